Source: an optimization exercise on an open RTL-to-GDS flow (aim: small area). Production flows keep margins and buffers that such runs may drop. Where RTL was checked, it was by simulation tests only, not by an equivalence proof against the original. Runs are listed by start time; runs that overlapped did not see each other's results, and the first one shown may already differ from the original design. The series may have gaps, and a smaller design here may also do less where the tests do not look. Function not checked in runs 1 and 2: the RTL went through the layout flow alone. Power figures rest on the tool's default switching activity, not on a simulated workload.

File: design/flow/config.mk
export PLATFORM = sky130hd
export DESIGN_NAME = frogScene
export DESIGN_NICKNAME = frogScene
export VERILOG_FILES = /design/flow/design.v
export SDC_FILE = /design/flow/constraint.sdc
export NUM_CORES = 4
export LEC_CHECK = 0
export CAP_MARGIN = 20
export CORE_MARGIN = 2
export CORE_UTILIZATION = 40
export SLEW_MARGIN = 20
File: design/flow/constraint.sdc
create_clock -name core_clock -period 10.0 [get_ports {clk_4Hz}]
set_input_delay 2.0000 -clock core_clock [delete_from_list [all_inputs] [get_ports {clk_4Hz}]]
set_output_delay 2.0000 -clock core_clock [all_outputs]
set_load 0.01 [all_outputs]
File: design/flow/design.v
package froggerPkg;
	typedef logic [10-1:0] coord_t;
	typedef enum logic [5:0]
	{
		colWhite      = 6'd0,
		colGreen      = 6'd2,
		colRed        = 6'd3,
		colLightBlue  = 6'd4,
		colYellow     = 6'd5,
		colOrange     = 6'd7,
		colBrown      = 6'd8,
		colPurple     = 6'd9,
		colDarkBlue   = 6'd10,
		colLightGreen = 6'd12,
		colDarkGrey   = 6'd13
	} colorCode_t;
endpackage
`timescale 1ns/1ps
module trafficLane
#(
	parameter [10-1:0] spriteW = 1,
	parameter [0:0] moveLeft = 1'b1,
	parameter [10-1:0] start0  = 0,
	parameter [10-1:0] start1  = 0,
	parameter [10-1:0] start2  = 0,
	parameter [10-1:0] start3  = 0,
	parameter [10-1:0] start4  = 0
)
(
	input  froggerPkg::coord_t phase,
	input  logic signed [10+1:0] drawZ,
	input  logic signed [10+1:0] frogZ,
	output logic   drawHit,
	output logic   frogHit
);
	localparam int numVeh = 5;
	localparam int period = 640 + 1;
	localparam logic [numVeh*10-1:0] startPos = {start4, start3, start2, start1, start0};
	logic [numVeh-1:0] wrapped;
	always_comb
	begin
		for (int i = 0; i < numVeh; i++)
		begin
			if (moveLeft)
				wrapped[i] = phase > startPos[i*10 +: 10];
			else
				wrapped[i] = phase >= 10'(period) - startPos[i*10 +: 10];
		end
	end
	function automatic logic onVehicle(input logic signed [10+1:0] z, input logic [numVeh-1:0] wr);
		int s;
		int sw;
		onVehicle = 1'b0;
		for (int i = 0; i < numVeh; i++)
		begin
			s = int'(startPos[i*10 +: 10]);
			sw = moveLeft ? s + period : s - period;
			onVehicle = onVehicle |
				(!wr[i] && (z >= s) && (z < s + int'(spriteW))) |
				(wr[i] && (z >= sw) && (z < sw + int'(spriteW)));
		end
	endfunction
	assign drawHit = onVehicle(drawZ, wrapped);
	assign frogHit = onVehicle(frogZ, wrapped);
endmodule
`timescale 1ns/1ps
module timeBar
(
	input  logic   clk_4Hz,
	input  logic   arstN,
	input  froggerPkg::coord_t drawX,
	input  froggerPkg::coord_t drawY,
	output logic   barHit
);
	localparam int divW   = $clog2(4);
	localparam int widthW = $clog2(160 + 1);
	logic [divW-1:0]   divCnt;
	logic [widthW-1:0] barWidth;
	always_ff @(posedge clk_4Hz or negedge arstN)
	begin
		if (!arstN)
		begin
			divCnt   <= '0;
			barWidth <= widthW'(160);
		end
		else
		begin
			divCnt <= divCnt + 1'b1;
			if (divCnt == divW'(4 - 1))
				barWidth <= (barWidth == '0) ? widthW'(160) : barWidth - 1'b1;
		end
	end
	logic [10:0] rel;
	logic c;
	logic inBar;
	always_comb
	begin
		rel = {1'b0, drawX} - 430;
		c = 1'b0;
		for (int i = 0; i < widthW; i++)
			c = (~rel[i] & barWidth[i]) | (c & ~(rel[i] ^ barWidth[i]));
		inBar = c && (rel[10:widthW] == '0);
	end
	assign barHit = inBar && (drawY >= 400) && (drawY < 400 + 15);
endmodule
`timescale 1ns/1ps
module hudOverlay
(
	input  froggerPkg::coord_t     drawX,
	input  froggerPkg::coord_t     drawY,
	input  logic [2:0] lives,
	output logic       heartHit,
	output logic       lineHit,
	output logic       waterHit
);
	localparam int numHearts = 3;
	logic [numHearts-1:0] heartVec;
	for (genvar k = 0; k < numHearts; k++)
	begin : genHeart
		localparam froggerPkg::coord_t heartX = 10'(100 + k * 20);
		assign heartVec[k] = (lives > k) && (lives <= 3'd3) &&
			(drawX >= heartX) && (drawX < heartX + 14) &&
			(drawY >= 400) && (drawY < 400 + 12);
	end
	assign heartHit = |heartVec;
	assign lineHit = ((drawY >= 240) && (drawY <= 260)) ||
		((drawY >= 360) && (drawY <= 380));
	assign waterHit = drawY < 240;
endmodule
`timescale 1ns/1ps
module sceneMixer
(
	input  froggerPkg::coord_t     frogX,
	input  froggerPkg::coord_t     frogY,
	input  froggerPkg::coord_t     drawX,
	input  froggerPkg::coord_t     drawY,
	input  logic [4:0] laneDrawHit,
	input  logic       barHit,
	input  logic       heartHit,
	input  logic       lineHit,
	input  logic       waterHit,
	output froggerPkg::colorCode_t colorCode
);
	function automatic logic [10:0] subRipple(input froggerPkg::coord_t a, input froggerPkg::coord_t b);
		logic c;
		c = 1'b1;
		for (int i = 0; i < 10; i++)
		begin
			subRipple[i] = a[i] ^ ~b[i] ^ c;
			c = (a[i] & ~b[i]) | (c & (a[i] ^ ~b[i]));
		end
		subRipple[10] = ~c;
	endfunction
	logic [10:0] dx;
	logic [10:0] dy;
	logic frogBox;
	assign dx = subRipple(drawX, frogX);
	assign dy = subRipple(drawY, frogY);
	assign frogBox = (dx < 17) && (dy < 16);
	always_comb
	begin
		colorCode = froggerPkg::colDarkGrey;
		if (frogBox)
			colorCode = froggerPkg::colLightGreen;
		else if (laneDrawHit[0])
			colorCode = froggerPkg::colRed;
		else if (laneDrawHit[1])
			colorCode = froggerPkg::colYellow;
		else if (laneDrawHit[2])
			colorCode = froggerPkg::colOrange;
		else if (laneDrawHit[3])
			colorCode = froggerPkg::colDarkBlue;
		else if (laneDrawHit[4])
			colorCode = froggerPkg::colBrown;
		else if (lineHit)
			colorCode = froggerPkg::colPurple;
		else if (barHit)
			colorCode = froggerPkg::colGreen;
		else if (heartHit)
			colorCode = froggerPkg::colRed;
		else if (waterHit)
			colorCode = froggerPkg::colLightBlue;
	end
endmodule
`timescale 1ns/1ps
module frogScene
(
	input  logic       clk_4Hz,
	input  logic       arstN,
	input  froggerPkg::coord_t     frogX,
	input  froggerPkg::coord_t     frogY,
	input  froggerPkg::coord_t     drawX,
	input  froggerPkg::coord_t     drawY,
	input  logic [2:0] lives,
	output froggerPkg::colorCode_t colorCode,
	output logic       collision
);
	logic [4:0] laneDrawHit;
	logic [4:0] laneFrogHit;
	logic [4:0] laneDrawX;
	logic [4:0] laneFrogX;
	logic [4:0] drawRow;
	logic [4:0] frogRow;
	logic barHit;
	logic heartHit;
	logic lineHit;
	logic waterHit;
	froggerPkg::coord_t phase;
	always_ff @(posedge clk_4Hz or negedge arstN)
	begin
		if (!arstN)
		begin
			phase     <= '0;
			collision <= 1'b0;
		end
		else
		begin
			phase     <= (phase == 10'(640)) ? '0 : phase + 1'b1;
			collision <= |laneFrogHit;
		end
	end
	function automatic logic [4:0] rowOf(input froggerPkg::coord_t py);
		rowOf[0] = (py >= 342) && (py < 342 + 16);
		rowOf[1] = (py >= 323) && (py < 323 + 14);
		rowOf[2] = (py >= 302) && (py < 302 + 16);
		rowOf[3] = (py >= 284) && (py < 284 + 12);
		rowOf[4] = (py >= 263) && (py < 263 + 14);
	endfunction
	function automatic logic rightRow(input froggerPkg::coord_t py);
		logic [4:0] r;
		r = rowOf(py);
		rightRow = (r[0] && !1'b1) || (r[1] && !1'b0) || (r[2] && !1'b1) ||
			(r[3] && !1'b0) || (r[4] && !1'b1);
	endfunction
	assign drawRow = rowOf(drawY);
	assign frogRow = rowOf(frogY);
	logic signed [10+1:0] drawZ;
	logic signed [10+1:0] frogZ;
	assign drawZ = rightRow(drawY) ? $signed({2'b0, drawX}) - $signed({2'b0, phase}) :
		$signed({2'b0, drawX}) + $signed({2'b0, phase});
	assign frogZ = rightRow(frogY) ? $signed({2'b0, frogX}) - $signed({2'b0, phase}) :
		$signed({2'b0, frogX}) + $signed({2'b0, phase});
	trafficLane #(
		.spriteW(25), .moveLeft(1'b1),
		.start0(440), .start1(400), .start2(280),
		.start3(200), .start4(100)
	) i_fireLane (.phase, .drawZ, .frogZ, .drawHit(laneDrawX[0]), .frogHit(laneFrogX[0]));
	trafficLane #(
		.spriteW(19), .moveLeft(1'b0),
		.start0(440), .start1(400), .start2(300),
		.start3(180), .start4(60)
	) i_busLane (.phase, .drawZ, .frogZ, .drawHit(laneDrawX[1]), .frogHit(laneFrogX[1]));
	trafficLane #(
		.spriteW(23), .moveLeft(1'b1),
		.start0(440), .start1(400), .start2(300),
		.start3(250), .start4(120)
	) i_motoLane (.phase, .drawZ, .frogZ, .drawHit(laneDrawX[2]), .frogHit(laneFrogX[2]));
	trafficLane #(
		.spriteW(28), .moveLeft(1'b0),
		.start0(440), .start1(60), .start2(380),
		.start3(600), .start4(560)
	) i_policeLane (.phase, .drawZ, .frogZ, .drawHit(laneDrawX[3]), .frogHit(laneFrogX[3]));
	trafficLane #(
		.spriteW(25), .moveLeft(1'b1),
		.start0(440), .start1(380), .start2(300),
		.start3(150), .start4(90)
	) i_truckLane (.phase, .drawZ, .frogZ, .drawHit(laneDrawX[4]), .frogHit(laneFrogX[4]));
	assign laneDrawHit = laneDrawX & drawRow;
	assign laneFrogHit = laneFrogX & frogRow;
	timeBar i_timeBar (.clk_4Hz, .arstN, .drawX, .drawY, .barHit);
	hudOverlay i_hudOverlay (.drawX, .drawY, .lives, .heartHit, .lineHit, .waterHit);
	sceneMixer i_sceneMixer (
		.frogX, .frogY, .drawX, .drawY, .laneDrawHit,
		.barHit, .heartHit, .lineHit, .waterHit,
		.colorCode
	);
endmodule
File: design/flow/run.sh
#!/bin/bash
# synth_recipe.tcl (not shown) runs the flow's synth.tcl, then flattens the netlist and writes it again
# the make line also repeats each setting of config.mk as NAME=value (left out here)
make -C /OpenROAD-flow-scripts/flow DESIGN_CONFIG=/design/flow/config.mk WORK_HOME=/design/flow/orfs CLKGATE_MAP_FILE= SYNTH_SCRIPT=/design/flow/synth_recipe.tcl finish
==> impl_results.md, run 1 <==
- CTS Buffer Depth: 2
- Final setup fails: 0
- Most frequent cell after synthesis: nor2_1
- Worst r2r path cells: 13
- Clk latency of the worst-skew pair: 0.25 ns
- Diode count: 0
- Layout area overhead: 11.3%
- Crit path largest cell delay: 0.57 ns
- Row count: 51
- Fillcell total: 2,029
- Hold Path Stages: 1
- Adder-cell share of the synthesized area: 0.143
- Finished Core Util: 0.454
- Grt total ovfl: 0
- # DRC: 0
- Die ar.: 0.0209 mm^2
- Synthesized area per cell: 7.07 um^2
- Post-CTS Repair Setup Buffers: 0
- Number of synthesized register bits: 21
- Largest net degree at the start of global routing: 22
- Inserted Clock Buffers: 3
- H-tree depth: 1
- Pwr/cell area: 61.4 mW/mm^2
- Crit path kind: in -> out
- RSZ-0062 raised after global routing: false
- Status: timing/DRC/antenna clean
- Mux contribution to synthesized area: 0.0217
- CP endpoint kind: output pin
- Post-synthesis simple-gate area fraction: 0.302
- Worst Hold Slack: 0.425 ns
- Routed len/inst: 22.4 um
- Max VDD drop: 57.0 uV
- Initial antenna violation count: 1
- CP max FO: 5
- Yosys cell types: 102
- Min-Delay Path Class: reg -> reg
- Worst slew margin: 0.259
- DR pass1 iterations: 9
- CP Launch Type: input pin
- Chip width: 145 um
- First-pass GRT wire length: 49,800 um
- Vias in the first global route: 8,954
- Largest family of logic cells by synthesized area: compound AO/OA/AOI/OAI gates
- Vias: 9,438
- Hpwl dp: 25,000 um
- Clock sink total: 21
- TritonCTS clock tree: done
- Starting density of the core: 0.407
- Max Fclk: 105 MHz
- IO Port Bufs: 49
- Core ar.: 0.0194 mm^2
- Yosys warns: 8
- Post-route clock period utilization: 0.956
- CP arrival: 7.56 ns
- Post-synthesis sequential area ratio: 0.0668
- Setup TNS: 0 ns
- Min Tclk post-route: 9.56 ns
- Synth Instances: 1,118
- Tot GR Track Use: 0.304
- Critical Path Slowest Stage Cell: clkdlybuf4s50_1
- Final wirelength: 31,700 um
- Share of Yosys cell area claimed by the top area cell type: 0.0950
- XOR/XNOR share of the synthesized area: 0.0552
- Levels on crit path: 27
- Cell taking the most area after synthesis: ha_1
- Actual slew at the worst max-slew pin: 1.11 ns
- Leakage: 3.38 nW
- Clock Skews: 0.00253 ns
- Final Hold Viols: 0
- Die Ht: 145 um
- Share of cells above drive strength 1: 0.0836
- Cell family with most CP delay: adder cells
- Final Max Slew Viols: 0
- Num ports: 52
- Max-Cap Viols: 0
- Post-synthesis compound-gate area fraction: 0.346
- Worst EP required: 8.00 ns
- Worst-path clk slew: 0.06 ns
- Vias per cell: 6.67
- Nets: 1,274
- Main flop type after synthesis: dfrtp_1
- Synth top area cells: ha_1 9.5%, dfrtp_1 6.0%, a21oi_1 5.4%, fa_1 4.8%, nor2_1 4.8%
- Async S/R FF share, synth: 1.00
- Drt first-iter violations: 1,396
- Root Driver: clkbuf_16
- Number of enable flip-flop cells after synthesis: 0
- Antenna Nets Post-Route: 0
- Synth Cell Area: 0.00790 mm^2
- Crit path buffers/inverters: 11
- Synth top cells by count: 101 x nor2_1, 89 x nand2_1, 86 x a21oi_1
- Cell mode on critical path: fa_1
- GPL Wtd Cong: 1.05
==> path summary, 6_finish.rpt <==
kind,from,end,slack (ns)
worst max register to register,phase[2]$_DFF_PN0_,collision$_DFF_PN0_,4.58
worst max-delay path,frogX[0],colorCode[1],0.44
max in group asynchronous,arstN,phase[9]$_DFF_PN0_,7.16
min in group asynchronous,arstN,i_timeBar.barWidth[1]$_DFFE_PN0N_,2.27
worst min register to register,i_timeBar.divCnt[0]$_DFF_PN0_,i_timeBar.divCnt[0]$_DFF_PN0_,0.42
worst min-delay path,i_timeBar.divCnt[0]$_DFF_PN0_,i_timeBar.divCnt[0]$_DFF_PN0_,0.42
==> metal layers <==
metal  wire length (um)  global-route usage
met5                  0                   0
met4               1590               0.128
met2              13800               0.475
met1              13200               0.413
met3               3140              0.0497
==> final cells by class <==
type                       count  area (um^2)  area share
clock buffer                   3         75.1     0.00853
clock inverter                 1         5.00    0.000569
inverter                      66          248      0.0282
multi-input combinational    976         6870       0.781
sequential                    21          528      0.0600
tap                          265          332      0.0377
timing repair buffer          82          743      0.0845
==> power breakdown <==
part           internal [mW]  total [mW]  switching (mW)
registers             0.0851      0.0852       0.0000241
clock network         0.0536      0.0829          0.0293
logic                  0.128       0.372           0.244
total                  0.267       0.540           0.273
==> layout by cell type, fill, tap and decap left out, types with 7 or more instances in the layout <==
cell type        Yosys  routed
a211oi_1            15      15
a21o_1              16      16
a21oi_1             86      86
a221oi_1             8       8
a31oi_1             29      29
a41oi_1              7       7
and2_1              12      12
and3_1              18      18
buf_4                3      33
clkdlybuf4s50_1      0      47
dfrtp_1             19      19
fa_1                19      19
ha_1                60      60
inv_1               65      64
mux2i_1              9       9
nand2_1             89      89
nand2b_1            12      12
nand3_1             49      49
nand4_1             21      21
nand4b_1             8       8
nor2_1             101     101
nor2b_1             17      17
nor3_1              40      40
nor3b_1              8       8
nor4_1              18      18
nor4b_1              8       8
o2111ai_1            9       9
o211ai_1            22      22
o21a_1              16      16
o21ai_0             62      62
o22ai_1              9       9
o31ai_1             11      11
or2_2                7       7
or4_1                8       8
xnor2_1             23      23
xor2_1              10      10
==> registers in the layout, summed over array words and instances (netlist names) <==
register and count:
i_timeBar.barWidth 8, i_timeBar.divCnt 2, phase 10, collision 1
==> timing repair <==
item                                    in CTS  in global routing
hold buffers                                 0                  0
endpoints found under the setup margin       0                  2
resized for setup                            0                  4
==> stage by stage <==
stage	instances	setup WS (ns)	instance area, um^2	power [mW]
after global placement	1410	0.422	8710	0.448
after detailed placement	1410	0.388	8710	0.441
after CTS	1414	0.388	8790	0.526
after global routing	1414	0.0170	8800	0.573
after floorplan	1119	1.54	7910	0.321
final	1414	0.440	8800	0.540
==> worst register-to-register path: stages (launching register included) <==
cell and delay, ns:
dfrtp_1 0.63, clkinv_1 0.44, ha_1 0.68, nor2b_1 0.11, or2_2 0.30, mux2i_1 0.77, o21ai_1 0.37, a41oi_1 0.34
o311ai_1 0.13, a211oi_1 0.40, o31a_1 0.19, o311ai_0 0.13, o41ai_1 0.43, nand4_1 0.29
==> kinds of logic after synthesis <==
group / Yosys count
buffers and inverters: 122
flip-flops: 21
multiplexers: 14
adder cells (fa/ha/maj): 79
other: 1
AND/OR/NAND/NOR: 451
AO/OA/AOI/OAI: 390
XOR/XNOR: 40
==> inputs of run 2 (changes only) <==
==> design/flow/flow/run.sh (new file) <==
#!/bin/bash
# Layout flow: the standard ORFS flow, with an area-oriented ABC mapping script in
# synthesis and no separate full/half-adder extraction (ABC maps the adders with the rest).
# Everything after synthesis is the standard flow.
set -euo pipefail
HERE=$(pwd)

# synthesis script: the standard flow's own, with the abc command pointed at our script
{
	head -n 1 synth_recipe.tcl
	cat flow/abc_override.tcl
	tail -n +2 synth_recipe.tcl
} > my_synth.tcl
export MY_ABC_SCRIPT=$HERE/flow/area.abc

bash standard.sh SYNTH_SCRIPT=$HERE/my_synth.tcl ADDER_MAP_FILE= finish > flow.log 2>&1
==> design/flow/flow/abc_override.tcl (new file) <==
# run abc with the flow's own mapping script
proc abc {args} {
	set i [lsearch -exact $args -script]
	if { $i >= 0 } {
		lset args [expr { $i + 1 }] $::env(MY_ABC_SCRIPT)
	}
	yosys abc {*}$args
}
==> design/flow/flow/area.abc (new file) <==
strash
ifraig
dc2
dc2
dch -f
amap
topo
stime
==> design/flow/standard.sh (new file) <==
#!/bin/bash
# synth_recipe.tcl (not shown) runs the flow's synth.tcl, then flattens the netlist and writes it again
# the make line also repeats each setting of config.mk as NAME=value (left out here)
make -C /OpenROAD-flow-scripts/flow DESIGN_CONFIG=/design/flow/config.mk WORK_HOME=/design/flow/orfs CLKGATE_MAP_FILE= SYNTH_SCRIPT=/design/flow/synth_recipe.tcl "${@:-finish}"
removed: design/flow/run.sh
==> run 2 against run 1 <==
Still clean. Sequential share of layout area increased by 1.1 points. Non-clock buffer count increased by 63. Register-to-register slack got worse by 1.6 ns. Critical path type unchanged. Critical endpoint is now colorCode[3].
==> impl_results.md, run 2 <==
- Max-Cap Viols: 0 (unchanged)
- CP max FO: 9 (+4)
- Status: timing/DRC/antenna clean
- Antenna Nets Post-Route: 0 (unchanged)
- Drt first-iter violations: 1,216 (-13%)
- Final wirelength: 29,400 um (-7.3%)
- Hpwl dp: 23,900 um (-4.4%)
- Share of cells above drive strength 1: 0.105 (+0.0215)
- Main flop type after synthesis: dfrtp_1
- Inserted Clock Buffers: 3 (unchanged)
- Synth top area cells: nor2_1 19%, clkinv_1 9.5%, o21ai_0 8.5%, dfrtp_1 8.2%, nand2_1 6.5%
- Sequential cell area: 528 um^2 (unchanged)
- Actual slew at the worst max-slew pin: 0.982 ns (-0.129 ns)
- Worst EP required: 8.00 ns (about the same)
- Max VDD drop: 116 uV (+100%)
- Cell family with most CP delay: compound AO/OA/AOI/OAI gates
- Chip width: 124 um (-14%)
- Post-Place Worst Slack: 0.0783 ns (-0.310 ns)
- Synth Instances: 1,080 (-3.4%)
- Dpl cells: 1,404 (-0.43%)
- Leakage: 2.65 nW (-21%)
- Min-Delay Path Class: reg -> reg
- Cell taking the most area after synthesis: nor2_1
- Yosys warns: 8 (unchanged)
- DR pass1 iterations: 8 (-1)
- Diode count: 0 (unchanged)
- Vias: 9,165 (-2.9%)
- Most frequent cell after synthesis: nor2_1
- Yosys cell types: 48 (-53%)
- Worst slew margin: 0.329 (+0.0693)
- Core ar.: 0.0140 mm^2 (-28%)
- Num ports: 52 (unchanged)
- Cell mode on critical path: o22ai_2
- Number of synthesized register bits: 21 (unchanged)
- CTS Hold Bufs: 0 (unchanged)
- CTS resizes: 0 (unchanged)
- Most frequent cells in the layout: 287 x nor2_1, 142 x clkinv_1, 100 x nand2_1
- CP Launch Type: input pin
- Clock sink total: 21 (unchanged)
- PnR worst setup slack: 0.289 ns (-0.151 ns)
- Largest net degree at the start of global routing: 22 (unchanged)
- H-tree depth: 1 (unchanged)
- Pwr/cell area: 68.9 mW/mm^2 (+12%)
- Post-route clock period utilization: 0.971 (+0.0151)
- Largest registers: phase (10), i_timeBar.barWidth (8), i_timeBar.divCnt (2)
- TritonCTS clock tree: done
- Worst-path clk slew: 0.06 ns (about the same)
- Final Hold Viols: 0 (unchanged)
- Die ar.: 0.0154 mm^2 (-26%)
- Biggest register: phase
- Clk latency of the worst-skew pair: 0.26 ns (about the same)
- Most common cell after layout, fill and taps aside: nor2_1
- Max Fclk: 103 MHz (-1.6%)
- Crit path largest cell delay: 0.53 ns (-0.04 ns)
- Synth top cells by count: 290 x nor2_1, 146 x clkinv_1, 100 x nand2_1
- Synthesized area per cell: 5.34 um^2 (-24%)
- Post-CTS Repair Setup Buffers: 0 (unchanged)
- Max reg flops: 10 (unchanged)
- Initial antenna violation count: 0 (-1)
- Clock Skews: 0.00551 ns (+0.00298 ns)
- Share of Yosys cell area claimed by the top area cell type: 0.189 (+0.0937)
- Starting density of the core: 0.412 (+0.00499)
- Final Max Slew Viols: 0 (unchanged)
- Row count: 43 (-16%)
- Crit path kind: in -> out
- Crit path buffers/inverters: 5 (-6)
- Nets: 1,274 (unchanged)
- Fillcell total: 1,487 (-27%)
- Final setup fails: 0 (unchanged)
- CP endpoint kind: output pin
- # DRC: 0 (unchanged)
- Routed len/inst: 20.8 um (-6.9%)
- Area occupied by multi-input gates: 0.00479 mm^2 (-30%)
- GPL Wtd Cong: 1.09 (+4.5%)
- Number of enable flip-flop cells after synthesis: 0 (unchanged)
- Root Driver: clkbuf_16
- CTS Buffer Depth: 2 (unchanged)
- Async S/R FF share, synth: 1.00 (unchanged)
- Layout area overhead: 28.1%
- Post-synthesis sequential area ratio: 0.0915 (+0.0247)
- Vias in the first global route: 8,298 (-7.3%)
- Die Ht: 124 um (-14%)
- Vias per cell: 6.51 (-2.5%)
- Synth Cell Area: 0.00577 mm^2 (-27%)
- Tot GR Track Use: 0.379 (+0.0751)
- Finished Core Util: 0.528 (+0.0746)
- Critical Path Slowest Stage Cell: clkdlybuf4s50_1
- Finished Layout Cells: 1,408 (-0.42%)
- CP arrival: 7.71 ns (+0.15 ns)
- IO Port Bufs: 49 (unchanged)
- Min Tclk post-route: 9.71 ns (+0.151 ns)
- Grt total ovfl: 0 (unchanged)
- First-pass GRT wire length: 44,900 um (-9.8%)
run 2: changes by cell type in the layout (fill, tap and decap cells not counted), sizes merged, moves of 21 or more:
cell and change:
nor2 +187, clkinv +140, nand3 -21, xnor2 -27, o21ai +29, inv -61, buf +64, ha -60
o22ai +28, a21oi -21
run 2: kinds of logic after synthesis:
group	count (synthesis)	synth area share
AND/OR/NAND/NOR	560	0.425
AO/OA/AOI/OAI	349	0.384
buffers and inverters	148	0.0976
flip-flops	21	0.0915
XOR/XNOR	1	0.00152
other	1	0.000650
run 2: metrics by stage:
| step | hold WS, ns | power, mW | area [um^2] | setup TNS, ns |
|---|---|---|---|---|
| floorplan | 0.440 | 0.255 | 5770 | 0 |
| global placement | 0.447 | 0.411 | 7190 | 0 |
| detailed placement | 0.456 | 0.403 | 7190 | 0 |
| CTS | 0.469 | 0.491 | 7280 | 0 |
| global route | 0.482 | 0.534 | 7390 | -0.0750 |
| finish | 0.466 | 0.509 | 7390 | 0 |
run 2: area by class of cell:
| type | instances | area share |
|---|---|---|
| multi-input cells | 912 | 0.649 |
| repair buffers | 145 | 0.164 |
| inverters | 146 | 0.0742 |
| clock buffers | 3 | 0.0102 |
| clock inverters | 1 | 0.00102 |
| flip-flops and latches | 21 | 0.0715 |
| well taps | 180 | 0.0305 |
run 2: metal layers:
layer  global-route usage  routed length (um)  vias up
li1                     -                   -     4244
met1                0.488               11600     4088
met2                0.592               12600      695
met3               0.0742                3330      138
met4                0.207                1830        0
met5                    0                   0        -
run 2: worst paths after layout:
| check | end | slack (ns) | depth (start not counted) | from |
|---|---|---|---|---|
| worst max-delay path | colorCode[3] | 0.29 | 28 | drawX[1] |
| worst min-delay path | i_timeBar.divCnt[0]$_DFF_PN0_ | 0.47 | 1 | i_timeBar.divCnt[0]$_DFF_PN0_ |
| worst max register to register | collision$_DFF_PN0_ | 3.01 | 27 | phase[2]$_DFF_PN0_ |
| worst min register to register | i_timeBar.divCnt[0]$_DFF_PN0_ | 0.47 | 1 | i_timeBar.divCnt[0]$_DFF_PN0_ |
| max in group asynchronous | i_timeBar.barWidth[7]$_DFFE_PN1N_ | 7.94 | 1 | arstN |
| min in group asynchronous | i_timeBar.barWidth[4]$_DFFE_PN0N_ | 1.70 | 1 | arstN |
run 2: worst register-to-register path: stages (launching register included):
cell,delay (ns)
dfrtp_1,0.63
clkinv_1,0.44
nor2_1,0.24
nor2_1,0.10
clkinv_1,0.05
a22oi_1,0.07
o22ai_1,0.28
a22oi_1,0.16
o22ai_1,0.27
a221o_1,0.24
nor2_1,0.07
o32ai_1,0.29
nor2_1,0.07
a21oi_1,0.40
clkinv_1,0.30
nor2_1,0.20
buf_4,0.20
clkinv_1,0.29
nor2_1,0.34
clkinv_1,0.25
o311ai_0,0.21
or4_1,0.27
nor2_1,0.07
a2111oi_0,0.47
nand2_1,0.30
a311oi_1,0.34
nand2_1,0.07
or2_0,0.24
run 2: power breakdown:
| part | internal [mW] | switching (mW) | total, mW |
|---|---|---|---|
| clock network | 0.0542 | 0.0336 | 0.0878 |
| registers | 0.0852 | 0.0000413 | 0.0852 |
| logic | 0.120 | 0.217 | 0.336 |
| total | 0.259 | 0.250 | 0.509 |
==> inputs of run 3 (changes only) <==
--- a/design/flow/design.v
+++ b/design/flow/design.v
@@ -28,8 +28,8 @@
 )
 (
 	input  froggerPkg::coord_t phase,
-	input  logic signed [10+1:0] drawZ,
-	input  logic signed [10+1:0] frogZ,
+	input  logic [10:0] drawZ,
+	input  logic [10:0] frogZ,
 	output logic   drawHit,
 	output logic   frogHit
 );
@@ -47,17 +47,19 @@
 				wrapped[i] = phase >= 10'(period) - startPos[i*10 +: 10];
 		end
 	end
-	function automatic logic onVehicle(input logic signed [10+1:0] z, input logic [numVeh-1:0] wr);
-		int s;
-		int sw;
+	function automatic logic onVehicle(input logic [10:0] z, input logic [numVeh-1:0] wr);
+		logic [10:0] s;
+		logic [10:0] sw;
+		logic near;
 		onVehicle = 1'b0;
 		for (int i = 0; i < numVeh; i++)
 		begin
-			s = int'(startPos[i*10 +: 10]);
-			sw = moveLeft ? s + period : s - period;
+			s = {1'b0, startPos[i*10 +: 10]};
+			sw = s + period;
+			near = moveLeft ? !wr[i] : wr[i];
 			onVehicle = onVehicle |
-				(!wr[i] && (z >= s) && (z < s + int'(spriteW))) |
-				(wr[i] && (z >= sw) && (z < sw + int'(spriteW)));
+				(near && (z >= s) && (z < s + spriteW)) |
+				(!near && (z >= sw) && (z < sw + spriteW));
 		end
 	endfunction
 	assign drawHit = onVehicle(drawZ, wrapped);
@@ -234,12 +236,12 @@
 	endfunction
 	assign drawRow = rowOf(drawY);
 	assign frogRow = rowOf(frogY);
-	logic signed [10+1:0] drawZ;
-	logic signed [10+1:0] frogZ;
-	assign drawZ = rightRow(drawY) ? $signed({2'b0, drawX}) - $signed({2'b0, phase}) :
-		$signed({2'b0, drawX}) + $signed({2'b0, phase});
-	assign frogZ = rightRow(frogY) ? $signed({2'b0, frogX}) - $signed({2'b0, phase}) :
-		$signed({2'b0, frogX}) + $signed({2'b0, phase});
+	froggerPkg::coord_t phaseR;
+	logic [10:0] drawZ;
+	logic [10:0] frogZ;
+	assign phaseR = 10'(640 + 1) - phase;
+	assign drawZ = drawX + (rightRow(drawY) ? phaseR : phase);
+	assign frogZ = frogX + (rightRow(frogY) ? phaseR : phase);
 	trafficLane #(
 		.spriteW(25), .moveLeft(1'b1),
 		.start0(440), .start1(400), .start2(280),
--- a/design/flow/flow/run.sh
+++ b/design/flow/flow/run.sh
@@ -13,4 +13,4 @@
 } > my_synth.tcl
 export MY_ABC_SCRIPT=$HERE/flow/area.abc
 
-bash standard.sh SYNTH_SCRIPT=$HERE/my_synth.tcl ADDER_MAP_FILE= finish > flow.log 2>&1
+bash standard.sh SYNTH_SCRIPT=$HERE/my_synth.tcl ADDER_MAP_FILE= "BUFFER_PORTS_ARGS=-buffer_cell sky130_fd_sc_hd__buf_1" finish > flow.log 2>&1
--- a/design/flow/config.mk
+++ b/design/flow/config.mk
@@ -7,5 +7,7 @@
 export LEC_CHECK = 0
 export CAP_MARGIN = 20
 export CORE_MARGIN = 2
-export CORE_UTILIZATION = 40
+export CORE_UTILIZATION = 60
+export GPL_TIMING_DRIVEN = 0
+export PLACE_DENSITY = 0.7
 export SLEW_MARGIN = 20
==> run 3 against run 2 <==
Core utilization is 17 points higher. Cell area is 18% lower. Still clean. Routed wire length is 23% lower. Via count is 8.3% lower. Combinational power is 27% lower. Clock-buffer cell count stayed put. First-iteration DRC count is 2.3% lower. Sequential share of layout area is 1.6 points higher. Sequential cell count stayed put. Critical path depth is 5 higher.
==> impl_results.md, run 3 <==
- Status: timing/DRC/antenna clean
- R2r endpoint: collision$_DFF_PN0_
- Max reg flops: 10 (unchanged)
- Starting density of the core: 0.622 (+0.209)
- Max Fclk: 103 MHz (about the same)
- Layout area overhead: 11.7%
- RSZ-0062 raised after global routing: true
- Synth Cell Area: 0.00542 mm^2 (-6.1%)
- Share of cells above drive strength 1: 0.0495 (-0.0555)
- Post-DP Area: 0.00578 mm^2 (-20%)
- Routed len/inst: 19.2 um (-7.8%)
- Net Sw Power: 0.204 mW (-19%)
- Vias: 8,402 (-8.3%)
- PnR worst setup slack: 0.293 ns (+0.00495 ns)
- Worst setup path start: drawY[4]
- Worst reg2reg startpoint: phase[1]$_DFF_PN0_
- CTS Buffer Depth: 2 (unchanged)
- # DRC: 0 (unchanged)
- Number of synthesized register bits: 21 (unchanged)
- CP arrival: 7.71 ns (about the same)
- Hpwl dp: 17,600 um (-26%)
- Min-Delay Path Class: reg -> reg
- Cell mode on critical path: nand2_1
- Async S/R FF share, synth: 1.00 (unchanged)
- Clock power frac: 0.144 (-0.028)
- Min-delay src: i_timeBar.divCnt[0]$_DFF_PN0_
- Yosys cell types: 49 (+2.1%)
- Crit path kind: in -> out
- Cell taking the most area after synthesis: nor2_1
- Final Hold Viols: 0 (unchanged)
- Synthesized area per cell: 5.39 um^2 (+0.86%)
- Final setup fails: 0 (unchanged)
- Number of enable flip-flop cells after synthesis: 0 (unchanged)
- Max-Cap Viols: 0 (unchanged)
- CP endpoint kind: output pin
- Initial antenna violation count: 0 (unchanged)
- Sequential Power Share: 0.221 (+0.054)
- Sw frac: 0.530 (+0.0384)
- Final Power: 0.385 mW (-24%)
- Setup TNS: 0 ns (unchanged)
- Critical Path Slowest Stage Cell: or4_1
- Antenna Nets Post-Route: 0 (unchanged)
- Largest registers: phase (10), i_timeBar.barWidth (8), i_timeBar.divCnt (2)
- Clock Skews: 0.00953 ns (+0.00401 ns)
- Share of Yosys cell area claimed by the top area cell type: 0.168 (-0.0211)
- Most frequent cells in the layout: 234 x nor2_1, 137 x clkinv_1, 104 x nand2_1
- Vias in the first global route: 7,329 (-12%)
- Leakage: 2.01 nW (-24%)
- Biggest register: phase
- CP Launch Type: input pin
- Row count: 34 (-21%)
- CP max FO: 9 (unchanged)
- Clock sink total: 21 (unchanged)
- Most common cell after layout, fill and taps aside: nor2_1
- Worst slew margin: 0.207 (-0.122)
- IO Port Bufs: 49 (unchanged)
- DR pass1 iterations: 9 (+1)
- Dpl cells: 1,165 (-17%)
- Post-Place Worst Slack: -0.632 ns (-0.710 ns)
- Core ar.: 0.00872 mm^2 (-38%)
- Clk latency of the worst-skew pair: 0.26 ns (about the same)
- Min Tclk post-route: 9.71 ns (-0.00495 ns)
- Synth top cells by count: 242 x nor2_1, 141 x clkinv_1, 105 x nand2_1
- Vias per cell: 7.13 (+9.6%)
- Root Driver: clkbuf_8
- Nets: 1,116 (-12%)
- Final Max Slew Viols: 0 (unchanged)
- Tot GR Track Use: 0.435 (+0.0561)
- Logic pwr share: 0.635 (-0.025)
- Synth top area cells: nor2_1 17%, clkinv_1 9.8%, o21ai_0 9.1%, dfrtp_1 8.8%, nand2_1 7.3%
- Grt total ovfl: 0 (unchanged)
- Finished Cell Area: 0.00606 mm^2 (-18%)
- Diode count: 0 (unchanged)
- P_int: 0.181 mW (-30%)
- Post-synthesis sequential area ratio: 0.0974 (+0.00589)
- Most frequent cell after synthesis: nor2_1
- Worst Hold Slack: 0.479 ns (+0.0128 ns)
- Finished Layout Cells: 1,178 (-16%)
- Worst r2r path cells: 27 (unchanged)
- Chip width: 99.0 um (-20%)
- Inserted Clock Buffers: 3 (unchanged)
- TritonCTS clock tree: done
- Hold EP: i_timeBar.divCnt[0]$_DFF_PN0_
- Num ports: 52 (unchanged)
- Final wirelength: 22,600 um (-23%)
- GPL Wtd Cong: 1.18 (+8.0%)
- Pwr/cell area: 63.5 mW/mm^2 (-7.9%)
- Finished Core Util: 0.694 (+0.166)
- Largest net degree at the start of global routing: 22 (unchanged)
- H-tree depth: 1 (unchanged)
- Main flop type after synthesis: dfrtp_1
- Die ar.: 0.00981 mm^2 (-36%)
- Synth Instances: 1,006 (-6.9%)
- Worst EP required: 8.00 ns (about the same)
- Max VDD drop: 118 uV (+1.6%)
- Actual slew at the worst max-slew pin: 1.18 ns (+0.196 ns)
- Hold Path Stages: 1 (unchanged)
- Crit path largest cell delay: 0.60 ns (+0.07 ns)
- CTS Hold Bufs: 0 (unchanged)
- Die Ht: 99.0 um (-20%)
- Fillcell total: 780 (-48%)
- Drt first-iter violations: 1,188 (-2.3%)
- Yosys warns: 8 (unchanged)
- Worst-path clk slew: 0.08 ns (+0.02 ns)
- First-pass GRT wire length: 35,100 um (-22%)
- Reg2Reg Setup Slack: 3.83 ns (+0.82 ns)
- Post-route clock period utilization: 0.971 (about the same)
-- run 3: timing repair --
action                                  in CTS  in global routing
hold endpoints to repair                     0                  0
pin swaps                                    0                  3
resized for setup                           11                 32
setup buffers                                0                  9
endpoints found under the setup margin       4                  4
-- run 3: critical path: cells and delay by family --
| family | cells | cell delay, ns |
|---|---|---|
| AO/OA/AOI/OAI | 8 | 1.83 |
| buffers and inverters | 5 | 0.79 |
| AND/OR/NAND/NOR | 20 | 3.07 |
-- run 3: power groups by stage --
stage	Sequential, mW	Clock [mW]	Combinational (mW)
3_3_place_gp	0.0867	0	0.215
6_report	0.0850	0.0553	0.244
2_1_floorplan	0.0868	0	0.143
3_5_place_dp	0.0867	0	0.214
5_1_grt	0.0850	0.0586	0.259
4_1_cts	0.0850	0.0559	0.218
-- run 3: layout make-up --
type                            instances  area, um^2  area share
Inverter                              141         532      0.0878
Clock buffer                            3        41.3     0.00682
Clock inverter                          1        7.51     0.00124
Buffer                                  2        15.0     0.00248
Timing Repair Buffer                   59         264      0.0436
Sequential cell                        21         528      0.0872
Multi-Input combinational cell        843        4530       0.749
Tap cell                              108         135      0.0223
-- run 3: worst max path at each step --
stage | to | slack (ns) | cells after the start
floorplan | colorCode[1] | 0.90 | 31
global placement | colorCode[3] | -1.08 | 34
detailed placement | colorCode[3] | -0.63 | 34
CTS | colorCode[1] | 0.09 | 35
global route | colorCode[1] | -0.14 | 32
finish | colorCode[1] | 0.29 | 33
-- run 3: cells by family after synthesis --
| kind of cell | after synthesis | synth area share |
|---|---|---|
| other | 1 | 0.000692 |
| DFF | 21 | 0.0974 |
| AOI/OAI and AO/OA | 330 | 0.388 |
| buffers and inverters | 143 | 0.100 |
| xor gates and xnor gates | 1 | 0.00162 |
| and+or+nand+nor | 510 | 0.412 |
-- run 3: metal layers --
layer  up-vias  GRT usage  part of all wire
met5         -          0                 0
met4         0      0.300             0.090
met3       223      0.117              0.16
met2       815      0.637              0.40
met1      3576      0.553              0.36
li1       3788          -                 -
==> inputs of run 4 (changes only) <==
--- a/design/flow/flow/run.sh
+++ b/design/flow/flow/run.sh
@@ -1,7 +1,4 @@
 #!/bin/bash
-# Layout flow: the standard ORFS flow, with an area-oriented ABC mapping script in
-# synthesis and no separate full/half-adder extraction (ABC maps the adders with the rest).
-# Everything after synthesis is the standard flow.
 set -euo pipefail
 HERE=$(pwd)
 
==> design/flow/flow/area.abc (replaced) <==
strash
ifraig
&get -n
&deepsyn -T 120
&put
dch -f
amap
topo
stime
--- a/design/flow/config.mk
+++ b/design/flow/config.mk
@@ -10,4 +10,5 @@
 export CORE_UTILIZATION = 60
 export GPL_TIMING_DRIVEN = 0
 export PLACE_DENSITY = 0.7
+export SETUP_SLACK_MARGIN = 0.3
 export SLEW_MARGIN = 20
==> run 4 against run 3 <==
Worst hold slack improved by 0.012 ns. Largest power group unchanged. Routed wire length decreased by 3.9%. Synthesized cell count decreased by 8.3%. Worst setup slack got worse by 0.094 ns. Critical path depth increased by 1. Critical endpoint is now colorCode[3]. Sequential power about the same. Register-to-register slack got worse by 0.84 ns. Via count decreased by 8.3%. Critical path type unchanged.
==> impl_results.md, run 4 <==
- Crit path kind: in -> out
- Status: timing/DRC/antenna clean
- Actual slew at the worst max-slew pin: 1.13 ns (-0.0456 ns)
- Cell family with most CP delay: compound AO/OA/AOI/OAI gates
- Clk latency of the worst-skew pair: 0.26 ns (about the same)
- Finished Cell Area: 0.00567 mm^2 (-6.4%)
- Antenna Nets Post-Route: 0 (unchanged)
- Share of Yosys cell area claimed by the top area cell type: 0.190 (+0.0220)
- Levels on crit path: 34 (+3.0%)
- Vias: 7,702 (-8.3%)
- Die ar.: 0.00892 mm^2 (-9.0%)
- Nets: 1,039 (-6.9%)
- Worst slew margin: 0.242 (+0.0352)
- Setup TNS: 0 ns (unchanged)
- Vias per cell: 7.03 (-1.4%)
- Post-Place Worst Slack: -1.82 ns (-1.19 ns)
- Grt total ovfl: 0 (unchanged)
- Leakage: 1.96 nW (-2.7%)
- Tot GR Track Use: 0.481 (+0.0461)
- Final Hold Viols: 0 (unchanged)
- Die Ht: 94.5 um (-4.6%)
- Largest net degree at the start of global routing: 22 (unchanged)
- Pwr/cell area: 77.5 mW/mm^2 (+22%)
- # DRC: 0 (unchanged)
- CP max FO: 10 (+1)
- Synth Instances: 922 (-8.3%)
- Routed len/inst: 19.9 um (+3.3%)
- Final Power: 0.440 mW (+14%)
- Core ar.: 0.00785 mm^2 (-10%)
- Worst-path clk slew: 0.07 ns (about the same)
- CTS Hold Bufs: 0 (unchanged)
- Biggest register: phase
- Max-Cap Viols: 0 (unchanged)
- Max Fclk: 102 MHz (-0.96%)
- RSZ-0062 raised after global routing: true
- Initial antenna violation count: 0 (unchanged)
- Inserted Clock Buffers: 3 (unchanged)
- Worst Setup EP: colorCode[3]
- Max reg flops: 10 (unchanged)
- Final setup fails: 0 (unchanged)
- Root Driver: clkbuf_8
- Post-DP Area: 0.00523 mm^2 (-9.4%)
- Share of cells above drive strength 1: 0.0906 (+0.0411)
- Diode count: 0 (unchanged)
- Max VDD drop: 102 uV (-14%)
- Yosys warns: 8 (unchanged)
- Number of enable flip-flop cells after synthesis: 0 (unchanged)
- Post-route clock period utilization: 0.980 (+0.00944)
- First-pass GRT wire length: 34,000 um (-3.1%)
- Reg2Reg Setup Slack: 2.99 ns (-0.84 ns)
- Drt first-iter violations: 1,152 (-3.0%)
- Main flop type after synthesis: dfrtp_1
- Cell taking the most area after synthesis: nor2_1
- Number of synthesized register bits: 21 (unchanged)
- Worst EP required: 8.00 ns (about the same)
- Sequential cell area: 528 um^2 (unchanged)
- Critical Path Slowest Stage Cell: o21ai_2
- Finished Core Util: 0.722 (+0.0280)
- Vias in the first global route: 6,782 (-7.5%)
- CP Launch Type: input pin
- CP endpoint kind: output pin
- Most frequent cells in the layout: 242 x nor2_1, 137 x clkinv_1, 79 x nand2_1
- Post-synthesis sequential area ratio: 0.108 (+0.0101)
- R2r endpoint: collision$_DFF_PN0_
- Layout area overhead: 15.4%
- Num ports: 52 (unchanged)
- Row count: 32 (-5.9%)
- Area occupied by multi-input gates: 0.00407 mm^2 (-10%)
- GPL Wtd Cong: 1.18 (-0.37%)
- Yosys cell types: 48 (-2.0%)
- Cell mode on critical path: o21ai_2
- Min Tclk post-route: 9.80 ns (+0.0944 ns)
- Fillcell total: 662 (-15%)
- Crit path buffers/inverters: 5 (unchanged)
- CP arrival: 7.80 ns (+0.09 ns)
- Min-Delay Path Class: reg -> reg
- CTS Buffer Depth: 2 (unchanged)
- Async S/R FF share, synth: 1.00 (unchanged)
- Synth Cell Area: 0.00491 mm^2 (-9.4%)
- Final wirelength: 21,700 um (-3.9%)
- Synth top area cells: nor2_1 19%, clkinv_1 11%, o21ai_0 10%, dfrtp_1 9.7%, a21oi_1 7.1%
- Starting density of the core: 0.626 (+0.00428)
- Chip width: 94.5 um (-4.6%)
- DR pass1 iterations: 12 (+3)
- H-tree depth: 1 (unchanged)
- TritonCTS clock tree: done
- Clock Skews: 0.00869 ns (-0.000839 ns)
- Clock sink total: 21 (unchanged)
- Most frequent cell after synthesis: nor2_1
- Most common cell after layout, fill and taps aside: nor2_1
- Hpwl dp: 16,300 um (-7.4%)
- Synth top cells by count: 248 x nor2_1, 148 x clkinv_1, 98 x o21ai_0
- Worst reg2reg startpoint: phase[1]$_DFF_PN0_
- Worst setup path start: drawY[4]
- Largest registers: phase (10), i_timeBar.barWidth (8), i_timeBar.divCnt (2)
- Synthesized area per cell: 5.33 um^2 (-1.1%)
- PnR worst setup slack: 0.199 ns (-0.0944 ns)
- IO Port Bufs: 49 (unchanged)
- Worst r2r path cells: 32 (+19%)
- Final Max Slew Viols: 0 (unchanged)
- Crit path largest cell delay: 0.42 ns (-0.18 ns)
## run 4: repair_timing
action,CTS,global route
pin swaps,6,7
resized for setup,50,45
setup buffers,7,8
setup endpoints to repair,4,5
## run 4: worst reg2reg max path, delay by kind of cell (launching register included)
family                 cells  cell delay (ns)
DFF                        1             0.51
buffers and inverters      7             1.61
and+or+nand+nor           15             2.44
AOI/OAI and AO/OA         10             2.36
## run 4: final cells by class
| type | instances | area share |
|---|---|---|
| clock buffer | 4 | 0.00795 |
| sequential | 21 | 0.0931 |
| buffer | 2 | 0.00265 |
| inverter | 148 | 0.0989 |
| timing repair buffer | 66 | 0.0567 |
| multi-input combinational | 752 | 0.718 |
| tap | 102 | 0.0225 |
## run 4: power by group
group | internal [mW] | leakage [nW] | switching [mW] | total, mW
Sequential | 0.0850 | 0.252 | 0.0000233 | 0.0850
Combinational | 0.0868 | 1.68 | 0.212 | 0.299
Clock | 0.0284 | 0.0228 | 0.0273 | 0.0557
## run 4: cells by family (layout without fill, tap and decap cells)
logic type	Yosys count	after routing	synth area share
other	1	2	0.000764
and+or+nand+nor	439	439	0.377
AOI/OAI and AO/OA	311	311	0.398
DFF	21	21	0.108
buffers and inverters	150	220	0.116
## run 4: stage by stage
step | std cells | hold slack [ns]
6_report | 1095 | 0.491
5_1_grt | 1095 | 0.511
4_1_cts | 1086 | 0.496
3_5_place_dp | 1075 | 0.478
3_3_place_gp | 1074 | 0.456
2_1_floorplan | 923 | 0.443
## run 4: worst min path at each step
stage,from,end,slack [ns],depth (start not counted)
after floorplan,i_timeBar.divCnt[0]$_DFF_PN0_,i_timeBar.divCnt[0]$_DFF_PN0_,0.44,1
after global routing,i_timeBar.divCnt[0]$_DFF_PN0_,i_timeBar.divCnt[0]$_DFF_PN0_,0.51,1
after CTS,i_timeBar.divCnt[0]$_DFF_PN0_,i_timeBar.divCnt[0]$_DFF_PN0_,0.50,1
after global placement,i_timeBar.divCnt[0]$_DFF_PN0_,i_timeBar.divCnt[0]$_DFF_PN0_,0.46,1
after detailed placement,i_timeBar.divCnt[0]$_DFF_PN0_,i_timeBar.divCnt[0]$_DFF_PN0_,0.48,1
final,i_timeBar.divCnt[0]$_DFF_PN0_,i_timeBar.divCnt[0]$_DFF_PN0_,0.49,1
## run 4: per-layer routing
metal	up-vias	part of all wire	track usage	wire [um]
met2	757	0.41	0.725	8820
met1	3269	0.35	0.596	7500
met3	240	0.16	0.168	3540
met4	0	0.087	0.269	1890
met5	-	0	0	0
li1	3436	-	-	-
==> inputs of run 5 (changes only) <==
--- a/design/flow/design.v
+++ b/design/flow/design.v
@@ -76,34 +76,28 @@
 );
 	localparam int divW   = $clog2(4);
 	localparam int widthW = $clog2(160 + 1);
-	logic [divW-1:0]   divCnt;
-	logic [widthW-1:0] barWidth;
+	localparam int endMax = 430 + 160 - 512;
+	localparam int endMin = 430 - 512;
+	logic [divW-1:0]     divCnt;
+	logic signed [widthW-1:0] barEnd;
 	always_ff @(posedge clk_4Hz or negedge arstN)
 	begin
 		if (!arstN)
 		begin
-			divCnt   <= '0;
-			barWidth <= widthW'(160);
+			divCnt <= '0;
+			barEnd <= widthW'(endMax);
 		end
 		else
 		begin
 			divCnt <= divCnt + 1'b1;
 			if (divCnt == divW'(4 - 1))
-				barWidth <= (barWidth == '0) ? widthW'(160) : barWidth - 1'b1;
-		end
-	end
-	logic [10:0] rel;
-	logic c;
-	logic inBar;
-	always_comb
-	begin
-		rel = {1'b0, drawX} - 430;
-		c = 1'b0;
-		for (int i = 0; i < widthW; i++)
-			c = (~rel[i] & barWidth[i]) | (c & ~(rel[i] ^ barWidth[i]));
-		inBar = c && (rel[10:widthW] == '0);
-	end
-	assign barHit = inBar && (drawY >= 400) && (drawY < 400 + 15);
+				barEnd <= (barEnd == widthW'(endMin)) ? widthW'(endMax) : barEnd - 1'b1;
+		end
+	end
+	logic signed [10-1:0] xRel;
+	assign xRel = {~drawX[10-1], drawX[10-2:0]};
+	assign barHit = (drawX >= 430) && (xRel < barEnd) &&
+		(drawY >= 400) && (drawY < 400 + 15);
 endmodule
 `timescale 1ns/1ps
 module hudOverlay
@@ -230,9 +224,8 @@
 	endfunction
 	function automatic logic rightRow(input froggerPkg::coord_t py);
 		logic [4:0] r;
-		r = rowOf(py);
-		rightRow = (r[0] && !1'b1) || (r[1] && !1'b0) || (r[2] && !1'b1) ||
-			(r[3] && !1'b0) || (r[4] && !1'b1);
+		r = py[6:2];
+		rightRow = ((r >= 5'd6) && (r <= 5'd10)) || ((r >= 5'd16) && (r <= 5'd20));
 	endfunction
 	assign drawRow = rowOf(drawY);
 	assign frogRow = rowOf(frogY);
==> run 5 against run 4 <==
Synthesized area shrank 1.7%. Clock power fell by 0.9%. Still clean. Highest routed layer unchanged. Critical path type unchanged. Sequential power barely moved.
==> impl_results.md, run 5 <==
- Status: timing/DRC/antenna clean
- Grt total ovfl: 0 (unchanged)
- Nets: 1,018 (-2.0%)
- Fillcell total: 657 (-0.76%)
- PnR worst setup slack: 0.334 ns (+0.135 ns)
- Max Fclk: 103 MHz (+1.4%)
- Antenna Nets Post-Route: 0 (unchanged)
- Routed len/inst: 20.3 um (+2.3%)
- CP Launch Type: input pin
- Pwr/cell area: 78.9 mW/mm^2 (+1.7%)
- Row count: 32 (unchanged)
- Most frequent cells in the layout: 217 x nor2_1, 129 x clkinv_1, 88 x o21ai_0
- Initial antenna violation count: 0 (unchanged)
- Clk latency of the worst-skew pair: 0.26 ns (about the same)
- Final wirelength: 21,800 um (+0.29%)
- Starting density of the core: 0.621 (-0.00434)
- Final setup fails: 0 (unchanged)
- Root Driver: clkbuf_8
- Clock sink total: 21 (unchanged)
- Sequential Power Share: 0.190 (-0.003)
- CTS Hold Bufs: 0 (unchanged)
- Crit path largest cell delay: 0.37 ns (-0.05 ns)
- Final Max Slew Viols: 0 (unchanged)
- Chip width: 93.7 um (-0.82%)
- Die Ht: 93.7 um (-0.82%)
- Post-route clock period utilization: 0.967 (-0.0135)
- P_int: 0.203 mW (+1.6%)
- Clock Skews: 0.00339 ns (-0.00530 ns)
- Async S/R FF share, synth: 1.00 (unchanged)
- CP arrival: 7.67 ns (-0.13 ns)
- Synth top cells by count: 227 x nor2_1, 143 x clkinv_1, 105 x o21ai_0
- Max VDD drop: 84.7 uV (-17%)
- Largest registers: phase (10), i_timeBar.barEnd (8), i_timeBar.divCnt (2)
- Net Sw Power: 0.244 mW (+1.9%)
- Num ports: 52 (unchanged)
- Worst r2r path cells: 20 (-38%)
- Vias in the first global route: 6,861 (+1.2%)
- Drt first-iter violations: 1,469 (+28%)
- # DRC: 0 (unchanged)
- Critical Path Slowest Stage Cell: a21oi_4
- Final Hold Viols: 0 (unchanged)
- Largest net degree at the start of global routing: 22 (unchanged)
- RSZ-0062 raised after global routing: false
- Worst slew margin: 0.111 (-0.131)
- CTS Buffer Depth: 2 (unchanged)
- Synth Cell Area: 0.00483 mm^2 (-1.7%)
- Layout area overhead: 17.4%
- Share of cells above drive strength 1: 0.104 (+0.0133)
- Logic pwr share: 0.686 (+0.006)
- Sw frac: 0.545 (+0.000682)
- Die ar.: 0.00878 mm^2 (-1.6%)
- Vias: 7,885 (+2.4%)
- Number of synthesized register bits: 21 (unchanged)
- Min Tclk post-route: 9.67 ns (-0.135 ns)
- Actual slew at the worst max-slew pin: 1.32 ns (+0.188 ns)
- Finished Core Util: 0.730 (+0.00729)
- Inserted Clock Buffers: 3 (unchanged)
- Share of Yosys cell area claimed by the top area cell type: 0.177 (-0.0130)
- Cell mode on critical path: nand2_2
- Crit path kind: in -> out
- Leakage: 1.93 nW (-1.5%)
- Worst-path clk slew: 0.07 ns (about the same)
- Max reg flops: 10 (unchanged)
- Post-Place Worst Slack: -1.88 ns (-0.0641 ns)
- Synthesized area per cell: 5.36 um^2 (+0.70%)
- IO Port Bufs: 49 (unchanged)
- Diode count: 0 (unchanged)
- Yosys warns: 8 (unchanged)
- Hold Path Stages: 1 (unchanged)
- Yosys cell types: 45 (-6.3%)
- Post-synthesis sequential area ratio: 0.110 (+0.00239)
- GPL Wtd Cong: 1.22 (+3.3%)
- Min-Delay Path Class: reg -> reg
- CP max FO: 8 (-2)
- DR pass1 iterations: 15 (+3)
- Vias per cell: 7.34 (+4.4%)
- Main flop type after synthesis: dfrtp_1
- H-tree depth: 1 (unchanged)
- CP endpoint kind: output pin
- Clock power frac: 0.123 (-0.004)
- Biggest register: phase
- Hpwl dp: 16,100 um (-1.1%)
- Tot GR Track Use: 0.477 (-0.00408)
- Number of enable flip-flop cells after synthesis: 0 (unchanged)
- Most common cell after layout, fill and taps aside: nor2_1
- Most frequent cell after synthesis: nor2_1
- Synth top area cells: nor2_1 18%, clkinv_1 11%, o21ai_0 11%, dfrtp_1 8.8%, nand2_1 7.2%
- Max-Cap Viols: 0 (unchanged)
- Cell taking the most area after synthesis: nor2_1
- Core ar.: 0.00777 mm^2 (-1.0%)
- Synth Instances: 900 (-2.4%)
- First-pass GRT wire length: 33,300 um (-2.1%)
- Worst EP required: 8.00 ns (about the same)
- TritonCTS clock tree: done
==> run 5: cell families (layout without fill, tap and decap cells) <==
kind of cell,after synthesis,count (layout),share of synthesized area
and+or+nand+nor,415,415,0.360
AOI/OAI and AO/OA,318,318,0.415
other,1,2,0.000777
buffers and inverters,145,216,0.114
DFF,21,21,0.110
==> run 5: cell type report <==
type	instances	area (um^2)	area share
Timing Repair Buffer	67	332	0.0585
Clock buffer	4	45.0	0.00795
Inverter	143	561	0.0989
Buffer	2	15.0	0.00265
Multi-Input combinational cell	735	4060	0.716
Sequential cell	21	531	0.0936
Tap cell	102	128	0.0225
==> run 5: power groups by stage <==
stage	sequential (mW)	clock (mW)	combinational, mW
after floorplan	0.0868	0	0.163
after global placement	0.0867	0	0.239
after detailed placement	0.0867	0	0.241
after CTS	0.0851	0.0552	0.260
after global routing	0.0851	0.0580	0.324
final	0.0851	0.0552	0.307
==> run 5: stage by stage <==
step                      std cells  cell area [um^2]  power (mW)  TNS (ns)  hold WS (ns)
after detailed placement       1053              5150       0.328     -6.84         0.457
after global routing           1074              5670       0.467         0         0.499
after floorplan                 901              4830       0.250         0         0.440
after global placement         1052              5140       0.325     -7.42         0.449
final                          1074              5670       0.447         0         0.470
after CTS                      1062              5410       0.400         0         0.474
==> run 5: what timing repair did <==
item | 4_1_cts | 5_1_grt
setup buffers | 5 | 12
setup endpoints to repair | 4 | 4
resized for setup | 61 | 50
pin swaps | 12 | 24
==> run 5: path summary, 6_finish.rpt <==
kind / endpoint / slack [ns] / start
max in group asynchronous: i_timeBar.barEnd[1]$_DFFE_PN1N_ / 7.95 / arstN
max: colorCode[0] / 0.33 / drawY[3]
min reg2reg: i_timeBar.divCnt[0]$_DFF_PN0_ / 0.47 / i_timeBar.divCnt[0]$_DFF_PN0_
min: i_timeBar.divCnt[0]$_DFF_PN0_ / 0.47 / i_timeBar.divCnt[0]$_DFF_PN0_
max reg2reg: collision$_DFF_PN0_ / 3.85 / phase[1]$_DFF_PN0_
min in group asynchronous: i_timeBar.divCnt[0]$_DFF_PN0_ / 1.69 / arstN
==> run 5: worst max-delay path, delay by kind of cell <==
kind | cells | cell delay [ns]
buf+inv | 7 | 0.71
compound gates | 14 | 2.42
simple gates | 19 | 2.52
==> run 5: per-layer routing <==
metal,part of all wire,track usage
met2,0.39,0.703
met4,0.096,0.303
met1,0.34,0.602
met5,0,0
met3,0.17,0.144
==> inputs of run 6 (changes only) <==
--- a/design/flow/config.mk
+++ b/design/flow/config.mk
@@ -8,6 +8,8 @@
 export CAP_MARGIN = 20
 export CORE_MARGIN = 2
 export CORE_UTILIZATION = 60
+export CTS_CLUSTER_DIAMETER = 200
+export CTS_CLUSTER_SIZE = 30
 export GPL_TIMING_DRIVEN = 0
 export PLACE_DENSITY = 0.7
 export SETUP_SLACK_MARGIN = 0.3
==> run 6 against run 5 <==
Final cell count stayed put. Clock-buffer cell count stayed put. Clock skew stayed put. Register-to-register slack hardly changed. First-iteration DRC count stayed put. Critical path depth stayed put. Core utilization stayed put. Synthesized cell count stayed put. Critical endpoint unchanged. Largest power group unchanged.
==> impl_results.md, run 6 <==
- Min-delay src: i_timeBar.divCnt[0]$_DFF_PN0_
- TritonCTS clock tree: done
- Post-synthesis sequential area ratio: 0.110 (unchanged)
- CP arrival: 7.67 ns (about the same)
- Adder-cell share of the synthesized area: 0 (unchanged)
- Clock Skews: 0.00339 ns (unchanged)
- IO Port Bufs: 49 (unchanged)
- Vias per cell: 7.34 (unchanged)
- Yosys warns: 8 (unchanged)
- Actual slew at the worst max-slew pin: 1.32 ns (unchanged)
- Mux contribution to synthesized area: 0 (unchanged)
- Synthesized area per cell: 5.36 um^2 (unchanged)
- Worst EP required: 8.00 ns (about the same)
- Most frequent cells in the layout: 217 x nor2_1, 129 x clkinv_1, 88 x o21ai_0
- Cell mode on critical path: nand2_2
- Sw frac: 0.545 (unchanged)
- Most common cell after layout, fill and taps aside: nor2_1
- Chip width: 93.7 um (unchanged)
- Final wirelength: 21,800 um (unchanged)
- Max reg flops: 10 (unchanged)
- Largest net degree at the start of global routing: 22 (unchanged)
- CTS Hold Bufs: 0 (unchanged)
- Routed len/inst: 20.3 um (unchanged)
- R2r endpoint: collision$_DFF_PN0_
- Post-route clock period utilization: 0.967 (unchanged)
- Crit path kind: in -> out
- Pwr/cell area: 78.9 mW/mm^2 (unchanged)
- Largest family of logic cells by synthesized area: compound AO/OA/AOI/OAI gates
- P_int: 0.203 mW (unchanged)
- Share of Yosys cell area claimed by the top area cell type: 0.177 (unchanged)
- Synth Cell Area: 0.00483 mm^2 (unchanged)
- Starting density of the core: 0.621 (unchanged)
- Min-Delay Path Class: reg -> reg
- H-tree depth: 1 (unchanged)
- Finished Core Util: 0.730 (unchanged)
- Final Power: 0.447 mW (unchanged)
- Initial antenna violation count: 0 (unchanged)
- Synth top cells by count: 227 x nor2_1, 143 x clkinv_1, 105 x o21ai_0
- Final Max Slew Viols: 0 (unchanged)
- Crit path largest cell delay: 0.37 ns (about the same)
- Grt total ovfl: 0 (unchanged)
- Max VDD drop: 84.7 uV (unchanged)
- CP max FO: 8 (unchanged)
- Inserted Clock Buffers: 3 (unchanged)
- Cell taking the most area after synthesis: nor2_1
- Final setup fails: 0 (unchanged)
- Hold Path Stages: 1 (unchanged)
- Largest registers: phase (10), i_timeBar.barEnd (8), i_timeBar.divCnt (2)
- # DRC: 0 (unchanged)
- Main flop type after synthesis: dfrtp_1
- Core ar.: 0.00777 mm^2 (unchanged)
- Share of cells above drive strength 1: 0.104 (unchanged)
- Synth Instances: 900 (unchanged)
- First-pass GRT wire length: 33,300 um (unchanged)
- Status: timing/DRC/antenna clean
- Layout area overhead: 17.4% (unchanged)
- Number of enable flip-flop cells after synthesis: 0 (unchanged)
- Max Fclk: 103 MHz (unchanged)
- Num ports: 52 (unchanged)
- RSZ-0062 raised after global routing: false
- Reg2Reg Setup Slack: 3.85 ns (about the same)
- CP Launch Type: input pin
- Max-Cap Viols: 0 (unchanged)
- Final Hold Viols: 0 (unchanged)
- Antenna Nets Post-Route: 0 (unchanged)
- Tot GR Track Use: 0.477 (unchanged)
- CP endpoint kind: output pin
- Vias: 7,885 (unchanged)
- Vias in the first global route: 6,861 (unchanged)
- Biggest register: phase
- Clk latency of the worst-skew pair: 0.26 ns (about the same)
- Nets: 1,018 (unchanged)
- Die Ht: 93.7 um (unchanged)
- GPL Wtd Cong: 1.22 (unchanged)
- Hold EP: i_timeBar.divCnt[0]$_DFF_PN0_
- Root Driver: clkbuf_8
- Leakage: 1.93 nW (unchanged)
- Async S/R FF share, synth: 1.00 (unchanged)
- Worst reg2reg startpoint: phase[1]$_DFF_PN0_
- Yosys cell types: 45 (unchanged)
- Drt first-iter violations: 1,469 (unchanged)
- Post-synthesis simple-gate area fraction: 0.360 (unchanged)
- Number of synthesized register bits: 21 (unchanged)
- DR pass1 iterations: 15 (unchanged)
- Diode count: 0 (unchanged)
- Clock power frac: 0.123 (about the same)
- Clock sink total: 21 (unchanged)
- Synth top area cells: nor2_1 18%, clkinv_1 11%, o21ai_0 11%, dfrtp_1 8.8%, nand2_1 7.2%
- Worst-path clk slew: 0.07 ns (about the same)
- Net Sw Power: 0.244 mW (unchanged)
- Sequential Power Share: 0.190 (about the same)
- Fillcell total: 657 (unchanged)
- Die ar.: 0.00878 mm^2 (unchanged)
- Worst slew margin: 0.111 (unchanged)
- XOR/XNOR share of the synthesized area: 0 (unchanged)
- Hpwl dp: 16,100 um (unchanged)
- Row count: 32 (unchanged)
- CTS Buffer Depth: 2 (unchanged)
- Min Tclk post-route: 9.67 ns (unchanged)
- Worst r2r path cells: 20 (unchanged)
- Critical Path Slowest Stage Cell: a21oi_4
- Most frequent cell after synthesis: nor2_1
- Logic pwr share: 0.686 (about the same)
- Post-synthesis compound-gate area fraction: 0.415 (unchanged)
run 6: cell counts after synthesis:
No cell type changed its count.
run 6: through the flow:
step                      TNS, ns  worst slack, ns  instance area (um^2)  hold slack, ns  cells
after detailed placement    -6.84            -1.88                  5150           0.457   1053
after global placement      -7.42            -1.96                  5140           0.449   1052
after global routing            0           0.0649                  5670           0.499   1074
final                           0            0.334                  5670           0.470   1074
after CTS                       0            0.339                  5410           0.474   1062
after floorplan                 0            0.469                  4830           0.440    901
run 6: routing by layer:
| layer | track usage | up-vias | routed length, um | share of wire |
|---|---|---|---|---|
| li1 | - | 3368 | - | - |
| met2 | 0.703 | 841 | 8620 | 0.39 |
| met5 | 0 | - | 0 | 0 |
| met4 | 0.303 | 0 | 2100 | 0.096 |
| met3 | 0.144 | 275 | 3650 | 0.17 |
| met1 | 0.602 | 3401 | 7440 | 0.34 |
run 6: kinds of logic (layout without fill, tap and decap cells):
logic type | after synthesis | in the layout
AOI/OAI and AO/OA | 318 | 318
buffers and inverters | 145 | 216
DFF | 21 | 21
other | 1 | 2
and+or+nand+nor | 415 | 415
run 6: power groups by stage:
| stage | Clock [mW] | Sequential, mW | Combinational, mW |
|---|---|---|---|
| after detailed placement | 0 | 0.0867 | 0.241 |
| after global placement | 0 | 0.0867 | 0.239 |
| after global routing | 0.0580 | 0.0851 | 0.324 |
| after floorplan | 0 | 0.0868 | 0.163 |
| final | 0.0552 | 0.0851 | 0.307 |
| after CTS | 0.0552 | 0.0851 | 0.260 |
run 6: worst max-delay path by stage:
stage / cells after the start / startpoint / to / slack (ns)
2_1_floorplan: 31 / drawY[2] / colorCode[3] / 0.47
3_3_place_gp: 36 / drawY[2] / colorCode[2] / -1.96
3_5_place_dp: 37 / drawY[2] / colorCode[3] / -1.88
4_1_cts: 40 / drawY[2] / colorCode[2] / 0.34
5_1_grt: 43 / drawY[3] / colorCode[2] / 0.06
6_report: 40 / drawY[3] / colorCode[0] / 0.33
run 6: worst max-delay path: cells and delay by family:
family	cells	cell delay (ns)
compound gates	14	2.42
simple gates	19	2.52
buf+inv	7	0.71
run 6: area by class of cell:
type | instances | area [um^2] | share of cell area
Sequential cell | 21 | 531 | 0.0936
Multi-Input combinational cell | 735 | 4060 | 0.716
Inverter | 143 | 561 | 0.0989
Buffer | 2 | 15.0 | 0.00265
Tap cell | 102 | 128 | 0.0225
Timing Repair Buffer | 67 | 332 | 0.0585
Clock buffer | 4 | 45.0 | 0.00795
run 6: timing repair:
| item | in CTS | in global routing |
|---|---|---|
| pin swaps | 12 | 24 |
| hold endpoints to repair | 0 | 0 |
| gates resized for setup | 61 | 50 |
| setup endpoints to repair | 4 | 4 |
| gates cloned | 0 | 0 |
| setup buffers | 5 | 12 |
==> inputs of run 7 (changes only) <==
--- a/design/flow/design.v
+++ b/design/flow/design.v
@@ -29,7 +29,8 @@
 (
 	input  froggerPkg::coord_t phase,
 	input  logic [10:0] drawZ,
-	input  logic [10:0] frogZ,
+	input  froggerPkg::coord_t frogV,
+	input  logic   frogWrap,
 	output logic   drawHit,
 	output logic   frogHit
 );
@@ -63,7 +64,19 @@
 		end
 	endfunction
 	assign drawHit = onVehicle(drawZ, wrapped);
-	assign frogHit = onVehicle(frogZ, wrapped);
+	function automatic logic onVehicleMod(input froggerPkg::coord_t v, input logic wrap,
+		input logic [numVeh-1:0] wr);
+		logic [10-1:0] s;
+		logic near;
+		onVehicleMod = 1'b0;
+		for (int i = 0; i < numVeh; i++)
+		begin
+			s = startPos[i*10 +: 10];
+			near = moveLeft ? !wr[i] : wr[i];
+			onVehicleMod = onVehicleMod | ((v >= s) && (v < s + spriteW) && (wrap != near));
+		end
+	endfunction
+	assign frogHit = onVehicleMod(frogV, frogWrap, wrapped);
 endmodule
 `timescale 1ns/1ps
 module timeBar
@@ -235,31 +248,35 @@
 	assign phaseR = 10'(640 + 1) - phase;
 	assign drawZ = drawX + (rightRow(drawY) ? phaseR : phase);
 	assign frogZ = frogX + (rightRow(frogY) ? phaseR : phase);
+	froggerPkg::coord_t frogV;
+	logic frogWrap;
+	assign frogWrap = frogZ >= 640 + 1;
+	assign frogV = frogWrap ? 10'(frogZ - (640 + 1)) : frogZ[10-1:0];
 	trafficLane #(
 		.spriteW(25), .moveLeft(1'b1),
 		.start0(440), .start1(400), .start2(280),
 		.start3(200), .start4(100)
-	) i_fireLane (.phase, .drawZ, .frogZ, .drawHit(laneDrawX[0]), .frogHit(laneFrogX[0]));
+	) i_fireLane (.phase, .drawZ, .frogV, .frogWrap, .drawHit(laneDrawX[0]), .frogHit(laneFrogX[0]));
 	trafficLane #(
 		.spriteW(19), .moveLeft(1'b0),
 		.start0(440), .start1(400), .start2(300),
 		.start3(180), .start4(60)
-	) i_busLane (.phase, .drawZ, .frogZ, .drawHit(laneDrawX[1]), .frogHit(laneFrogX[1]));
+	) i_busLane (.phase, .drawZ, .frogV, .frogWrap, .drawHit(laneDrawX[1]), .frogHit(laneFrogX[1]));
 	trafficLane #(
 		.spriteW(23), .moveLeft(1'b1),
 		.start0(440), .start1(400), .start2(300),
 		.start3(250), .start4(120)
-	) i_motoLane (.phase, .drawZ, .frogZ, .drawHit(laneDrawX[2]), .frogHit(laneFrogX[2]));
+	) i_motoLane (.phase, .drawZ, .frogV, .frogWrap, .drawHit(laneDrawX[2]), .frogHit(laneFrogX[2]));
 	trafficLane #(
 		.spriteW(28), .moveLeft(1'b0),
 		.start0(440), .start1(60), .start2(380),
 		.start3(600), .start4(560)
-	) i_policeLane (.phase, .drawZ, .frogZ, .drawHit(laneDrawX[3]), .frogHit(laneFrogX[3]));
+	) i_policeLane (.phase, .drawZ, .frogV, .frogWrap, .drawHit(laneDrawX[3]), .frogHit(laneFrogX[3]));
 	trafficLane #(
 		.spriteW(25), .moveLeft(1'b1),
 		.start0(440), .start1(380), .start2(300),
 		.start3(150), .start4(90)
-	) i_truckLane (.phase, .drawZ, .frogZ, .drawHit(laneDrawX[4]), .frogHit(laneFrogX[4]));
+	) i_truckLane (.phase, .drawZ, .frogV, .frogWrap, .drawHit(laneDrawX[4]), .frogHit(laneFrogX[4]));
 	assign laneDrawHit = laneDrawX & drawRow;
 	assign laneFrogHit = laneFrogX & frogRow;
 	timeBar i_timeBar (.clk_4Hz, .arstN, .drawX, .drawY, .barHit);
--- a/design/flow/flow/run.sh
+++ b/design/flow/flow/run.sh
@@ -9,5 +9,7 @@
 	tail -n +2 synth_recipe.tcl
 } > my_synth.tcl
 export MY_ABC_SCRIPT=$HERE/flow/area.abc
+export MY_ABC_SEEDS="1 2 3 4"
+export MY_ABC_DIR=$HERE
 
 bash standard.sh SYNTH_SCRIPT=$HERE/my_synth.tcl ADDER_MAP_FILE= "BUFFER_PORTS_ARGS=-buffer_cell sky130_fd_sc_hd__buf_1" finish > flow.log 2>&1
==> design/flow/flow/abc_override.tcl (replaced) <==
proc abc {args} {
	set i [lsearch -exact $args -script]
	if { $i < 0 } {
		yosys abc {*}$args
		return
	}
	set lib [lindex $args [expr { [lsearch -exact $args -liberty] + 1 }]]
	set fin [open $::env(MY_ABC_SCRIPT) r]
	set template [read $fin]
	close $fin
	yosys design -save pre_abc
	set bestArea 0
	set bestSeed ""
	foreach seed $::env(MY_ABC_SEEDS) {
		yosys design -load pre_abc
		set script $::env(MY_ABC_DIR)/area_s$seed.abc
		set fout [open $script w]
		puts $fout [string map [list @SEED@ $seed] $template]
		close $fout
		lset args [expr { $i + 1 }] $script
		yosys abc {*}$args
		yosys opt_clean
		set report [yosys tee -q -s result.string stat -liberty $lib]
		if { ![regexp {Chip area for module [^:]*: ([0-9.]+)} $report -> area] } {
			error "no area for seed $seed"
		}
		puts "abc seed $seed: area $area"
		if { $bestSeed eq "" || $area < $bestArea } {
			set bestArea $area
			set bestSeed $seed
			yosys design -save best_abc
		}
	}
	puts "abc: keeping seed $bestSeed, area $bestArea"
	yosys design -load best_abc
}
==> design/flow/flow/area.abc (replaced) <==
strash
ifraig
&get -n
&deepsyn -T 30 -S @SEED@
&put
dch -f
amap
topo
stime
--- a/design/flow/config.mk
+++ b/design/flow/config.mk
@@ -8,8 +8,6 @@
 export CAP_MARGIN = 20
 export CORE_MARGIN = 2
 export CORE_UTILIZATION = 60
-export CTS_CLUSTER_DIAMETER = 200
-export CTS_CLUSTER_SIZE = 30
 export GPL_TIMING_DRIVEN = 0
 export PLACE_DENSITY = 0.7
 export SETUP_SLACK_MARGIN = 0.3
==> run 7 against run 6 <==
Still clean. Core utilization shrank 1.0 points. Worst setup slack worse by 0.050 ns. Final cell count decreased by 4.3%. Sequential cell count stayed put. Die area down 3.8%. Critical path depth fell by 3. Cell area decreased by 3.4%. Global-route usage decreased by 3.3 points. Combinational power shrank 5%. Register-to-register slack got worse by 1.4 ns.
==> impl_results.md, run 7 <==
- Status: timing/DRC/antenna clean
- Max VDD drop: 92.5 uV (+9.2%)
- Worst slew margin: 0.220 (+0.109)
- Antenna Nets Post-Route: 0 (unchanged)
- Yosys warns: 8 (unchanged)
- WL met2: 8700 um (+1.0%)
- Drt first-iter violations: 959 (-35%)
- Vias per cell: 7.05 (-4.0%)
- Post-synthesis sequential area ratio: 0.114 (+0.00451)
- CP endpoint kind: output pin
- IO Port Bufs: 49 (unchanged)
- Biggest register: phase
- Final Hold Viols: 0 (unchanged)
- Share of cells above drive strength 1: 0.107 (+0.00300)
- Final Power: 0.434 mW (-2.9%)
- Critical Path Slowest Stage Cell: a2111oi_2
- Max reg flops: 10 (unchanged)
- Synthesized area per cell: 5.40 um^2 (+0.76%)
- Routed len/inst: 19.3 um (-4.8%)
- Tot GR Track Use: 0.444 (-0.0326)
- Num ports: 52 (unchanged)
- Vias in the first global route: 6,269 (-8.6%)
- Actual slew at the worst max-slew pin: 1.16 ns (-0.161 ns)
- Met1 WL: 6970 um (-6.4%)
- Post-route clock period utilization: 0.972 (+0.00499)
- Max-Cap Viols: 0 (unchanged)
- CP max FO: 7 (-1)
- CP Launch Type: input pin
- Chip width: 91.9 um (-1.9%)
- Finished Cell Area: 0.00548 mm^2 (-3.4%)
- Nets: 972 (-4.5%)
- CTS Hold Bufs: 0 (unchanged)
- Largest registers: phase (10), i_timeBar.barEnd (8), i_timeBar.divCnt (2)
- Post-Place Worst Slack: -1.58 ns (+0.307 ns)
- Starting density of the core: 0.610 (-0.0119)
- Diode count: 0 (unchanged)
- Share of Yosys cell area claimed by the top area cell type: 0.185 (+0.00805)
- Worst-path clk slew: 0.07 ns (about the same)
- Core ar.: 0.00761 mm^2 (-2.1%)
- Most common cell after layout, fill and taps aside: nor2_1
- Inserted Clock Buffers: 3 (unchanged)
- Met3 WL: 2620 um (-28%)
- Synth Cell Area: 0.00464 mm^2 (-3.9%)
- Clock sink total: 21 (unchanged)
- Final Max Slew Viols: 0 (unchanged)
- TritonCTS clock tree: done
- Hpwl dp: 14,800 um (-8.1%)
- Initial antenna violation count: 0 (unchanged)
- PnR worst setup slack: 0.284 ns (-0.0499 ns)
- First-pass GRT wire length: 30,400 um (-8.8%)
- Layout area overhead: 18.1%
- Final wirelength: 19,900 um (-8.9%)
- Largest net degree at the start of global routing: 23 (+4.5%)
- Worst Hold Slack: 0.479 ns (+0.00821 ns)
- Row count: 32 (unchanged)
- CP arrival: 7.72 ns (+0.05 ns)
- Synth top area cells: nor2_1 18%, clkinv_1 11%, a21oi_1 9.5%, dfrtp_1 9.2%, o21ai_0 8.5%
- Most frequent cells in the layout: 215 x nor2_1, 122 x clkinv_1, 81 x a21oi_1
- Crit path kind: in -> out
- GPL Wtd Cong: 1.14 (-6.0%)
- Vias: 7,249 (-8.1%)
- Die ar.: 0.00845 mm^2 (-3.8%)
- Number of synthesized register bits: 21 (unchanged)
- Grt total ovfl: 0 (unchanged)
- Top Metal Used: met4
- Final setup fails: 0 (unchanged)
- Clock Skews: 0.00328 ns (-0.000113 ns)
- Max Fclk: 103 MHz (-0.51%)
- Cell taking the most area after synthesis: nor2_1
- Yosys cell types: 46 (+2.2%)
- Synth Instances: 858 (-4.7%)
- Leakage: 1.86 nW (-3.8%)
- Main flop type after synthesis: dfrtp_1
- Worst EP required: 8.00 ns (about the same)
- Clk latency of the worst-skew pair: 0.26 ns (about the same)
- Die Ht: 91.9 um (-1.9%)
- Pwr/cell area: 79.3 mW/mm^2 (+0.50%)
- Most frequent cell after synthesis: nor2_1
- RSZ-0062 raised after global routing: true
- Fillcell total: 662 (+0.76%)
- Synth top cells by count: 228 x nor2_1, 133 x clkinv_1, 88 x a21oi_1
- Min Tclk post-route: 9.72 ns (+0.0499 ns)
- # DRC: 0 (unchanged)
- CTS Buffer Depth: 2 (unchanged)
- H-tree depth: 1 (unchanged)
- Number of enable flip-flop cells after synthesis: 0 (unchanged)
- Post-DP Area: 0.00496 mm^2 (-3.7%)
- Min-Delay Path Class: reg -> reg
- Root Driver: clkbuf_8
- Crit path largest cell delay: 0.32 ns (-0.05 ns)
- DR pass1 iterations: 9 (-6)
- Async S/R FF share, synth: 1.00 (unchanged)
==> run 7: cell types whose count changed after synthesis, moves of 5 or more <==
cell / delta
o21ai_0: -26
a21oi_1: +24
nand2_1: -16
clkinv_1: -10
nor2b_1: -7
o221ai_1: +6
nand3_1: -5
o32a_1: -5
==> run 7: cell families (layout without fill, tap and decap cells) <==
kind of cell / count (synthesis) / after routing / synth area share
simple gates: 392 / 393 / 0.354
compound gates: 309 / 309 / 0.420
buf+inv: 135 / 201 / 0.111
flops: 21 / 21 / 0.114
other cells: 1 / 2 / 0.000809
==> run 7: critical path, delay by kind of cell <==
kind	cells	cell delay [ns]
compound gates	17	3.19
buf+inv	7	1.07
simple gates	13	1.45
==> run 7: power by group <==
group | internal [mW] | switching (mW) | leakage (nW)
logic | 0.0861 | 0.207 | 1.59
clock network | 0.0284 | 0.0272 | 0.0228
registers | 0.0850 | 0.0000150 | 0.245
==> run 7: stage by stage <==
step                      cells  setup TNS (ns)   util
after floorplan             859               0      -
after global placement     1010           -5.62  0.651
after detailed placement   1010           -5.03  0.652
after CTS                  1020               0  0.680
after global routing       1028               0  0.720
final                      1028               0  0.720
==> run 7: timing repair <==
item / CTS / global route
gates cloned: 1 / 0
endpoints found under the setup margin: 5 / 5
pin swaps: 8 / 16
gates resized for setup: 34 / 72
setup buffers: 5 / 8
hold endpoints to repair: 0 / 0
==> run 7: layout make-up <==
| cell class | count | area, um^2 | area share |
|---|---|---|---|
| repair buffers | 62 | 309 | 0.0564 |
| well taps | 102 | 128 | 0.0233 |
| inverters | 133 | 519 | 0.0948 |
| flip-flops and latches | 21 | 531 | 0.0969 |
| plain buffers | 2 | 15.0 | 0.00274 |
| clock buffers | 4 | 45.0 | 0.00823 |
| multi-input cells | 704 | 3930 | 0.718 |
==> run 7: worst paths after layout <==
| check | from | to | slack, ns | cells past startpoint |
|---|---|---|---|---|
| worst max-delay path | drawY[5] | colorCode[1] | 0.28 | 37 |
| worst min-delay path | i_timeBar.divCnt[0]$_DFF_PN0_ | i_timeBar.divCnt[0]$_DFF_PN0_ | 0.48 | 1 |
| worst max register to register | phase[1]$_DFF_PN0_ | collision$_DFF_PN0_ | 2.45 | 41 |
| worst min register to register | i_timeBar.divCnt[0]$_DFF_PN0_ | i_timeBar.divCnt[0]$_DFF_PN0_ | 0.48 | 1 |
| max in group asynchronous | arstN | i_timeBar.barEnd[3]$_DFFE_PN1N_ | 7.93 | 1 |
| min in group asynchronous | arstN | phase[1]$_DFF_PN0_ | 1.69 | 1 |
==> run 7: per-layer routing <==
| metal | global-route usage | vias up |
|---|---|---|
| met3 | 0.0846 | 178 |
| met2 | 0.714 | 668 |
| met1 | 0.547 | 3154 |
| met5 | 0 | - |
| li1 | - | 3249 |
| met4 | 0.276 | 0 |
==> inputs of run 8 (changes only) <==
==> design/flow/design.v: back to that of run 5 <==
==> run 8 against run 7 <==
Still clean on timing, DRC and antenna. Sequential cell count unchanged. Cell area decreased by 1.8%. Sequential power about the same. Synthesized area increased by 3.6%. Synthesized cell count increased by 2.6%. Non-clock buffer count decreased by 5. Global-route usage increased by 2.2 points. Largest power group unchanged. Highest routed layer unchanged.
==> impl_results.md, run 8 <==
- CTS Buffer Depth: 2 (unchanged)
- Synth Instances: 880 (+2.6%)
- Pwr/cell area: 76.4 mW/mm^2 (-3.6%)
- Crit path buffers/inverters: 9 (+2)
- Antenna Nets Post-Route: 0 (unchanged)
- Die ar.: 0.00874 mm^2 (+3.5%)
- Levels on crit path: 34 (-8.1%)
- IO Port Bufs: 49 (unchanged)
- DR pass1 iterations: 9 (unchanged)
- Final wirelength: 20,600 um (+3.6%)
- Final Max Slew Viols: 0 (unchanged)
- Starting density of the core: 0.622 (+0.0122)
- Sequential cell area: 531 um^2 (unchanged)
- Final setup fails: 0 (unchanged)
- Clk latency of the worst-skew pair: 0.26 ns (about the same)
- Cell taking the most area after synthesis: nor2_1
- CP arrival: 7.48 ns (-0.24 ns)
- Leakage: 1.81 nW (-2.6%)
- Row count: 32 (unchanged)
- Diode count: 0 (unchanged)
- Worst EP required: 8.00 ns (about the same)
- Final Power: 0.411 mW (-5.3%)
- XOR/XNOR share of the synthesized area: 0 (unchanged)
- Status: timing/DRC/antenna clean
- Mux contribution to synthesized area: 0 (unchanged)
- Vias in the first global route: 6,910 (+10%)
- Crit path largest cell delay: 0.34 ns (+0.02 ns)
- Num ports: 52 (unchanged)
- Max Fclk: 105 MHz (+2.5%)
- Fillcell total: 635 (-4.1%)
- Layout area overhead: 11.9%
- Yosys cell types: 48 (+4.3%)
- Hold Path Stages: 1 (unchanged)
- Vias: 7,559 (+4.3%)
- Max reg flops: 10 (unchanged)
- Tot GR Track Use: 0.466 (+0.0223)
- Clock sink total: 21 (unchanged)
- Min Tclk post-route: 9.48 ns (-0.233 ns)
- Max VDD drop: 94.3 uV (+1.9%)
- TritonCTS clock tree: done
- Vias per cell: 7.24 (+2.7%)
- Worst r2r path cells: 24 (-41%)
- Synthesized area per cell: 5.46 um^2 (+1.0%)
- Grt total ovfl: 0 (unchanged)
- CTS Hold Bufs: 0 (unchanged)
- Final Hold Viols: 0 (unchanged)
- Root Driver: clkbuf_8
- Nets: 988 (+1.6%)
- Worst slew margin: 0.229 (+0.00955)
- Hpwl dp: 16,000 um (+8.4%)
- Worst Hold Slack: 0.509 ns (+0.0299 ns)
- Main flop type after synthesis: dfrtp_1
- Synth Cell Area: 0.00480 mm^2 (+3.6%)
- Number of synthesized register bits: 21 (unchanged)
- Most common cell after layout, fill and taps aside: nor2_1
- RSZ-0062 raised after global routing: false
- Yosys warns: 8 (unchanged)
- Most frequent cell after synthesis: nor2_1
- Inserted Clock Buffers: 3 (unchanged)
- Min-Delay Path Class: reg -> reg
- # DRC: 0 (unchanged)
- Async S/R FF share, synth: 1.00 (unchanged)
- Area occupied by multi-input gates: 0.00386 mm^2 (-1.8%)
- Largest net degree at the start of global routing: 22 (-4.3%)
- Adder-cell share of the synthesized area: 0 (unchanged)
- Initial antenna violation count: 0 (unchanged)
- Clock Skews: 0.00612 ns (+0.00285 ns)
- Post-synthesis simple-gate area fraction: 0.360 (+0.00667)
- Share of cells above drive strength 1: 0.0520 (-0.0549)
- Post-synthesis compound-gate area fraction: 0.412 (-0.00815)
- CP endpoint kind: output pin
- Cell family with most CP delay: simple AND/OR/NAND/NOR gates
- Die Ht: 93.5 um (+1.7%)
- Number of enable flip-flop cells after synthesis: 0 (unchanged)
- Critical Path Slowest Stage Cell: nor3_2
- Routed len/inst: 19.7 um (+2.0%)
- CP max FO: 11 (+4)
- Most frequent cells in the layout: 214 x nor2_1, 139 x clkinv_1, 86 x nand2_1
- CP Launch Type: input pin
- Core ar.: 0.00773 mm^2 (+1.6%)
- First-pass GRT wire length: 32,800 um (+7.9%)
- Largest registers: phase (10), i_timeBar.barEnd (8), i_timeBar.divCnt (2)
- H-tree depth: 1 (unchanged)
- Crit path kind: in -> out
- Post-synthesis sequential area ratio: 0.110 (-0.00399)
- Worst-path clk slew: 0.07 ns (about the same)
- Largest family of logic cells by synthesized area: compound AO/OA/AOI/OAI gates
- Share of Yosys cell area claimed by the top area cell type: 0.170 (-0.0150)
- GPL Wtd Cong: 1.25 (+9.3%)
- Synth top area cells: nor2_1 17%, clkinv_1 11%, dfrtp_1 8.9%, o21ai_0 8.6%, nand2_1 6.7%
- Chip width: 93.5 um (+1.7%)
- Actual slew at the worst max-slew pin: 1.15 ns (-0.0119 ns)
- Post-route clock period utilization: 0.948 (-0.0233)
- Biggest register: phase
- Drt first-iter violations: 1,286 (+34%)
- Setup TNS: 0 ns (unchanged)
- Synth top cells by count: 217 x nor2_1, 145 x clkinv_1, 86 x nand2_1
- Max-Cap Viols: 0 (unchanged)
==> run 8: cell count changes after synthesis, moves of 5 or more <==
cell,previous run,this run
a22oi_1,3,9
nor4_1,14,9
a221oi_1,7,1
a32oi_1,0,5
nor2_1,228,217
o2111ai_1,2,7
a21oi_1,88,56
nand2_1,76,86
nand3_1,10,24
clkinv_1,133,145
o21a_1,11,21
o221ai_1,10,3
o32a_1,3,8
==> run 8: layout make-up <==
cell class | instances | area share
Multi-Input combinational cell | 713 | 0.718
Inverter | 145 | 0.103
Sequential cell | 21 | 0.0987
Timing Repair Buffer | 57 | 0.0461
Tap cell | 102 | 0.0237
Clock buffer | 4 | 0.00838
Buffer | 2 | 0.00279
==> run 8: logic make-up after synthesis <==
| kind of cell | Yosys count |
|---|---|
| flops | 21 |
| other cells | 1 |
| simple gates | 408 |
| compound gates | 303 |
| buf+inv | 147 |
==> run 8: worst paths after layout <==
check                                              start                         endpoint  slack [ns]
max                                             drawY[2]                     colorCode[0]        0.52
min                        i_timeBar.divCnt[0]$_DFF_PN0_    i_timeBar.divCnt[0]$_DFF_PN0_        0.51
max reg2reg                           phase[1]$_DFF_PN0_              collision$_DFF_PN0_        3.98
min reg2reg                i_timeBar.divCnt[0]$_DFF_PN0_    i_timeBar.divCnt[0]$_DFF_PN0_        0.51
max in group asynchronous                          arstN  i_timeBar.barEnd[1]$_DFFE_PN1N_        7.94
min in group asynchronous                          arstN               phase[3]$_DFF_PN0_        1.70
==> run 8: timing repair <==
action	CTS	global route
gates resized for setup	25	22
setup endpoints to repair	4	4
setup buffers	4	2
pin swaps	4	5
==> run 8: routing by layer <==
layer	track usage	vias up	part of all wire
met3	0.119	245	0.16
met5	0	-	0
met1	0.567	3245	0.34
met2	0.711	770	0.41
li1	-	3299	-
met4	0.335	0	0.10
==> run 8: through the flow <==
stage                     instances  area (um^2)  worst slack [ns]   util
after floorplan                 881         4810              1.16      -
after global placement         1032         5120             -1.42  0.663
after detailed placement       1034         5130            -0.907  0.665
after CTS                      1042         5290             0.282  0.685
after global routing           1044         5380             0.332  0.696
final                          1044         5380             0.517  0.696
==> run 8: report_power, final <==
part           internal, mW  switching [mW]  leakage, nW
clock                0.0284          0.0264       0.0228
combinational        0.0753           0.196         1.54
sequential           0.0851       0.0000338        0.245
total                 0.189           0.222         1.81
==> inputs of run 9 (changes only) <==
==> design/flow/design.v: back to that of run 7 <==
==> design/flow/flow/run.sh (replaced) <==
#!/bin/bash
set -euo pipefail
HERE=$(pwd)
SEEDS="1 2 3 4"

# synthesis script: the standard flow's own, with the abc command pointed at our script
{
	head -n 1 synth_recipe.tcl
	cat flow/abc_override.tcl
	tail -n +2 synth_recipe.tcl
} > my_synth.tcl
export MY_ABC_SCRIPT=$HERE/flow/area.abc
MAKE_VARS=(SYNTH_SCRIPT=$HERE/my_synth.tcl ADDER_MAP_FILE= "BUFFER_PORTS_ARGS=-buffer_cell sky130_fd_sc_hd__buf_1")

# seed trials: the standard make line with a work folder of their own, synthesis only
for s in $SEEDS; do
	mkdir -p seed_$s
	sed "s#WORK_HOME=[^ ]*#WORK_HOME=$HERE/seed_$s/orfs#" standard.sh > seed_$s/standard.sh
	(
		export MY_ABC_SEEDS=$s MY_ABC_DIR=$HERE/seed_$s
		bash seed_$s/standard.sh "${MAKE_VARS[@]}" synth > seed_$s/synth.log 2>&1 || true
	) &
done
wait

best=""
bestArea=""
for s in $SEEDS; do
	stat=seed_$s/orfs/reports/$FLOW_PLATFORM/frogScene/base/synth_stat.txt
	[[ -f $stat ]] || continue
	area=$(sed -n "s/.*Chip area for module[^:]*: *\([0-9.]*\).*/\1/p" $stat | tail -n 1)
	echo "seed $s: area $area" >> seeds.txt
	if [[ -n $area ]] && { [[ -z $best ]] || awk -v a=$area -v b=$bestArea 'BEGIN { exit !(a < b) }'; }; then
		best=$s
		bestArea=$area
	fi
done
best=${best:-1}
echo "chosen seed $best" >> seeds.txt

export MY_ABC_SEEDS=$best MY_ABC_DIR=$HERE
bash standard.sh "${MAKE_VARS[@]}" finish > flow.log 2>&1
==> design/flow/flow/area.abc (replaced) <==
strash
ifraig
&get -n
&deepsyn -J 300 -S @SEED@
&put
dch -f
amap
topo
stime
==> run 9 against run 8 <==
Sequential share of layout area shrank 0.073 points. Synthesized cell count down 4.2%. Worst hold slack got worse by 0.029 ns. Critical path type unchanged.
==> impl_results.md, run 9 <==
- Status: timing/DRC/antenna clean
- Final Power: 0.431 mW (+5.0%)
- CP max FO: 10 (-1)
- Hpwl dp: 14,800 um (-7.4%)
- Layout area overhead: 17.7%
- Num ports: 52 (unchanged)
- Crit path largest cell delay: 0.57 ns (+0.23 ns)
- DR pass1 iterations: 10 (+1)
- Most frequent cells in the layout: 199 x nor2_1, 119 x clkinv_1, 80 x nand2_1
- Final Max Slew Viols: 0 (unchanged)
- Finished Core Util: 0.739 (+0.0431)
- CP endpoint kind: output pin
- Clk latency of the worst-skew pair: 0.26 ns (about the same)
- Diode count: 0 (unchanged)
- Worst slew margin: 0.158 (-0.0713)
- Nets: 957 (-3.1%)
- Synthesized area per cell: 5.46 um^2 (about the same)
- Chip width: 91.6 um (-2.0%)
- Met3 WL: 2830 um (-12%)
- Synth Cell Area: 0.00460 mm^2 (-4.2%)
- Synth top cells by count: 209 x nor2_1, 134 x clkinv_1, 94 x o21ai_0
- Final setup fails: 0 (unchanged)
- Pwr/cell area: 79.7 mW/mm^2 (+4.2%)
- Finished Layout Cells: 1,010 (-3.3%)
- Drt first-iter violations: 1,208 (-6.1%)
- Critical Path Slowest Stage Cell: nor2_1
- Worst-path clk slew: 0.08 ns (about the same)
- Clock Skews: 0.00166 ns (-0.00447 ns)
- Final wirelength: 19,800 um (-4.0%)
- Post-synthesis sequential area ratio: 0.115 (+0.00486)
- Clock sink total: 21 (unchanged)
- Root Driver: clkbuf_8
- Max Fclk: 105 MHz (-0.69%)
- CP Launch Type: input pin
- Actual slew at the worst max-slew pin: 1.25 ns (+0.104 ns)
- CTS Buffer Depth: 2 (unchanged)
- Max reg flops: 10 (unchanged)
- Vias: 7,291 (-3.5%)
- Leakage: 1.79 nW (-1.1%)
- Main flop type after synthesis: dfrtp_1
- Async S/R FF share, synth: 1.00 (unchanged)
- # DRC: 0 (unchanged)
- Routed len/inst: 19.6 um (-0.72%)
- Share of cells above drive strength 1: 0.111 (+0.0589)
- CP arrival: 7.55 ns (+0.07 ns)
- Largest net degree at the start of global routing: 22 (unchanged)
- Die ar.: 0.00839 mm^2 (-4.0%)
- Min-Delay Path Class: reg -> reg
- H-tree depth: 1 (unchanged)
- Yosys cell types: 50 (+4.2%)
- IO Port Bufs: 49 (unchanged)
- Min Tclk post-route: 9.55 ns (+0.0658 ns)
- Final Hold Viols: 0 (unchanged)
- Max VDD drop: 90.4 uV (-4.1%)
- Number of enable flip-flop cells after synthesis: 0 (unchanged)
- Worst EP required: 8.00 ns (about the same)
- Inserted Clock Buffers: 3 (unchanged)
- Biggest register: phase
- Post-route clock period utilization: 0.955 (+0.00658)
- Crit path kind: in -> out
- Dpl cells: 992 (-4.1%)
- Most common cell after layout, fill and taps aside: nor2_1
- Die Ht: 91.6 um (-2.0%)
- Grt total ovfl: 0 (unchanged)
- Share of Yosys cell area claimed by the top area cell type: 0.170 (+0.000942)
- Synth top area cells: nor2_1 17%, clkinv_1 11%, o21ai_0 10%, dfrtp_1 9.2%, a21oi_1 7.2%
- TritonCTS clock tree: done
- Most frequent cell after synthesis: nor2_1
- RSZ-0062 raised after global routing: false
- First-pass GRT wire length: 31,100 um (-5.3%)
- Vias per cell: 7.22 (-0.30%)
- Tot GR Track Use: 0.450 (-0.0168)
- Initial antenna violation count: 0 (unchanged)
- Number of synthesized register bits: 21 (unchanged)
- Max-Cap Viols: 0 (unchanged)
- Largest registers: phase (10), i_timeBar.barEnd (8), i_timeBar.divCnt (2)
- Synth Instances: 843 (-4.2%)
- Cell mode on critical path: nand2_1
- Core ar.: 0.00733 mm^2 (-5.1%)
- Cell taking the most area after synthesis: nor2_1
- Row count: 31 (-3.1%)
- Vias in the first global route: 6,426 (-7.0%)
- Top Metal Used: met4
- WL met2: 8210 um (-2.0%)
- Starting density of the core: 0.628 (+0.00599)
- Met1 WL: 7130 um (+2.9%)
- GPL Wtd Cong: 1.18 (-5.2%)
- Yosys warns: 8 (unchanged)
- Antenna Nets Post-Route: 0 (unchanged)
==> run 9: changes by cell type in the layout (fill, tap and decap cells not counted), sizes merged, moves of 9 or more <==
cell / before / now
nor3: 38 / 29
clkinv: 140 / 123
o22ai: 20 / 32
o21ai: 83 / 94
o21a: 21 / 8
a21oi: 56 / 66
nand3: 24 / 15
==> run 9: worst paths after layout <==
check                                              startpoint                               to  slack, ns  depth (start not counted)
worst max-delay path                                 drawY[3]                     colorCode[2]       0.45                         29
worst min register to register  i_timeBar.divCnt[0]$_DFF_PN0_    i_timeBar.divCnt[0]$_DFF_PN0_       0.48                          1
worst min-delay path            i_timeBar.divCnt[0]$_DFF_PN0_    i_timeBar.divCnt[0]$_DFF_PN0_       0.48                          1
min in group asynchronous                               arstN               phase[5]$_DFF_PN0_       1.69                          1
worst max register to register             phase[2]$_DFF_PN0_              collision$_DFF_PN0_       2.41                         41
max in group asynchronous                               arstN  i_timeBar.barEnd[1]$_DFFE_PN1N_       7.95                          1
==> run 9: area by class of cell <==
class / instances / area (um^2)
tap: 99 / 124
fill: 614 / 1920
clock buffer: 4 / 45.0
sequential: 21 / 531
buffer: 2 / 15.0
inverter: 134 / 510
multi-input combinational: 687 / 3890
timing repair buffer: 63 / 299
==> run 9: worst max-delay path, delay by kind of cell <==
kind	cells	cell delay (ns)
compound gates	13	2.32
buf+inv	6	0.89
simple gates	10	2.35
==> run 9: kinds of logic after synthesis <==
logic type | share of synthesized area
buffers and inverters | 0.113
other | 0.000815
and+or+nand+nor | 0.331
DFF | 0.115
AOI/OAI and AO/OA | 0.440
==> run 9: timing repair <==
item                                    4_1_cts  5_1_grt
setup buffers                                 6        8
endpoints found under the setup margin        5        5
gates resized for setup                      46       63
pin swaps                                     6       13
hold buffers                                  0        0
==> run 9: metal layers <==
| metal | global-route usage | up-vias |
|---|---|---|
| met5 | 0 | - |
| met4 | 0.250 | 0 |
| met3 | 0.0938 | 194 |
| met2 | 0.709 | 712 |
| met1 | 0.568 | 3178 |
| li1 | - | 3207 |
==> run 9: where the power goes <==
group / switching, mW / internal [mW] / total, mW
Combinational: 0.203 / 0.0870 / 0.290
Clock: 0.0283 / 0.0285 / 0.0568
Sequential: 0.0000140 / 0.0850 / 0.0850
Total: 0.231 / 0.200 / 0.431
==> run 9: per-stage QoR <==
step / cell area (um^2) / setup TNS (ns) / setup slack, ns / hold WS [ns]
after detailed placement: 4920 / -4.94 / -1.41 / 0.457
after global routing: 5420 / 0 / 0.156 / 0.492
after CTS: 5160 / 0 / 0.277 / 0.476
after floorplan: 4610 / 0 / 0.761 / 0.443
after global placement: 4910 / -6.81 / -1.71 / 0.453
final: 5420 / 0 / 0.451 / 0.479
==> inputs of run 10 (changes only) <==
==> design/flow/design.v: back to that of run 5 <==
--- a/design/flow/flow/run.sh
+++ b/design/flow/flow/run.sh
@@ -1,7 +1,7 @@
 #!/bin/bash
 set -euo pipefail
 HERE=$(pwd)
-SEEDS="1 2 3 4"
+SEEDS="1"
 
 # synthesis script: the standard flow's own, with the abc command pointed at our script
 {
@@ -12,8 +12,8 @@
 export MY_ABC_SCRIPT=$HERE/flow/area.abc
 MAKE_VARS=(SYNTH_SCRIPT=$HERE/my_synth.tcl ADDER_MAP_FILE= "BUFFER_PORTS_ARGS=-buffer_cell sky130_fd_sc_hd__buf_1")
 
-# seed trials: the standard make line with a work folder of their own, synthesis only
-for s in $SEEDS; do
+# seed trials (skipped for a single seed): the standard make line with a work folder of their own, synthesis only
+[[ $SEEDS == *" "* ]] && for s in $SEEDS; do
 	mkdir -p seed_$s
 	sed "s#WORK_HOME=[^ ]*#WORK_HOME=$HERE/seed_$s/orfs#" standard.sh > seed_$s/standard.sh
 	(
--- a/design/flow/config.mk
+++ b/design/flow/config.mk
@@ -10,5 +10,5 @@
 export CORE_UTILIZATION = 60
 export GPL_TIMING_DRIVEN = 0
 export PLACE_DENSITY = 0.7
-export SETUP_SLACK_MARGIN = 0.3
+export SETUP_SLACK_MARGIN = 0.4
 export SLEW_MARGIN = 20
==> run 10 against run 9 <==
Still clean on timing, DRC and antenna. Worst hold slack lost 0.0024 ns. Sequential share of layout area increased by 0.15 points. Via count increased by 5.0%. Global-route usage up 1.5 points. Die area rose by 3.1%. Core utilization decreased by 4.5 points. Synthesized cell count increased by 4.9%. Critical path type unchanged. Largest cell class unchanged. Highest routed layer unchanged.
==> impl_results.md, run 10 <==
- Final setup fails: 0 (unchanged)
- Drt first-iter violations: 1,401 (+16%)
- Setup TNS: 0 ns (unchanged)
- Biggest register: phase
- Worst-path clk slew: 0.08 ns (about the same)
- Worst r2r path cells: 30 (-27%)
- Die ar.: 0.00865 mm^2 (+3.1%)
- Number of enable flip-flop cells after synthesis: 0 (unchanged)
- Tot GR Track Use: 0.464 (+0.0149)
- Synthesized area per cell: 5.38 um^2 (-1.5%)
- Final Power: 0.397 mW (-7.9%)
- Inserted Clock Buffers: 3 (unchanged)
- Hpwl dp: 16,100 um (+8.3%)
- Final wirelength: 21,100 um (+6.7%)
- Crit path largest cell delay: 0.59 ns (+0.02 ns)
- Post-route clock period utilization: 0.962 (+0.00726)
- Min Tclk post-route: 9.62 ns (+0.0726 ns)
- Chip width: 93.0 um (+1.6%)
- Yosys warns: 8 (unchanged)
- Row count: 32 (+3.2%)
- Largest registers: phase (10), i_timeBar.barEnd (8), i_timeBar.divCnt (2)
- Worst reg2reg startpoint: phase[2]$_DFF_PN0_
- Vias: 7,652 (+5.0%)
- Adder-cell share of the synthesized area: 0 (unchanged)
- Largest net degree at the start of global routing: 22 (unchanged)
- Clk latency of the worst-skew pair: 0.27 ns (about the same)
- Core ar.: 0.00769 mm^2 (+4.9%)
- Hold Path Stages: 1 (unchanged)
- Routed len/inst: 20.1 um (+2.5%)
- Max Fclk: 104 MHz (-0.75%)
- Worst Hold Slack: 0.477 ns (-0.00238 ns)
- Clock Skews: 0.00269 ns (+0.00104 ns)
- Critical Path Slowest Stage Cell: a2111oi_0
- RSZ-0062 raised after global routing: false
- Largest family of logic cells by synthesized area: compound AO/OA/AOI/OAI gates
- Leakage: 1.79 nW (+0.20%)
- Post-synthesis simple-gate area fraction: 0.380 (+0.0493)
- Main flop type after synthesis: dfrtp_1
- Synth Instances: 884 (+4.9%)
- GPL Wtd Cong: 1.15 (-2.8%)
- Num ports: 52 (unchanged)
- Pwr/cell area: 74.5 mW/mm^2 (-6.4%)
- CP Launch Type: input pin
- Hold EP: i_timeBar.divCnt[0]$_DFF_PN0_
- Min-delay src: i_timeBar.divCnt[0]$_DFF_PN0_
- Synth Cell Area: 0.00475 mm^2 (+3.3%)
- Finished Core Util: 0.694 (-0.0452)
- Initial antenna violation count: 0 (unchanged)
- Mux contribution to synthesized area: 0 (unchanged)
- TritonCTS clock tree: done
- Max-Cap Viols: 0 (unchanged)
- Layout area overhead: 12.2%
- Max reg flops: 10 (unchanged)
- Worst slew margin: 0.277 (+0.119)
- H-tree depth: 1 (unchanged)
- Share of Yosys cell area claimed by the top area cell type: 0.180 (+0.00962)
- Starting density of the core: 0.618 (-0.00959)
- Min-Delay Path Class: reg -> reg
- Clock sink total: 21 (unchanged)
- Most common cell after layout, fill and taps aside: nor2_1
- Post-synthesis sequential area ratio: 0.112 (-0.00364)
- Worst EP required: 8.00 ns (about the same)
- Antenna Nets Post-Route: 0 (unchanged)
- Final Max Slew Viols: 0 (unchanged)
- Nets: 996 (+4.1%)
- Synth top cells by count: 228 x nor2_1, 129 x clkinv_1, 91 x o21ai_0
- Vias in the first global route: 6,566 (+2.2%)
- Cell mode on critical path: a21oi_1
- Synth top area cells: nor2_1 18%, clkinv_1 10%, o21ai_0 9.6%, dfrtp_1 9.0%, a21oi_1 8.4%
- Cell taking the most area after synthesis: nor2_1
- Async S/R FF share, synth: 1.00 (unchanged)
- CTS Buffer Depth: 2 (unchanged)
- # DRC: 0 (unchanged)
- Root Driver: clkbuf_8
- Diode count: 0 (unchanged)
- Grt total ovfl: 0 (unchanged)
- Vias per cell: 7.27 (+0.76%)
- Most frequent cells in the layout: 223 x nor2_1, 122 x clkinv_1, 82 x nand2_1
- CP arrival: 7.62 ns (+0.07 ns)
- R2r endpoint: collision$_DFF_PN0_
- Status: timing/DRC/antenna clean
- DR pass1 iterations: 20 (+10)
- Post-synthesis compound-gate area fraction: 0.402 (-0.0381)
- Reg2Reg Setup Slack: 3.33 ns (+0.92 ns)
- Most frequent cell after synthesis: nor2_1
- Final Hold Viols: 0 (unchanged)
- Actual slew at the worst max-slew pin: 1.07 ns (-0.177 ns)
- CP max FO: 10 (unchanged)
- Max VDD drop: 85.4 uV (-5.5%)
- CP endpoint kind: output pin
- Finished Cell Area: 0.00533 mm^2 (-1.5%)
- Share of cells above drive strength 1: 0.0589 (-0.0519)
- Die Ht: 93.0 um (+1.6%)
- Yosys cell types: 46 (-8.0%)
- Crit path kind: in -> out
- IO Port Bufs: 49 (unchanged)
- First-pass GRT wire length: 32,400 um (+4.2%)
- Post-DP Area: 0.00508 mm^2 (+3.4%)
- XOR/XNOR share of the synthesized area: 0 (unchanged)
- Number of synthesized register bits: 21 (unchanged)
run 10: what timing repair did:
action                                  4_1_cts  5_1_grt
cloned                                        0        1
pin swaps                                     2        5
hold buffers                                  0        0
resized for setup                            18       31
setup buffers                                 1        8
endpoints found under the hold margin         0        0
endpoints found under the setup margin        4        4
run 10: logic make-up (layout without fill, tap and decap cells):
kind of cell | after synthesis | after routing
AO/OA/AOI/OAI | 308 | 308
buffers and inverters | 131 | 196
flip-flops | 21 | 21
other | 1 | 2
AND/OR/NAND/NOR | 423 | 423
run 10: worst max path at each step:
stage                        start            to  slack [ns]
after detailed placement  drawY[3]  colorCode[3]       -0.77
after global placement    drawY[3]  colorCode[3]       -1.24
after global routing      drawY[2]  colorCode[1]        0.23
after floorplan           drawY[4]  colorCode[2]        1.20
after CTS                 drawY[2]  colorCode[1]        0.41
final                     drawY[2]  colorCode[2]        0.38
run 10: critical path, delay by kind of cell:
family | cells | cell delay, ns
and+or+nand+nor | 9 | 1.28
buffers and inverters | 7 | 1.36
AOI/OAI and AO/OA | 13 | 2.95
run 10: metrics by stage:
stage	instances	worst slack (ns)
after CTS	1043	0.413
after detailed placement	1038	-0.766
final	1052	0.379
after global placement	1036	-1.24
after floorplan	885	1.20
after global routing	1052	0.231
run 10: power breakdown:
part           switching (mW)  internal, mW  total (mW)
combinational           0.182        0.0714       0.253
clock                  0.0306        0.0285      0.0590
sequential          0.0000400        0.0850      0.0851
run 10: metal layers:
metal	GRT usage	part of all wire
met5	0	0
met4	0.283	0.092
met3	0.0943	0.16
met2	0.704	0.40
met1	0.606	0.35
run 10: cell type report:
type                       count  area [um^2]
multi-input combinational    733         3840
fill                         653         2360
sequential                    21          531
inverter                     129          499
timing repair buffer          60          273
tap                          102          128
clock buffer                   4         45.0
buffer                         2         15.0
timing repair inverter         1         5.00
==> inputs of run 11 (changes only) <==
--- a/design/flow/flow/run.sh
+++ b/design/flow/flow/run.sh
@@ -10,7 +10,7 @@
 	tail -n +2 synth_recipe.tcl
 } > my_synth.tcl
 export MY_ABC_SCRIPT=$HERE/flow/area.abc
-MAKE_VARS=(SYNTH_SCRIPT=$HERE/my_synth.tcl ADDER_MAP_FILE= "BUFFER_PORTS_ARGS=-buffer_cell sky130_fd_sc_hd__buf_1")
+MAKE_VARS=(SYNTH_SCRIPT=$HERE/my_synth.tcl ADDER_MAP_FILE= "BUFFER_PORTS_ARGS=-buffer_cell sky130_fd_sc_hd__buf_2")
 
 # seed trials (skipped for a single seed): the standard make line with a work folder of their own, synthesis only
 [[ $SEEDS == *" "* ]] && for s in $SEEDS; do
--- a/design/flow/config.mk
+++ b/design/flow/config.mk
@@ -10,5 +10,5 @@
 export CORE_UTILIZATION = 60
 export GPL_TIMING_DRIVEN = 0
 export PLACE_DENSITY = 0.7
-export SETUP_SLACK_MARGIN = 0.4
+export SETUP_SLACK_MARGIN = 0.3
 export SLEW_MARGIN = 20
==> run 11 against run 10 <==
Global-route usage is 1.3 points lower. Largest power group unchanged. Critical path type unchanged. Sequential cell count unchanged. First-iteration DRC count shrank 13%.
==> impl_results.md, run 11 <==
- Status: timing/DRC/antenna clean
- Share of cells above drive strength 1: 0.107 (+0.0477)
- Hpwl dp: 15,500 um (-3.3%)
- CP arrival: 7.48 ns (-0.14 ns)
- Layout area overhead: 13.5%
- Worst setup path start: drawY[3]
- Largest net degree at the start of global routing: 22 (unchanged)
- Final Max Slew Viols: 0 (unchanged)
- Synth top area cells: nor2_1 18%, clkinv_1 10%, o21ai_0 9.6%, dfrtp_1 9.0%, a21oi_1 8.4%
- Cell taking the most area after synthesis: nor2_1
- Crit path kind: in -> out
- Routed len/inst: 19.2 um (-4.3%)
- Most frequent cells in the layout: 224 x nor2_1, 124 x clkinv_1, 82 x nand2_1
- Root Driver: clkbuf_8
- Max reg flops: 10 (unchanged)
- Num ports: 52 (unchanged)
- Die Ht: 93.0 um (unchanged)
- Core ar.: 0.00769 mm^2 (unchanged)
- Biggest register: phase
- Max-Cap Viols: 0 (unchanged)
- Most common cell after layout, fill and taps aside: nor2_1
- Inserted Clock Buffers: 3 (unchanged)
- Dpl cells: 1,037 (-0.096%)
- Chip width: 93.0 um (unchanged)
- Critical Path Slowest Stage Cell: or3_1
- Finished Layout Cells: 1,049 (-0.29%)
- Met3 usage in global routing: 0.127 (+0.0322)
- Initial antenna violation count: 0 (unchanged)
- Worst Hold Slack: 0.483 ns (+0.00658 ns)
- Min-delay src: i_timeBar.divCnt[0]$_DFF_PN0_
- Final wirelength: 20,200 um (-4.5%)
- Worst slew margin: 0.196 (-0.0803)
- Tot GR Track Use: 0.451 (-0.0129)
- Synth Instances: 884 (unchanged)
- DR pass1 iterations: 14 (-30%)
- Synthesized area per cell: 5.38 um^2 (unchanged)
- Leakage: 1.90 nW (+6.1%)
- Vias: 7,358 (-3.8%)
- Worst-path clk slew: 0.08 ns (about the same)
- Antenna Nets Post-Route: 0 (unchanged)
- Vias per cell: 7.01 (-3.6%)
- Number of synthesized register bits: 21 (unchanged)
- Drt first-iter violations: 1,224 (-13%)
- M1 GR Usage: 0.581 (-0.0244)
- Pwr/cell area: 73.8 mW/mm^2 (-1.0%)
- Final setup fails: 0 (unchanged)
- Share of Yosys cell area claimed by the top area cell type: 0.180 (unchanged)
- Max Fclk: 105 MHz (+1.4%)
- CTS Hold Bufs: 0 (unchanged)
- Clk latency of the worst-skew pair: 0.28 ns (about the same)
- # DRC: 0 (unchanged)
- Post-route clock period utilization: 0.948 (-0.0136)
- Min Tclk post-route: 9.48 ns (-0.136 ns)
- CTS Buffer Depth: 2 (unchanged)
- GPL Wtd Cong: 1.16 (+1.0%)
- Clock sink total: 21 (unchanged)
- GR Util met2: 0.679 (-0.0242)
- H-tree depth: 1 (unchanged)
- Grt total ovfl: 0 (unchanged)
- Diode count: 0 (unchanged)
- Min-Delay Path Class: reg -> reg
- Starting density of the core: 0.618 (unchanged)
- Largest registers: phase (10), i_timeBar.barEnd (8), i_timeBar.divCnt (2)
- First-pass GRT wire length: 31,400 um (-2.9%)
- Yosys cell types: 46 (unchanged)
- RSZ-0062 raised after global routing: false
- Most frequent cell after synthesis: nor2_1
- Crit path largest cell delay: 0.41 ns (-0.18 ns)
- Die ar.: 0.00865 mm^2 (unchanged)
- Number of enable flip-flop cells after synthesis: 0 (unchanged)
- Synth Cell Area: 0.00475 mm^2 (unchanged)
- Fillcell total: 683 (+4.6%)
- Vias in the first global route: 6,448 (-1.8%)
- Most Used Layer, Global Route: met2
- CP endpoint kind: output pin
- Worst reg2reg startpoint: phase[0]$_DFF_PN0_
- Nets: 993 (-0.30%)
- Yosys warns: 8 (unchanged)
- Max VDD drop: 67.3 uV (-21%)
- Row count: 32 (unchanged)
- CP max FO: 9 (-1)
- Post-synthesis sequential area ratio: 0.112 (unchanged)
- CP Launch Type: input pin
- Main flop type after synthesis: dfrtp_1
- IO Port Bufs: 49 (unchanged)
- Actual slew at the worst max-slew pin: 1.17 ns (+0.101 ns)
- Worst EP required: 8.00 ns (about the same)
- Clock Skews: 0.0114 ns (+0.00869 ns)
- TritonCTS clock tree: done
- Synth top cells by count: 228 x nor2_1, 129 x clkinv_1, 91 x o21ai_0
- Async S/R FF share, synth: 1.00 (unchanged)
- Final Hold Viols: 0 (unchanged)
==> run 11: cell counts after synthesis <==
Identical to the previous run, type by type.
==> run 11: layer usage <==
metal	vias to the layer above	wire, um
met5	-	0
met4	0	1700
met3	214	3430
met2	725	7980
met1	3102	7050
li1	3317	-
==> run 11: area by class of cell <==
type	instances	area (um^2)	share of cell area
Sequential cell	21	531	0.0984
Buffer	2	15.0	0.00278
Clock buffer	3	41.3	0.00766
Clock inverter	1	5.00	0.000928
Multi-Input combinational cell	733	3860	0.716
Tap cell	102	128	0.0237
Timing Repair Buffer	58	313	0.0580
Inverter	129	498	0.0923
==> run 11: critical path, delay by kind of cell <==
kind / cells / cell delay, ns
buf+inv: 6 / 0.87
simple gates: 15 / 2.46
compound gates: 13 / 2.14
==> run 11: cells by family (layout without fill, tap and decap cells) <==
family / after synthesis / in the layout / synth area share
AND/OR/NAND/NOR: 423 / 423 / 0.380
AO/OA/AOI/OAI: 308 / 308 / 0.402
buffers and inverters: 131 / 193 / 0.105
flip-flops: 21 / 21 / 0.112
other: 1 / 2 / 0.000789
==> run 11: path summary, 6_finish.rpt <==
path	endpoint	slack [ns]	cells past startpoint
max	colorCode[1]	0.52	34
min	i_timeBar.divCnt[0]$_DFF_PN0_	0.48	1
max reg2reg	collision$_DFF_PN0_	3.54	30
min reg2reg	i_timeBar.divCnt[0]$_DFF_PN0_	0.48	1
max in group asynchronous	i_timeBar.barEnd[2]$_DFFE_PN1N_	7.95	1
min in group asynchronous	phase[3]$_DFF_PN0_	1.68	1
==> run 11: per-stage QoR <==
step / setup TNS [ns] / worst slack [ns] / util / area, um^2 / power, mW
floorplan: 0 / 1.20 / - / 4760 / 0.233
global placement: -3.54 / -0.933 / 0.667 / 5130 / 0.303
detailed placement: -2.43 / -0.671 / 0.668 / 5140 / 0.305
CTS: 0 / 0.315 / 0.680 / 5230 / 0.367
global route: 0 / 0.242 / 0.701 / 5390 / 0.414
finish: 0 / 0.515 / 0.701 / 5390 / 0.398
==> run 11: repair_timing <==
action | 4_1_cts | 5_1_grt
pin swaps | 2 | 6
endpoints found under the setup margin | 4 | 4
setup buffers | 2 | 6
gates resized for setup | 14 | 36
==> run 11: report_power, final <==
part           internal [mW]  switching [mW]  total, mW
Clock                 0.0279          0.0334     0.0613
Sequential            0.0850       0.0000280     0.0851
Combinational         0.0722           0.179      0.252
==> inputs of run 12 (changes only) <==
--- a/design/flow/flow/run.sh
+++ b/design/flow/flow/run.sh
@@ -10,7 +10,7 @@
 	tail -n +2 synth_recipe.tcl
 } > my_synth.tcl
 export MY_ABC_SCRIPT=$HERE/flow/area.abc
-MAKE_VARS=(SYNTH_SCRIPT=$HERE/my_synth.tcl ADDER_MAP_FILE= "BUFFER_PORTS_ARGS=-buffer_cell sky130_fd_sc_hd__buf_2")
+MAKE_VARS=(SYNTH_SCRIPT=$HERE/my_synth.tcl ADDER_MAP_FILE= "BUFFER_PORTS_ARGS=-buffer_cell sky130_fd_sc_hd__buf_1")
 
 # seed trials (skipped for a single seed): the standard make line with a work folder of their own, synthesis only
 [[ $SEEDS == *" "* ]] && for s in $SEEDS; do
--- a/design/flow/config.mk
+++ b/design/flow/config.mk
@@ -7,8 +7,8 @@
 export LEC_CHECK = 0
 export CAP_MARGIN = 20
 export CORE_MARGIN = 2
-export CORE_UTILIZATION = 60
+export CORE_UTILIZATION = 65
 export GPL_TIMING_DRIVEN = 0
-export PLACE_DENSITY = 0.7
-export SETUP_SLACK_MARGIN = 0.3
+export PLACE_DENSITY = 0.75
+export SETUP_SLACK_MARGIN = 0.4
 export SLEW_MARGIN = 20
==> run 12 against run 11 <==
Critical path depth is 4 lower. Clock power fell by 3.9%. Clock-buffer cell count up 1. Final cell count about the same. Non-clock buffer count grew 3. Clock skew is 0.0073 ns lower. Power shrank 0.27%. Combinational power barely moved. Critical path type unchanged. Largest cell class unchanged.
==> impl_results.md, run 12 <==
- Most common cell after layout, fill and taps aside: nor2_1
- Grt total ovfl: 0 (unchanged)
- Vias: 7,697 (+4.6%)
- Sequential Power Share: 0.214 (about the same)
- Biggest register: phase
- Net Sw Power: 0.214 mW (+0.46%)
- Fillcell total: 585 (-14%)
- Hpwl dp: 15,500 um (about the same)
- Starting density of the core: 0.662 (+0.0441)
- CTS Hold Bufs: 0 (unchanged)
- Nets: 997 (+0.40%)
- Most frequent cell after synthesis: nor2_1
- Final Max Slew Viols: 0 (unchanged)
- DR pass1 iterations: 16 (+2)
- Crit path largest cell delay: 0.53 ns (+0.12 ns)
- Post-Place Worst Slack: -0.723 ns (-0.0515 ns)
- Met3 usage in global routing: 0.157 (+0.0305)
- Row count: 31 (-3.1%)
- Post-synthesis sequential area ratio: 0.112 (unchanged)
- # DRC: 0 (unchanged)
- Diode count: 0 (unchanged)
- Yosys cell types: 46 (unchanged)
- IO Port Bufs: 49 (unchanged)
- Max-Cap Viols: 0 (unchanged)
- Share of cells above drive strength 1: 0.0599 (-0.0467)
- Max Fclk: 104 MHz (-1.1%)
- Clk latency of the worst-skew pair: 0.27 ns (about the same)
- Largest registers: phase (10), i_timeBar.barEnd (8), i_timeBar.divCnt (2)
- Synth Instances: 884 (unchanged)
- Num ports: 52 (unchanged)
- Clock power frac: 0.148 (-0.006)
- RSZ-0062 raised after global routing: false
- Cell taking the most area after synthesis: nor2_1
- Clock sink total: 21 (unchanged)
- Routed len/inst: 19.8 um (+3.1%)
- Actual slew at the worst max-slew pin: 1.04 ns (-0.131 ns)
- Async S/R FF share, synth: 1.00 (unchanged)
- Dpl cells: 1,033 (-0.39%)
- Min-Delay Path Class: reg -> reg
- Clock Skews: 0.00411 ns (-0.00727 ns)
- P_int: 0.183 mW (-1.1%)
- Chip width: 89.5 um (-3.8%)
- Status: timing/DRC/antenna clean
- Worst slew margin: 0.297 (+0.100)
- First-pass GRT wire length: 31,000 um (-1.3%)
- Most frequent cells in the layout: 222 x nor2_1, 123 x clkinv_1, 83 x nand2_1
- TritonCTS clock tree: done
- H-tree depth: 1 (unchanged)
- M1 GR Usage: 0.623 (+0.0417)
- CP Launch Type: input pin
- Worst Hold Slack: 0.479 ns (-0.00475 ns)
- GPL Wtd Cong: 1.12 (-3.9%)
- Final Hold Viols: 0 (unchanged)
- Synth top cells by count: 228 x nor2_1, 129 x clkinv_1, 91 x o21ai_0
- CP arrival: 7.59 ns (+0.11 ns)
- Number of enable flip-flop cells after synthesis: 0 (unchanged)
- Leakage: 1.81 nW (-4.9%)
- Finished Core Util: 0.744 (+0.0429)
- Tot GR Track Use: 0.493 (+0.0418)
- Pwr/cell area: 74.3 mW/mm^2 (+0.69%)
- Max reg flops: 10 (unchanged)
- GR Util met2: 0.735 (+0.0553)
- Finished Cell Area: 0.00534 mm^2 (-0.95%)
- Final wirelength: 20,800 um (+3.2%)
- Synthesized area per cell: 5.38 um^2 (unchanged)
- Worst EP required: 8.00 ns (about the same)
- Initial antenna violation count: 0 (unchanged)
- Layout area overhead: 12.4%
- Finished Layout Cells: 1,050 (+0.095%)
- Die ar.: 0.00801 mm^2 (-7.4%)
- Root Driver: clkbuf_8
- Core ar.: 0.00718 mm^2 (-6.7%)
- Worst-path clk slew: 0.08 ns (about the same)
- Number of synthesized register bits: 21 (unchanged)
- Synth Cell Area: 0.00475 mm^2 (unchanged)
- Post-route clock period utilization: 0.959 (+0.0102)
- Antenna Nets Post-Route: 0 (unchanged)
- Setup TNS: 0 ns (unchanged)
- CTS Buffer Depth: 2 (unchanged)
- Final setup fails: 0 (unchanged)
- Inserted Clock Buffers: 3 (unchanged)
- Sw frac: 0.539 (+0.00391)
- Critical Path Slowest Stage Cell: nor2_1
- Max VDD drop: 91.7 uV (+36%)
- Min Tclk post-route: 9.59 ns (+0.102 ns)
- CP endpoint kind: output pin
- Final Power: 0.397 mW (-0.27%)
- Post-DP Area: 0.00507 mm^2 (-1.3%)
- Most Used Layer, Global Route: met2
- Logic pwr share: 0.637 (+0.005)
- PnR worst setup slack: 0.413 ns (-0.102 ns)
- Main flop type after synthesis: dfrtp_1
- Vias per cell: 7.33 (+4.5%)
- Share of Yosys cell area claimed by the top area cell type: 0.180 (unchanged)
- CP max FO: 6 (-3)
- Crit path kind: in -> out
- Largest net degree at the start of global routing: 22 (unchanged)
- Die Ht: 89.5 um (-3.8%)
- Synth top area cells: nor2_1 18%, clkinv_1 10%, o21ai_0 9.6%, dfrtp_1 9.0%, a21oi_1 8.4%
- Drt first-iter violations: 1,600 (+31%)
- Vias in the first global route: 6,490 (+0.65%)
- Yosys warns: 8 (unchanged)
run 12: repair_timing:
| action | in CTS | in global routing |
|---|---|---|
| endpoints found under the setup margin | 4 | 4 |
| pin swaps | 2 | 11 |
| cloned | 0 | 1 |
| setup buffers | 2 | 10 |
| gates resized for setup | 22 | 29 |
run 12: kinds of logic after synthesis:
group	count (synthesis)	share of synthesized area
buffers and inverters	131	0.105
AOI/OAI and AO/OA	308	0.402
and+or+nand+nor	423	0.380
other	1	0.000789
DFF	21	0.112
run 12: critical path, delay by kind of cell:
| family | cells | cell delay (ns) |
|---|---|---|
| simple gates | 13 | 2.19 |
| buf+inv | 6 | 1.30 |
| compound gates | 11 | 2.05 |
run 12: cell type report:
type	instances	area, um^2	area share
Buffer	2	15.0	0.00281
Clock buffer	4	45.0	0.00843
Inverter	129	493	0.0923
Multi-Input combinational cell	733	3850	0.721
Sequential cell	21	531	0.0993
Tap cell	99	124	0.0232
Timing Repair Buffer	61	280	0.0525
Timing Repair inverter	1	5.00	0.000937
run 12: path summary, 6_finish.rpt:
path | from | end | slack, ns | depth (start not counted)
worst max-delay path | drawY[4] | colorCode[3] | 0.41 | 30
min in group asynchronous | arstN | i_timeBar.barEnd[0]$_DFFE_PN0N_ | 1.70 | 1
worst max register to register | phase[0]$_DFF_PN0_ | collision$_DFF_PN0_ | 3.39 | 30
worst min register to register | i_timeBar.divCnt[0]$_DFF_PN0_ | i_timeBar.divCnt[0]$_DFF_PN0_ | 0.48 | 1
worst min-delay path | i_timeBar.divCnt[0]$_DFF_PN0_ | i_timeBar.divCnt[0]$_DFF_PN0_ | 0.48 | 1
max in group asynchronous | arstN | i_timeBar.barEnd[6]$_DFFE_PN1N_ | 7.94 | 1
run 12: power by group through the flow:
stage,clock network [mW],logic (mW),registers [mW]
after global placement,0,0.214,0.0867
final,0.0589,0.253,0.0851
after detailed placement,0,0.216,0.0867
after global routing,0.0609,0.263,0.0851
after floorplan,0,0.146,0.0868
after CTS,0.0568,0.222,0.0851
run 12: metal layers:
metal	part of all wire	vias up	wire length, um
met5	0.00091	-	19
met4	0.092	2	1910
met3	0.18	271	3730
met2	0.39	859	8160
met1	0.34	3234	6980
li1	-	3331	-
==> inputs of run 13 (changes only) <==
--- a/design/flow/config.mk
+++ b/design/flow/config.mk
@@ -7,8 +7,8 @@
 export LEC_CHECK = 0
 export CAP_MARGIN = 20
 export CORE_MARGIN = 2
-export CORE_UTILIZATION = 65
+export CORE_UTILIZATION = 60
 export GPL_TIMING_DRIVEN = 0
-export PLACE_DENSITY = 0.75
-export SETUP_SLACK_MARGIN = 0.4
+export PLACE_DENSITY = 0.7
+export SETUP_SLACK_MARGIN = 0.5
 export SLEW_MARGIN = 20
==> run 13 against run 12 <==
Register-to-register slack got worse by 0.05 ns. Cell area is 0.54% higher. Final cell count increased by 0.38%. Sequential cell count is the same. Non-clock buffer count is 1 higher. Worst setup slack got worse by 0.039 ns. Clock skew increased by 0.0059 ns. Fmax decreased by 0.41%. Critical path depth grew 5.
==> impl_results.md, run 13 <==
- Yosys warns: 8 (unchanged)
- Starting density of the core: 0.618 (-0.0441)
- # DRC: 0 (unchanged)
- DR pass1 iterations: 12 (-4)
- Most frequent cells in the layout: 221 x nor2_1, 122 x clkinv_1, 81 x nand2_1
- Synth top area cells: nor2_1 18%, clkinv_1 10%, o21ai_0 9.6%, dfrtp_1 9.0%, a21oi_1 8.4%
- Met3 usage in global routing: 0.0975 (-0.0595)
- M1 GR Usage: 0.607 (-0.0157)
- Crit path kind: in -> out
- First-pass GRT wire length: 32,500 um (+4.7%)
- Crit path buffers/inverters: 6 (unchanged)
- Clk latency of the worst-skew pair: 0.27 ns (about the same)
- Clock sink total: 21 (unchanged)
- Sw frac: 0.536 (-0.00265)
- Worst EP required: 8.00 ns (about the same)
- Clock Skews: 0.0100 ns (+0.00592 ns)
- Number of enable flip-flop cells after synthesis: 0 (unchanged)
- Post-synthesis sequential area ratio: 0.112 (unchanged)
- RSZ-0062 raised after global routing: false
- Sequential Power Share: 0.213 (about the same)
- Largest net degree at the start of global routing: 22 (unchanged)
- Share of cells above drive strength 1: 0.0672 (+0.00729)
- CP endpoint kind: output pin
- Logic pwr share: 0.639 (+0.002)
- Vias per cell: 7.25 (-1.1%)
- Worst r2r path cells: 30 (unchanged)
- Chip width: 93.0 um (+3.9%)
- Setup TNS: 0 ns (unchanged)
- Die ar.: 0.00865 mm^2 (+8.0%)
- Synth top cells by count: 228 x nor2_1, 129 x clkinv_1, 91 x o21ai_0
- Vias: 7,645 (-0.68%)
- PnR worst setup slack: 0.373 ns (-0.0392 ns)
- Vias in the first global route: 6,589 (+1.5%)
- R2r endpoint: collision$_DFF_PN0_
- Pwr/cell area: 74.5 mW/mm^2 (+0.31%)
- CP max FO: 6 (unchanged)
- Area occupied by multi-input gates: 0.00386 mm^2 (+0.29%)
- Min Tclk post-route: 9.63 ns (+0.0392 ns)
- Cell taking the most area after synthesis: nor2_1
- Diode count: 0 (unchanged)
- Cell mode on critical path: nor2_1
- Min-delay src: i_timeBar.divCnt[0]$_DFF_PN0_
- Max-Cap Viols: 0 (unchanged)
- Most Used Layer, Global Route: met2
- Synthesized area per cell: 5.38 um^2 (unchanged)
- Yosys cell types: 46 (unchanged)
- Worst slew margin: 0.307 (+0.00992)
- Max VDD drop: 89.1 uV (-2.8%)
- Antenna Nets Post-Route: 0 (unchanged)
- Synth Instances: 884 (unchanged)
- Post-Place Worst Slack: -0.766 ns (-0.0438 ns)
- Reg2Reg Setup Slack: 3.34 ns (-0.05 ns)
- Final Hold Viols: 0 (unchanged)
- Post-route clock period utilization: 0.963 (+0.00392)
- Final wirelength: 21,300 um (+2.5%)
- Actual slew at the worst max-slew pin: 1.03 ns (-0.0147 ns)
- TritonCTS clock tree: done
- IO Port Bufs: 49 (unchanged)
- Leakage: 1.81 nW (-0.14%)
- Share of Yosys cell area claimed by the top area cell type: 0.180 (unchanged)
- Row count: 32 (+3.2%)
- Layout area overhead: 13.0%
- Main flop type after synthesis: dfrtp_1
- P_int: 0.186 mW (+1.4%)
- Crit path largest cell delay: 0.54 ns (about the same)
- Routed len/inst: 20.2 um (+2.1%)
- GPL Wtd Cong: 1.15 (+3.0%)
- Async S/R FF share, synth: 1.00 (unchanged)
- Min-Delay Path Class: reg -> reg
- GR Util met2: 0.713 (-0.0221)
- Most common cell after layout, fill and taps aside: nor2_1
- Max reg flops: 10 (unchanged)
- Root Driver: clkbuf_8
- Final Max Slew Viols: 0 (unchanged)
- Cell family with most CP delay: compound AO/OA/AOI/OAI gates
- CTS Buffer Depth: 2 (unchanged)
- Nets: 998 (+0.10%)
- Num ports: 52 (unchanged)
- Inserted Clock Buffers: 3 (unchanged)
- Net Sw Power: 0.214 mW (+0.36%)
- Worst reg2reg startpoint: phase[2]$_DFF_PN0_
- Drt first-iter violations: 1,369 (-14%)
- Die Ht: 93.0 um (+3.9%)
- Largest registers: phase (10), i_timeBar.barEnd (8), i_timeBar.divCnt (2)
- Core ar.: 0.00769 mm^2 (+7.1%)
- Fillcell total: 646 (+10%)
- CP arrival: 7.63 ns (+0.04 ns)
- Number of synthesized register bits: 21 (unchanged)
- Initial antenna violation count: 0 (unchanged)
- Most frequent cell after synthesis: nor2_1
- Tot GR Track Use: 0.466 (-0.0274)
- Hold EP: i_timeBar.divCnt[0]$_DFF_PN0_
- Max Fclk: 104 MHz (-0.41%)
- Final setup fails: 0 (unchanged)
- Worst-path clk slew: 0.08 ns (about the same)
- Synth Cell Area: 0.00475 mm^2 (unchanged)
- CP Launch Type: input pin
- Biggest register: phase
- Grt total ovfl: 0 (unchanged)
- Hold Path Stages: 1 (unchanged)
- Hpwl dp: 16,100 um (+3.5%)
- Clock power frac: 0.148 (about the same)
- Status: timing/DRC/antenna clean
- H-tree depth: 1 (unchanged)
- Sequential cell area: 531 um^2 (unchanged)
- Critical Path Slowest Stage Cell: o311ai_0
run 13: cell count changes in the layout (fill, tap and decap cells not counted), moves of 2 or more:
cell	previous run	this run
a21oi_2	4	6
nand2_1	83	81
clkinv_2	4	1
clkinvlp_4	0	2
a21oi_1	76	74
nand2_2	0	2
run 13: per-layer routing:
| layer | part of all wire | up-vias |
|---|---|---|
| li1 | - | 3329 |
| met1 | 0.34 | 3246 |
| met2 | 0.40 | 826 |
| met3 | 0.17 | 244 |
| met4 | 0.096 | 0 |
| met5 | 0 | - |
run 13: cell type report:
type / instances / share of cell area
Tap cell: 102 / 0.0238
Buffer: 2 / 0.00280
Inverter: 129 / 0.0930
Timing Repair Buffer: 62 / 0.0536
Multi-Input combinational cell: 733 / 0.719
Clock buffer: 4 / 0.00839
Timing Repair inverter: 1 / 0.000932
Sequential cell: 21 / 0.0988
run 13: metrics by stage:
step | power [mW] | instances | cell area [um^2] | hold WS (ns) | utilization
final | 0.400 | 1054 | 5370 | 0.476 | 0.699
after detailed placement | 0.304 | 1038 | 5080 | 0.453 | 0.661
after global routing | 0.414 | 1054 | 5370 | 0.495 | 0.699
after floorplan | 0.233 | 885 | 4760 | 0.440 | -
after CTS | 0.365 | 1044 | 5180 | 0.475 | 0.674
after global placement | 0.302 | 1036 | 5070 | 0.449 | 0.659
run 13: cells by family (layout without fill, tap and decap cells):
family / count (synthesis) / in the layout / synth area share
compound gates: 308 / 308 / 0.402
buf+inv: 131 / 198 / 0.105
flops: 21 / 21 / 0.112
other cells: 1 / 2 / 0.000789
simple gates: 423 / 423 / 0.380
run 13: power groups by stage:
stage / Sequential (mW) / Clock, mW / Combinational (mW)
2_1_floorplan: 0.0868 / 0 / 0.146
3_3_place_gp: 0.0867 / 0 / 0.215
3_5_place_dp: 0.0867 / 0 / 0.218
4_1_cts: 0.0851 / 0.0571 / 0.223
5_1_grt: 0.0851 / 0.0621 / 0.267
6_report: 0.0851 / 0.0593 / 0.256
run 13: worst max-delay path by stage:
stage | start | to | slack (ns) | cells past startpoint
2_1_floorplan | drawY[4] | colorCode[2] | 1.20 | 27
3_3_place_gp | drawY[3] | colorCode[3] | -1.24 | 31
3_5_place_dp | drawY[3] | colorCode[3] | -0.77 | 33
4_1_cts | drawY[3] | colorCode[1] | 0.52 | 37
5_1_grt | drawY[3] | colorCode[1] | 0.28 | 34
6_report | drawY[3] | colorCode[3] | 0.37 | 35
run 13: repair_timing:
| action | in CTS | in global routing |
|---|---|---|
| endpoints found under the hold margin | 0 | 0 |
| gates resized for setup | 21 | 36 |
| setup buffers | 2 | 9 |
| pin swaps | 2 | 6 |
| hold buffers | 0 | 0 |
| endpoints found under the setup margin | 4 | 4 |
| cloned | 0 | 1 |

[static timing again, ports no longer ideal]
How much do the figures lean on ideal ports? The routed layouts below were timed once more, with nothing changed but the port constraints.
Step 1 (the two cells are an assumption about what drives the block):
set clk [get_ports {clk_4Hz}]
set_driving_cell -lib_cell sky130_fd_sc_hd__clkbuf_16 $clk
set_driving_cell -lib_cell sky130_fd_sc_hd__buf_2 [delete_from_list [all_inputs] $clk]
Step 2 moves the port delays by t, midway between the first and last clock arrival at a register: inputs arrive t later, outputs are due t later. That takes back most of the time a late clock gives input paths.
a / b / c = ideal ports / drivers / drivers and shift; a / b = the first two.
run | t (ns) | slack for setup (ns) | slew at the worst register clock pin (ns) | worst data-port slew with drivers (ns) | cell pins on the clock port's net
run 1 | 0.275 | 0.440 / 0.409 / 0.409 | 0.06 / 0.06 | 0.04 | 1
run 2 | 0.284 | 0.289 / 0.266 / 0.266 | 0.06 / 0.06 | 0.05 | 1
run 3 | 0.282 | 0.293 / 0.272 / 0.272 | 0.08 / 0.08 | 0.05 | 1
run 4 | 0.287 | 0.199 / 0.176 / 0.176 | 0.08 / 0.08 | 0.05 | 1
run 5 | 0.288 | 0.334 / 0.312 / 0.312 | 0.07 / 0.07 | 0.04 | 1
run 6 | 0.288 | 0.334 / 0.312 / 0.312 | 0.07 / 0.07 | 0.04 | 1
run 7 | 0.288 | 0.284 / 0.262 / 0.262 | 0.07 / 0.07 | 0.04 | 1
run 8 | 0.282 | 0.517 / 0.491 / 0.491 | 0.07 / 0.07 | 0.03 | 1
run 9 | 0.288 | 0.451 / 0.430 / 0.366 | 0.08 / 0.08 | 0.05 | 1
run 10 | 0.292 | 0.379 / 0.354 / 0.354 | 0.08 / 0.08 | 0.04 | 1
run 11 | 0.299 | 0.515 / 0.491 / 0.491 | 0.10 / 0.10 | 0.04 | 1
run 12 | 0.289 | 0.413 / 0.391 / 0.391 | 0.08 / 0.08 | 0.04 | 1
run 13 | 0.290 | 0.373 / 0.350 / 0.350 | 0.09 / 0.09 | 0.04 | 1
After both steps setup and hold are still met in every run listed. The setup slack of run 9, which loses most, moves by -0.021 ns with the drivers and by -0.085 ns with both steps.
